Background: an optimization exercise with open tools, aiming at small area, a short achievable clock period and few clock cycles per item. Do not read the settings as production practice. The RTL was checked by simulation tests, not by an equivalence proof against the original design. The runs stand in the order in which they began. Some may have run side by side, so a run need not build on the results above it, and the first need not be the original design. The series may have gaps, and a smaller design here may also do less where the tests do not look. Power figures rest on the tool's default switching activity, not on a simulated workload.

==> design/flow/config.mk <==
export PLATFORM = sky130hd
export DESIGN_NAME = k_way_sorted_merge_unit
export DESIGN_NICKNAME = k_way_sorted_merge_unit
export VERILOG_FILES = /design/flow/design.v
export SDC_FILE = /design/flow/constraint.sdc
export NUM_CORES = 4
export LEC_CHECK = 0
export CAP_MARGIN = 20
export CORE_MARGIN = 2
export CORE_UTILIZATION = 40
export SLEW_MARGIN = 20
export SYNTH_MEMORY_MAX_BITS = 8192
==> design/flow/constraint.sdc <==
create_clock -name core_clock -period 10.0 [get_ports {clock}]
set_input_delay 2.0000 -clock core_clock [delete_from_list [all_inputs] [get_ports {clock}]]
set_output_delay 2.0000 -clock core_clock [all_outputs]
set_load 0.01 [all_outputs]
==> design/flow/design.v <==
package kwm_pkg;
   typedef enum logic [1:0] {
      ST_IDLE,
      ST_SCAN,
      ST_DRAIN,
      ST_COMMIT
   } state_type;
   typedef enum logic {
      OP_LOAD = 1'b0,
      OP_PULL = 1'b1
   } op_type;
   typedef enum logic {
      CSR_ROW_COUNT  = 1'b0,
      CSR_ROW_LENGTH = 1'b1
   } csr_index_type;
   localparam int VALUE_W      = 32;
   localparam int ROW_SEL_W    = 3;
   localparam int COL_SEL_W    = 4;
   localparam int ROW_COUNT_W  = 4;
   localparam int ROW_LENGTH_W = 5;
   localparam int CSR_DATA_W   = 5;
   localparam int REQ_DATA_W   = 40;
   localparam int RSP_DATA_W   = 40;
   localparam int RSP_PAD_W    = RSP_DATA_W - VALUE_W - ROW_SEL_W;
   localparam logic [ROW_COUNT_W-1:0]  ROW_COUNT_RESET  = 4'd8;
   localparam logic [ROW_LENGTH_W-1:0] ROW_LENGTH_RESET = 5'd16;
   typedef struct packed {
      logic clear;
      logic valid;
      logic live;
   } cand_ctl_type;
endpackage
module kwm_ram #(
   parameter int WIDTH = 32,
   parameter int DEPTH = 128
) (
   input  logic                     clock,
   input  logic                     we,
   input  logic [$clog2(DEPTH)-1:0] waddr,
   input  logic [WIDTH-1:0]         wdata,
   input  logic [$clog2(DEPTH)-1:0] raddr,
   output logic [WIDTH-1:0]         rdata
);
   logic [WIDTH-1:0] mem [DEPTH];
   logic [WIDTH-1:0] rdata_ff;
   always_ff @(posedge clock) begin
      if (we) begin
         mem[waddr] <= wdata;
      end
      rdata_ff <= mem[raddr];
   end
   assign rdata = rdata_ff;
endmodule
module kwm_min_unit #(
   parameter int ROW_W  = 3,
   parameter int HEAD_W = 5,
   parameter int REM_W  = 8
) (
   input  logic                                clock,
   input  logic                                reset,
   input  kwm_pkg::cand_ctl_type               cand_ctl,
   input  logic signed [kwm_pkg::VALUE_W-1:0]  cand_value,
   input  logic [ROW_W-1:0]                    cand_row,
   input  logic [HEAD_W-1:0]                   cand_head,
   input  logic [HEAD_W-1:0]                   cand_remain,
   output logic                                found,
   output logic signed [kwm_pkg::VALUE_W-1:0]  best_value,
   output logic [ROW_W-1:0]                    best_row,
   output logic [HEAD_W-1:0]                   best_head,
   output logic [REM_W-1:0]                    remain
);
   logic                               found_ff, found_in;
   logic [REM_W-1:0]                   remain_ff, remain_in;
   logic signed [kwm_pkg::VALUE_W-1:0] best_value_ff;
   logic [ROW_W-1:0]                   best_row_ff;
   logic [HEAD_W-1:0]                  best_head_ff;
   logic                               live;
   logic                               take;
   always_comb begin
      live      = cand_ctl.valid && cand_ctl.live;
      take      = live && (!found_ff || (cand_value < best_value_ff));
      found_in  = cand_ctl.clear ? 1'b0 : (found_ff || live);
      remain_in = cand_ctl.clear ? '0
                : (live ? remain_ff + REM_W'(cand_remain) : remain_ff);
   end
   always_ff @(posedge clock) begin
      if (reset) begin
         found_ff  <= 1'b0;
         remain_ff <= '0;
      end else begin
         found_ff  <= found_in;
         remain_ff <= remain_in;
      end
   end
   always_ff @(posedge clock) begin
      if (take) begin
         best_value_ff <= cand_value;
         best_row_ff   <= cand_row;
         best_head_ff  <= cand_head;
      end
   end
   assign found      = found_ff;
   assign best_value = best_value_ff;
   assign best_row   = best_row_ff;
   assign best_head  = best_head_ff;
   assign remain     = remain_ff;
endmodule
module k_way_sorted_merge_unit #(
   parameter int MAX_ROWS = 8,
   parameter int MAX_COLS = 16
) (
   input  logic                                clock,
   input  logic                                reset,
   input  logic                                req_tvalid,
   output logic                                req_tready,
   input  logic [kwm_pkg::REQ_DATA_W-1:0]      req_tdata,
   input  logic                                req_tuser,
   output logic                                rsp_tvalid,
   input  logic                                rsp_tready,
   output logic [kwm_pkg::RSP_DATA_W-1:0]      rsp_tdata,
   output logic                                rsp_tlast,
   output logic                                rsp_tuser,
   input  logic                                csr_we,
   input  logic [0:0]                          csr_addr,
   input  logic [kwm_pkg::CSR_DATA_W-1:0]      csr_wdata
);
   localparam int ROW_W   = $clog2(MAX_ROWS);
   localparam int ROWC_W  = $clog2(MAX_ROWS + 1);
   localparam int COL_W   = (MAX_COLS > 1) ? $clog2(MAX_COLS) : 1;
   localparam int HEAD_W  = $clog2(MAX_COLS + 1);
   localparam int STORE_D = MAX_ROWS * (2 ** COL_W);
   localparam int STORE_A = $clog2(STORE_D);
   localparam int REM_W   = $clog2(MAX_ROWS * MAX_COLS + 1);
   kwm_pkg::state_type state_ff, state_in;
   logic [kwm_pkg::ROW_COUNT_W-1:0]  row_count_ff, row_count_in;
   logic [kwm_pkg::ROW_LENGTH_W-1:0] row_length_ff, row_length_in;
   logic [ROWC_W-1:0]                rows_eff;
   logic [HEAD_W-1:0]                len_eff;
   logic [kwm_pkg::ROW_SEL_W-1:0]     req_row_sel;
   logic [kwm_pkg::COL_SEL_W-1:0]     req_column_sel;
   logic [kwm_pkg::VALUE_W-1:0]       req_element_value;
   logic                              req_fire;
   logic                              load_fire;
   logic                              pull_fire;
   logic                              load_ok;
   logic                              issue;
   logic                              commit;
   logic [ROWC_W-1:0]                 iss_ff, iss_in;
   logic [MAX_ROWS-1:0]               valid_ff, valid_in;
   logic [HEAD_W-1:0]                 head_rdata;
   logic                              head_we;
   logic [HEAD_W-1:0]                 head_wdata;
   logic                              store_we;
   logic [STORE_A-1:0]                store_waddr;
   logic [STORE_A-1:0]                store_raddr;
   logic [kwm_pkg::VALUE_W-1:0]       store_rdata;
   logic                              s1_v_ff;
   logic [ROW_W-1:0]                  s1_row_ff;
   logic [HEAD_W-1:0]                 s1_head;
   logic                              s1_live;
   logic                              s2_v_ff;
   logic [ROW_W-1:0]                  s2_row_ff;
   logic [HEAD_W-1:0]                 s2_head_ff;
   logic                              s2_live_ff;
   logic [HEAD_W-1:0]                 s2_remain;
   kwm_pkg::cand_ctl_type             cand_ctl;
   logic                              found;
   logic signed [kwm_pkg::VALUE_W-1:0] best_value;
   logic [ROW_W-1:0]                  best_row;
   logic [HEAD_W-1:0]                 best_head;
   logic [REM_W-1:0]                  remain;
   logic                              rsp_valid_ff, rsp_valid_in;
   logic [kwm_pkg::VALUE_W-1:0]       rsp_value_ff;
   logic [kwm_pkg::ROW_SEL_W-1:0]     rsp_row_ff;
   logic                              rsp_final_ff;
   logic                              rsp_exh_ff;
   assign req_row_sel       = req_tdata[2:0];
   assign req_column_sel    = req_tdata[6:3];
   assign req_element_value = req_tdata[38:7];
   assign req_tready = (state_ff == kwm_pkg::ST_IDLE);
   assign req_fire   = req_tvalid && req_tready;
   assign load_fire  = req_fire && (req_tuser == kwm_pkg::OP_LOAD);
   assign pull_fire  = req_fire && (req_tuser == kwm_pkg::OP_PULL);
   always_comb begin
      rows_eff = (int'(row_count_ff) > MAX_ROWS) ? ROWC_W'(MAX_ROWS) : ROWC_W'(row_count_ff);
      len_eff  = (int'(row_length_ff) > MAX_COLS) ? HEAD_W'(MAX_COLS)
               : HEAD_W'(row_length_ff);
   end
   always_comb begin
      row_count_in  = row_count_ff;
      row_length_in = row_length_ff;
      if (csr_we) begin
         unique case (csr_addr)
            kwm_pkg::CSR_ROW_COUNT:  row_count_in  = csr_wdata[kwm_pkg::ROW_COUNT_W-1:0];
            kwm_pkg::CSR_ROW_LENGTH: row_length_in = csr_wdata;
            default: ;
         endcase
      end
   end
   always_ff @(posedge clock) begin
      if (reset) begin
         row_count_ff  <= kwm_pkg::ROW_COUNT_RESET;
         row_length_ff <= kwm_pkg::ROW_LENGTH_RESET;
      end else begin
         row_count_ff  <= row_count_in;
         row_length_ff <= row_length_in;
      end
   end
   always_comb begin
      state_in = state_ff;
      unique case (state_ff)
         kwm_pkg::ST_IDLE: begin
            if (pull_fire) begin
               state_in = kwm_pkg::ST_SCAN;
            end
         end
         kwm_pkg::ST_SCAN: begin
            if (iss_ff >= rows_eff) begin
               state_in = kwm_pkg::ST_DRAIN;
            end
         end
         kwm_pkg::ST_DRAIN: begin
            if (!s1_v_ff && !s2_v_ff) begin
               state_in = kwm_pkg::ST_COMMIT;
            end
         end
         kwm_pkg::ST_COMMIT: begin
            if (!rsp_valid_ff || rsp_tready) begin
               state_in = kwm_pkg::ST_IDLE;
            end
         end
         default: state_in = kwm_pkg::ST_IDLE;
      endcase
   end
   always_comb begin
      issue  = 1'b0;
      commit = 1'b0;
      unique case (state_ff)
         kwm_pkg::ST_IDLE:   ;
         kwm_pkg::ST_SCAN:   issue  = (iss_ff < rows_eff);
         kwm_pkg::ST_DRAIN:  ;
         kwm_pkg::ST_COMMIT: commit = !rsp_valid_ff || rsp_tready;
         default: ;
      endcase
   end
   always_comb begin
      iss_in = pull_fire ? '0 : (issue ? iss_ff + ROWC_W'(1) : iss_ff);
      valid_in = valid_ff;
      if (load_fire) begin
         valid_in = '0;
      end else if (commit && found) begin
         valid_in[best_row] = 1'b1;
      end
   end
   always_ff @(posedge clock) begin
      if (reset) begin
         state_ff <= kwm_pkg::ST_IDLE;
         iss_ff   <= '0;
         valid_ff <= '0;
         s1_v_ff  <= 1'b0;
         s2_v_ff  <= 1'b0;
      end else begin
         state_ff <= state_in;
         iss_ff   <= iss_in;
         valid_ff <= valid_in;
         s1_v_ff  <= issue;
         s2_v_ff  <= s1_v_ff;
      end
   end
   assign load_ok = (int'(req_row_sel) < MAX_ROWS) && (int'(req_column_sel) < MAX_COLS);
   assign store_we    = load_fire && load_ok;
   assign store_waddr = {ROW_W'(req_row_sel), COL_W'(req_column_sel)};
   assign head_we    = commit && found;
   assign head_wdata = best_head + HEAD_W'(1);
   kwm_ram #(
      .WIDTH (HEAD_W),
      .DEPTH (MAX_ROWS)
   ) u_head_ram (
      .clock (clock),
      .we    (head_we),
      .waddr (best_row),
      .wdata (head_wdata),
      .raddr (iss_ff[ROW_W-1:0]),
      .rdata (head_rdata)
   );
   always_comb begin
      s1_head     = valid_ff[s1_row_ff] ? head_rdata : '0;
      s1_live     = s1_head < len_eff;
      store_raddr = {s1_row_ff, s1_head[COL_W-1:0]};
   end
   kwm_ram #(
      .WIDTH (kwm_pkg::VALUE_W),
      .DEPTH (STORE_D)
   ) u_store_ram (
      .clock (clock),
      .we    (store_we),
      .waddr (store_waddr),
      .wdata (req_element_value),
      .raddr (store_raddr),
      .rdata (store_rdata)
   );
   always_ff @(posedge clock) begin
      s1_row_ff  <= iss_ff[ROW_W-1:0];
      s2_row_ff  <= s1_row_ff;
      s2_head_ff <= s1_head;
      s2_live_ff <= s1_live;
   end
   assign s2_remain = len_eff - s2_head_ff;
   assign cand_ctl.clear = pull_fire;
   assign cand_ctl.valid = s2_v_ff;
   assign cand_ctl.live  = s2_live_ff;
   kwm_min_unit #(
      .ROW_W  (ROW_W),
      .HEAD_W (HEAD_W),
      .REM_W  (REM_W)
   ) u_min_unit (
      .clock       (clock),
      .reset       (reset),
      .cand_ctl    (cand_ctl),
      .cand_value  (store_rdata),
      .cand_row    (s2_row_ff),
      .cand_head   (s2_head_ff),
      .cand_remain (s2_remain),
      .found       (found),
      .best_value  (best_value),
      .best_row    (best_row),
      .best_head   (best_head),
      .remain      (remain)
   );
   assign rsp_valid_in = commit ? 1'b1 : (rsp_tready ? 1'b0 : rsp_valid_ff);
   always_ff @(posedge clock) begin
      if (reset) begin
         rsp_valid_ff <= 1'b0;
      end else begin
         rsp_valid_ff <= rsp_valid_in;
      end
   end
   always_ff @(posedge clock) begin
      if (commit) begin
         rsp_value_ff <= found ? best_value : '0;
         rsp_row_ff   <= found ? kwm_pkg::ROW_SEL_W'(best_row) : '0;
         rsp_final_ff <= found && (remain == REM_W'(1));
         rsp_exh_ff   <= !found;
      end
   end
   assign rsp_tvalid = rsp_valid_ff;
   assign rsp_tdata  = {{kwm_pkg::RSP_PAD_W{1'b0}}, rsp_row_ff, rsp_value_ff};
   assign rsp_tlast  = rsp_final_ff;
   assign rsp_tuser  = rsp_exh_ff;
endmodule
==> design/flow/run.sh <==
#!/bin/bash
# synth_recipe.tcl (not shown) runs the flow's synth.tcl, then flattens the netlist and writes it again
# the make line also repeats each setting of config.mk as NAME=value (left out here)
make -C /OpenROAD-flow-scripts/flow DESIGN_CONFIG=/design/flow/config.mk WORK_HOME=/design/flow/orfs CLKGATE_MAP_FILE= SYNTH_SCRIPT=/design/flow/synth_recipe.tcl finish
==> flow_summary.json, run 1 <==
{
  "rows": 236,
  "start_util": 0.403,
  "hold_path_end": "u_min_unit.best_row_ff[2]$_DFFE_PP_",
  "synthCells": 9732,
  "hold_depth": 0,
  "worst_hold_path_type": "reg -> reg",
  "io_buffers": 89,
  "gp_congestion": 0.827,
  "final.fill_count": 34800,
  "hold_viol": 0,
  "r2r_slack_ps": 3780,
  "syn2layout_area_growth_pct": 13.2,
  "track_usage": 0.229,
  "post_cts_resized": 0,
  "crit_path_start_kind": "register",
  "async_flop_share": 0,
  "cts_root_buffer": "clkbuf_16",
  "r2r-start": "s1_row_ff[1]$_DFF_P_",
  "synth_area_um2": 167000,
  "core_um2": 414000,
  "dpl_cell_area_um2": 175000,
  "grt_overflow": 0,
  "pin_count": 96,
  "vias": 96300,
  "synthTopCellsByArea": "edfxtp_1 (76%), mux2i_1 (4.5%), mux4_2 (2.3%)",
  "synth_edf_count": 4213,
  "rr_endpoint": "u_store_ram.rdata_ff[9]$_DFF_P_",
  "cp.required_ps": 10920,
  "ys.flop_type": "edfxtp_1",
  "fin_cells": 15700,
  "grt_max_degree": 129,
  "p_leak_nw": 59.7,
  "cts.sinks": 4297,
  "worstPathArrival_ps": 7150,
  "yosysSeqAreaShare": 0.770,
  "drive_gt1_frac": 0.135,
  "slew_violations": 0,
  "fp.dieW_um": 649,
  "die-area_um2": 421000,
  "drt_wl_total_um": 498000,
  "fin_area_um2": 188000,
  "fmax_mhz": 161,
  "wl_per_cell_um": 31.7,
  "status": "no timing/DRC/antenna violations",
  "ys_ff_latch": 4297,
  "setup_tns_ps": 0,
  "rsz0062_at_grt": "no",
  "yosysUniqueCellTypes": 77,
  "via_per_inst": 6.13,
  "finalCritPeriodShare": 0.622,
  "firstDrtPassIters": 9,
  "fin_hold_ws_ps": 399,
  "setup_viol": 0,
  "hpwl_um": 268000,
  "crit_type": "reg -> reg",
  "power_density_nw_per_um2": 219,
  "cts_buffer_depth": 4,
  "finClkSkew_ps": 66.8,
  "postRouteAntennaNets": 0,
  "drtIter0Drc": 12600,
  "cts_tree": "built",
  "antenna_found_initial": 32,
  "cp_max_fo": 57,
  "worstSetupEndpointType": "register",
  "worst_r2r_path_depth": 11,
  "drc": 0,
  "hold_buffers": 0,
  "max-cap-violations": 0,
  "synth_top_area_frac": 0.760,
  "synth_area_per_cell_um2": 17.1,
  "slew_headroom": 0.0802,
  "cts_buffers": 429,
  "placedCellCount": 14900,
  "p_total_mw": 41.2,
  "worst_ir_drop_vdd_uv": 166,
  "ys_warn_count": 4,
  "clkTransAtPathRegs_ps": 60,
  "die_y_um": 649,
  "clk-insertion-delay-late_ps": 1010,
  "htreeDepth": 5,
  "grt_pass1_wl_um": 699000,
  "yosysTopAreaCell": "edfxtp_1",
  "grt_pass1_vias": 94800,
  "post_cts_buffers": 0,
  "hp-start": "s2_row_ff[2]$_DFF_P_",
  "worst_pin_slew_ps": 1380,
  "period_minus_slack_ps": 6220,
  "nets": 9971
}
-- cell usage in the layout, fill, tap and decap left out, drive strengths merged, types with 57 or more instances in the layout --
cell type         n
edfxtp         4213
mux2i           747
clkbuf          530
a211oi          443
a21oi           426
nor3            387
buf             341
nand2           339
nor2            321
o22ai           300
clkinv          206
nand3           203
o221ai          189
mux4            171
o22a            145
a31oi            97
a221oi           95
o21ai            91
dfxtp            84
inv              75
nand4            72
a21o             70
mux2             70
ha               58
clkdlybuf4s50    57
-- layer usage --
| metal | track usage | vias up | wire, um |
|---|---|---|---|
| met1 | 0.309 | 50200 | 195000 |
| met5 | 0 | - | 109 |
| met2 | 0.367 | 5160 | 232000 |
| li1 | - | 40000 | - |
| met3 | 0.0447 | 855 | 49400 |
| met4 | 0.0875 | 10 | 20700 |
-- worst max-delay path, cell delays in order, from the launching register on --
cell,delay (ps)
dfxtp_1,750
nor2_2,80
buf_4,350
a2bb2oi_4,400
buf_4,580
nand3_4,770
inv_6,860
a221o_1,280
nand2_1,140
o22ai_1,1070
a21oi_1,550
nand4_1,250
-- report_power, final --
| group | internal (mW) | total [mW] | switching [mW] | leakage [nW] |
|---|---|---|---|---|
| clock | 8.81 | 15.6 | 6.75 | 6.59 |
| sequential | 19.9 | 20.2 | 0.247 | 38.6 |
| combinational | 1.76 | 5.45 | 3.69 | 14.6 |
| total | 30.5 | 41.2 | 10.7 | 59.7 |
-- synth_stat cells, drive strengths merged (19+ instances only) --
cell and count:
edfxtp 4213, mux2i 747, a211oi 443, clkbuf 436
a21oi 426, nor3 387, nand2 339, nor2 321
o22ai 300, buf 271, nand3 203, o221ai 189
mux4 171, o22a 145, a31oi 97, a221oi 95
o21ai 91, dfxtp 84, nand4 72, a21o 70
mux2 70, ha 58, inv 58, a22oi 41
and3 37, a222oi 33, a221o 32, or3 31
a31o 30, o2111ai 30, a22o 29, nor3b 29
o31ai 29, o311ai 28, nor2b 19
-- through the flow --
step | util | worst slack (ps)
2_1_floorplan | - | 5390
3_3_place_gp | 0.423 | 3950
3_5_place_dp | 0.423 | 3970
4_1_cts | 0.455 | 3930
5_1_grt | 0.456 | 3660
6_report | 0.456 | 3780
-- worst max path at each step --
stage / from / end / slack (ps) / cells after the start
global placement: s1_row_ff[1]$_DFF_P_ / u_store_ram.rdata_ff[7]$_DFF_P_ / 3950 / 13
floorplan: req_tvalid / u_store_ram.mem[107][0]$_DFFE_PP_ / 5390 / 5
global route: s1_row_ff[1]$_DFF_P_ / u_store_ram.rdata_ff[7]$_DFF_P_ / 3660 / 13
CTS: s1_row_ff[1]$_DFF_P_ / u_store_ram.rdata_ff[7]$_DFF_P_ / 3930 / 13
finish: s1_row_ff[1]$_DFF_P_ / u_store_ram.rdata_ff[9]$_DFF_P_ / 3780 / 11
detailed placement: s1_row_ff[1]$_DFF_P_ / u_store_ram.rdata_ff[7]$_DFF_P_ / 3970 / 13
-- cell type report --
| cell class | count | area (um^2) | area share |
|---|---|---|---|
| Antenna cell | 14 | 35.0 | 0.000186 |
| Clock buffer | 529 | 11300 | 0.0602 |
| Clock inverter | 257 | 2060 | 0.0109 |
| Inverter | 60 | 240 | 0.00127 |
| Multi-Input combinational cell | 4672 | 36200 | 0.192 |
| Sequential cell | 4297 | 128000 | 0.680 |
| Tap cell | 5474 | 6850 | 0.0363 |
| Timing Repair Buffer | 399 | 3540 | 0.0188 |
-- sequential cells by signal (all words and copies together), names as in the netlist, 2 cells and up --
| signal | cells |
|---|---|
| u_min_unit.best_value_ff | 32 |
| rsp_row_ff | 3 |
| s2_head_ff | 5 |
| row_count_ff | 4 |
| u_head_ram.rdata_ff | 5 |
| rsp_value_ff | 32 |
| s1_row_ff | 3 |
| state_ff | 2 |
| u_store_ram.rdata_ff | 32 |
| iss_ff | 4 |
| row_length_ff | 5 |
| valid_ff | 8 |
| u_min_unit.remain_ff | 8 |
| u_min_unit.best_row_ff | 3 |
| u_head_ram.mem | 40 |
| s2_row_ff | 3 |
| u_store_ram.mem | 4096 |
| u_min_unit.best_head_ff | 5 |
-- kinds of logic after synthesis --
logic type / after synthesis / share of synthesized area
multiplexers: 988 / 0.0728
AO/OA/AOI/OAI: 2136 / 0.0909
other: 1 / 0.0000225
adder cells (fa/ha/maj): 60 / 0.00460
AND/OR/NAND/NOR: 1465 / 0.0414
buffers and inverters: 767 / 0.0195
flip-flops: 4297 / 0.770
XOR/XNOR: 18 / 0.000947
Testbench counts, summed over its fixed seeds: cycles 43,328, items 3,096.
==> run 2: changes to the inputs <==
==> design/flow/design.v (replaced) <==
package kwm_pkg;
   typedef enum logic {
      OP_LOAD = 1'b0,
      OP_PULL = 1'b1
   } op_type;
   typedef enum logic {
      CSR_ROW_COUNT  = 1'b0,
      CSR_ROW_LENGTH = 1'b1
   } csr_index_type;
   localparam int VALUE_W      = 32;
   localparam int ROW_SEL_W    = 3;
   localparam int COL_SEL_W    = 4;
   localparam int ROW_COUNT_W  = 4;
   localparam int ROW_LENGTH_W = 5;
   localparam int CSR_DATA_W   = 5;
   localparam int REQ_DATA_W   = 40;
   localparam int RSP_DATA_W   = 40;
   localparam int RSP_PAD_W    = RSP_DATA_W - VALUE_W - ROW_SEL_W;
   localparam logic [ROW_COUNT_W-1:0]  ROW_COUNT_RESET  = 4'd8;
   localparam logic [ROW_LENGTH_W-1:0] ROW_LENGTH_RESET = 5'd16;
endpackage
module kwm_ram #(
   parameter int WIDTH    = 32,
   parameter int MAX_ROWS = 8,
   parameter int MAX_COLS = 16,
   parameter int ROW_W    = $clog2(MAX_ROWS),
   parameter int COL_W    = $clog2(MAX_COLS)
) (
   input  logic                          clock,
   input  logic                          we,
   input  logic [ROW_W-1:0]              wrow,
   input  logic [COL_W-1:0]              wcol,
   input  logic [WIDTH-1:0]              wdata,
   input  logic [MAX_ROWS*COL_W-1:0]     rptr,
   output logic [MAX_ROWS*WIDTH-1:0]     rdata
);
   logic [WIDTH-1:0] mem [MAX_ROWS][MAX_COLS];
   always_ff @(posedge clock) begin
      if (we) begin
         mem[wrow][wcol] <= wdata;
      end
   end
   always_comb begin
      for (int r = 0; r < MAX_ROWS; r++) begin
         rdata[r*WIDTH +: WIDTH] = mem[r][rptr[r*COL_W +: COL_W]];
      end
   end
endmodule
module kwm_min_unit #(
   parameter int MAX_ROWS = 8
) (
   input  logic [MAX_ROWS*kwm_pkg::VALUE_W-1:0] heads,
   input  logic [MAX_ROWS-1:0]                  live,
   output logic [MAX_ROWS-1:0]                  win
);
   localparam int W = kwm_pkg::VALUE_W;
   logic [MAX_ROWS-1:0] le [MAX_ROWS];
   always_comb begin
      for (int i = 0; i < MAX_ROWS; i++) begin
         le[i] = '0;
         for (int j = i + 1; j < MAX_ROWS; j++) begin
            le[i][j] = {!heads[i*W+W-1], heads[i*W +: W-1]} <= {!heads[j*W+W-1], heads[j*W +: W-1]};
         end
      end
      for (int i = 0; i < MAX_ROWS; i++) begin
         win[i] = live[i];
         for (int j = 0; j < MAX_ROWS; j++) begin
            if (j < i) win[i] = win[i] & (!live[j] | !le[j][i]);
            if (j > i) win[i] = win[i] & (!live[j] | le[i][j]);
         end
      end
   end
endmodule
module k_way_sorted_merge_unit #(
   parameter int MAX_ROWS = 8,
   parameter int MAX_COLS = 16
) (
   input  logic                                clock,
   input  logic                                reset,
   input  logic                                req_tvalid,
   output logic                                req_tready,
   input  logic [kwm_pkg::REQ_DATA_W-1:0]      req_tdata,
   input  logic                                req_tuser,
   output logic                                rsp_tvalid,
   input  logic                                rsp_tready,
   output logic [kwm_pkg::RSP_DATA_W-1:0]      rsp_tdata,
   output logic                                rsp_tlast,
   output logic                                rsp_tuser,
   input  logic                                csr_we,
   input  logic [0:0]                          csr_addr,
   input  logic [kwm_pkg::CSR_DATA_W-1:0]      csr_wdata
);
   localparam int W       = kwm_pkg::VALUE_W;
   localparam int ROW_W   = $clog2(MAX_ROWS);
   localparam int ROWC_W  = $clog2(MAX_ROWS + 1);
   localparam int COL_W   = $clog2(MAX_COLS);
   localparam int HEAD_W  = $clog2(MAX_COLS + 1);
   localparam int Q_W     = 2 + ROW_W + W;
   logic [kwm_pkg::ROW_COUNT_W-1:0]  row_count_ff;
   logic [kwm_pkg::ROW_LENGTH_W-1:0] row_length_ff;
   logic [ROWC_W-1:0]                rows_eff;
   logic [HEAD_W-1:0]                len_eff;
   logic                      ready_ff;
   logic                      ir_v_ff, ir_v_in;
   logic                      ir_pull_ff;
   logic [ROW_W-1:0]          ir_row_ff;
   logic [COL_W-1:0]          ir_col_ff;
   logic [W-1:0]              ir_val_ff;
   logic                      do_load;
   logic                      do_pull;
   logic                      do_refresh;
   logic                      stale_ff, stale_in;
   logic [HEAD_W-1:0]         h_ff   [MAX_ROWS];
   logic [COL_W-1:0]          ptr_ff [MAX_ROWS];
   logic [W-1:0]              head_ff [MAX_ROWS];
   logic [MAX_ROWS*COL_W-1:0] rptr;
   logic [MAX_ROWS*W-1:0]     rdata;
   logic [MAX_ROWS*W-1:0]     heads;
   logic [MAX_ROWS-1:0]       live;
   logic [MAX_ROWS-1:0]       lastcand;
   logic [MAX_ROWS-1:0]       win;
   logic                      found;
   logic                      single;
   logic [W-1:0]              new_val;
   logic [ROW_W-1:0]          new_row;
   logic                      new_last;
   logic [Q_W-1:0]            new_ent;
   logic                      push;
   logic                      q0v_ff, q1v_ff, q0v_in, q1v_in;
   logic [Q_W-1:0]            q0_ff, q1_ff;
   logic                      take;
   always_comb begin
      rows_eff = (int'(row_count_ff) > MAX_ROWS) ? ROWC_W'(MAX_ROWS) : ROWC_W'(row_count_ff);
      len_eff  = (int'(row_length_ff) > MAX_COLS) ? HEAD_W'(MAX_COLS)
               : HEAD_W'(row_length_ff);
   end
   always_ff @(posedge clock) begin
      if (reset) begin
         row_count_ff  <= kwm_pkg::ROW_COUNT_RESET;
         row_length_ff <= kwm_pkg::ROW_LENGTH_RESET;
      end else if (csr_we) begin
         if (csr_addr == kwm_pkg::CSR_ROW_COUNT) begin
            row_count_ff <= csr_wdata[kwm_pkg::ROW_COUNT_W-1:0];
         end else begin
            row_length_ff <= csr_wdata;
         end
      end
   end
   assign do_load    = ir_v_ff && (ir_pull_ff == kwm_pkg::OP_LOAD);
   assign do_pull    = ir_v_ff && (ir_pull_ff == kwm_pkg::OP_PULL) && !stale_ff && !q1v_ff;
   assign do_refresh = stale_ff && !do_load;
   assign stale_in   = do_load ? 1'b1 : (do_refresh ? 1'b0 : stale_ff);
   assign ir_v_in = ready_ff ? req_tvalid : ir_v_ff;
   always_ff @(posedge clock) begin
      if (ready_ff) begin
         ir_pull_ff <= req_tuser;
         ir_row_ff  <= req_tdata[2:0];
         ir_col_ff  <= req_tdata[6:3];
         ir_val_ff  <= req_tdata[38:7];
      end
   end
   logic ready_in;
   logic ir_pull_in;
   assign ir_pull_in = ready_ff ? req_tuser : ir_pull_ff;
   assign ready_in   = !ir_v_in || !ir_pull_in || (!stale_in && !q1v_in);
   always_ff @(posedge clock) begin
      if (reset) begin
         ready_ff <= 1'b1;
         ir_v_ff  <= 1'b0;
         stale_ff <= 1'b1;
      end else begin
         ready_ff <= ready_in;
         ir_v_ff  <= ready_ff ? req_tvalid : (ir_v_ff && !(do_load || do_pull));
         stale_ff <= stale_in;
      end
   end
   assign req_tready = ready_ff;
   kwm_ram #(
      .WIDTH    (W),
      .MAX_ROWS (MAX_ROWS),
      .MAX_COLS (MAX_COLS)
   ) u_store (
      .clock (clock),
      .we    (do_load),
      .wrow  (ir_row_ff),
      .wcol  (ir_col_ff),
      .wdata (ir_val_ff),
      .rptr  (rptr),
      .rdata (rdata)
   );
   always_comb begin
      for (int r = 0; r < MAX_ROWS; r++) begin
         rptr[r*COL_W +: COL_W] = ptr_ff[r];
         heads[r*W +: W]        = head_ff[r];
         live[r]     = (r < int'(rows_eff)) && (h_ff[r] < len_eff);
         lastcand[r] = (h_ff[r] + HEAD_W'(1)) == len_eff;
      end
   end
   kwm_min_unit #(
      .MAX_ROWS (MAX_ROWS)
   ) u_min_unit (
      .heads (heads),
      .live  (live),
      .win   (win)
   );
   assign found = |live;
   always_comb begin
      logic seen;
      seen   = 1'b0;
      single = 1'b0;
      for (int r = 0; r < MAX_ROWS; r++) begin
         single = live[r] ? !seen : single;
         seen   = seen | live[r];
      end
   end
   always_comb begin
      new_val  = '0;
      new_row  = '0;
      new_last = 1'b0;
      for (int r = 0; r < MAX_ROWS; r++) begin
         new_val  = new_val | (head_ff[r] & {W{win[r]}});
         new_row  = new_row | (ROW_W'(r) & {ROW_W{win[r]}});
         new_last = new_last | (win[r] & lastcand[r]);
      end
      new_last = new_last && single;
      new_ent  = {!found, new_last, new_row, new_val};
   end
   always_ff @(posedge clock) begin
      for (int r = 0; r < MAX_ROWS; r++) begin
         if (reset || do_load) begin
            h_ff[r]   <= '0;
            ptr_ff[r] <= '0;
         end else if (do_refresh) begin
            ptr_ff[r] <= COL_W'(1);
         end else if (do_pull && win[r]) begin
            h_ff[r]   <= h_ff[r] + HEAD_W'(1);
            ptr_ff[r] <= ptr_ff[r] + COL_W'(1);
         end
      end
   end
   always_ff @(posedge clock) begin
      for (int r = 0; r < MAX_ROWS; r++) begin
         if (do_refresh || (do_pull && win[r])) begin
            head_ff[r] <= rdata[r*W +: W];
         end
      end
   end
   assign push   = do_pull;
   assign take   = q0v_ff && rsp_tready;
   assign q0v_in = (!q0v_ff || rsp_tready) ? (q1v_ff || push) : 1'b1;
   assign q1v_in = !rsp_tready && (q1v_ff || (push && q0v_ff));
   always_ff @(posedge clock) begin
      if (reset) begin
         q0v_ff <= 1'b0;
         q1v_ff <= 1'b0;
      end else begin
         q0v_ff <= q0v_in;
         q1v_ff <= q1v_in;
      end
   end
   always_ff @(posedge clock) begin
      if (!q0v_ff || rsp_tready) begin
         q0_ff <= q1v_ff ? q1_ff : new_ent;
      end
      if (push && q0v_ff && !rsp_tready) begin
         q1_ff <= new_ent;
      end
   end
   assign rsp_tvalid = q0v_ff;
   assign rsp_tdata  = {{kwm_pkg::RSP_PAD_W{1'b0}}, q0_ff[ROW_W+W-1:0]};
   assign rsp_tlast  = q0_ff[ROW_W+W];
   assign rsp_tuser  = q0_ff[ROW_W+W+1];
endmodule
==> flow_summary.json, run 2 <==
{
  "status": "no timing/DRC/antenna violations",
  "final.fill_count": 40200,
  "finClkSkew_ps": 92.3,
  "r2r-start": "head_ff[5][28]$_DFFE_PP_",
  "rsz0062_at_grt": "no",
  "ys_ff_latch": 4552,
  "multi_input_area_um2": 55600,
  "track_usage": 0.250,
  "synth_top_area_frac": 0.696,
  "cts_root_buffer": "clkbuf_16",
  "yosysSeqAreaShare": 0.705,
  "hold_path_end": "row_length_ff[3]$_SDFFE_PP0P_",
  "drc": 0,
  "setup_tns_ps": 0,
  "p_leak_nw": 70.5,
  "drt_wl_total_um": 623000,
  "grt_pass1_wl_um": 843000,
  "fmax_mhz": 155,
  "die-area_um2": 487000,
  "cts_buffers": 450,
  "gp_congestion": 0.986,
  "fp.dieW_um": 698,
  "drtIter0Drc": 14500,
  "post_cts_buffers": 0,
  "nets": 11300,
  "start_util": 0.402,
  "cts.sinks": 4552,
  "synth_area_um2": 193000,
  "cp_max_fo": 32,
  "vias": 104000,
  "synth_area_per_cell_um2": 19.8,
  "pin_count": 96,
  "hold_viol": 0,
  "ys.flop_type": "edfxtp_1",
  "power_density_nw_per_um2": 191,
  "synthCells": 9746,
  "cp.required_ps": 10850,
  "clkTransAtPathRegs_ps": 60,
  "r2r_slack_ps": 3570,
  "rows": 254,
  "cts_tree": "built",
  "worst_pin_slew_ps": 1200,
  "area.sequential_um2": 136000,
  "antenna_found_initial": 69,
  "post_cts_resized": 0,
  "drive_gt1_frac": 0.236,
  "dpl_cell_area_um2": 204000,
  "yosysTopAreaCell": "edfxtp_1",
  "die_y_um": 698,
  "regMostFlops": "u_store.mem",
  "rr_endpoint": "q0_ff[5]$_DFFE_PN_",
  "crit_path_start_kind": "register",
  "syn2layout_area_growth_pct": 13.5,
  "firstDrtPassIters": 9,
  "htreeDepth": 5,
  "setup_viol": 0,
  "largest_reg_flops": 4096,
  "worstSetupEndpointType": "register",
  "grt_max_degree": 109,
  "period_minus_slack_ps": 6430,
  "hp-start": "row_length_ff[3]$_SDFFE_PP0P_",
  "worst_ir_drop_vdd_uv": 165,
  "max-cap-violations": 0,
  "final_cell_mix": "edfxtp_1 (4465), mux4_2 (1280), ha_1 (953)",
  "grt_pass1_vias": 102000,
  "ys_warn_count": 7,
  "core_um2": 479000,
  "cts_buffer_depth": 4,
  "yosysMostFrequentCell": "edfxtp_1",
  "worstPathArrival_ps": 7290,
  "hold_buffers": 0,
  "hold_depth": 2,
  "synth_common_cells": "edfxtp_1 (4465), mux4_2 (1280), ha_1 (953)",
  "async_flop_share": 0,
  "postRouteAntennaNets": 0,
  "top_regs": "u_store.mem: 4096 flops, head_ff: 256 flops, h_ff: 40 flops",
  "worst_r2r_path_depth": 13,
  "finalCritPeriodShare": 0.643,
  "slew_violations": 0,
  "wl_per_cell_um": 36.5,
  "via_per_inst": 6.13,
  "fin_area_um2": 219000,
  "worst_hold_path_type": "reg -> reg",
  "synthTopCellsByArea": "edfxtp_1 (70%), mux4_2 (15%), ha_1 (6.2%)",
  "crit_type": "reg -> reg",
  "final_common_cell": "edfxtp_1",
  "grt_overflow": 0,
  "yosysUniqueCellTypes": 88,
  "slew_headroom": 0.203,
  "clk-insertion-delay-late_ps": 1030,
  "io_buffers": 89,
  "synth_edf_count": 4465,
  "hpwl_um": 384000
}
## run 2: changes by cell type after synthesis, sizes merged, moves of 186 or more
| cell | before | now |
|---|---|---|
| mux4 | 171 | 1280 |
| ha | 58 | 953 |
| mux2i | 747 | 19 |
| a211oi | 443 | 30 |
| nor3 | 387 | 51 |
| o22ai | 300 | 1 |
| edfxtp | 4213 | 4465 |
| inv | 58 | 264 |
| clkbuf | 436 | 246 |
| o221ai | 189 | 3 |
## run 2: where the power goes
group | total (mW) | internal [mW] | switching, mW
Sequential | 21.6 | 21.2 | 0.415
Combinational | 3.20 | 1.18 | 2.02
Clock | 16.9 | 9.55 | 7.37
## run 2: routing by layer
metal | wire length, um | track usage | vias to the layer above
met5 | 57 | 0 | -
met4 | 24000 | 0.0851 | 8
met3 | 51100 | 0.0370 | 888
met2 | 286000 | 0.388 | 5215
met1 | 262000 | 0.363 | 56300
li1 | - | - | 42100
## run 2: cells by family (layout without fill, tap and decap cells)
logic type | after synthesis | in the layout | synth area share
flip-flops | 4552 | 4552 | 0.705
multiplexers | 1307 | 1307 | 0.151
AND/OR/NAND/NOR | 1144 | 1144 | 0.0299
AO/OA/AOI/OAI | 1059 | 1059 | 0.0360
adder cells (fa/ha/maj) | 953 | 953 | 0.0619
buffers and inverters | 647 | 1530 | 0.0129
XOR/XNOR | 83 | 83 | 0.00377
other | 1 | 25 | 0.0000195
## run 2: worst max-delay path: stages, from the launching register on
cell and delay, ps:
edfxtp_1 810, inv_1 490, ha_1 420, nand4_1 140
nor4_1 570, nand4_1 310, a311oi_1 450, nor3_1 80
a2111oi_0 810, and4bb_2 690, buf_4 570, nand2_1 320
o211ai_1 340, o22a_1 240
## run 2: final cells by class
class | count | share of cell area
clock inverter | 301 | 0.0142
clock buffer | 536 | 0.0534
antenna | 20 | 0.000229
tap | 6400 | 0.0366
inverter | 264 | 0.00453
sequential | 4552 | 0.621
multi-input combinational | 4551 | 0.254
timing repair buffer | 429 | 0.0161
## run 2: how the worst max path moves through the flow
| stage | startpoint | endpoint | depth (start not counted) |
|---|---|---|---|
| after floorplan | rsp_tready | q1_ff[0]$_DFFE_PP_ | 2 |
| after global placement | head_ff[5][28]$_DFFE_PP_ | q0_ff[1]$_DFFE_PN_ | 13 |
| after detailed placement | head_ff[5][30]$_DFFE_PP_ | q0_ff[13]$_DFFE_PN_ | 13 |
| after CTS | head_ff[5][30]$_DFFE_PP_ | q0_ff[13]$_DFFE_PN_ | 13 |
| after global routing | head_ff[5][23]$_DFFE_PP_ | head_ff[2][19]$_DFFE_PP_ | 11 |
| final | head_ff[5][28]$_DFFE_PP_ | q0_ff[5]$_DFFE_PN_ | 13 |
## run 2: stage by stage
step,instances,power (mW),hold WS (ps),setup WS [ps],util
CTS,17000,41.9,467,3800,0.456
floorplan,9750,23.6,432,4940,-
detailed placement,16200,25.1,450,3860,0.426
global route,17000,42.9,500,3640,0.457
global placement,16200,25.0,450,3810,0.425
finish,17100,41.7,466,3570,0.457
Testbench counts for the RTL of run 2, summed over its fixed seeds: cycles 6,208, items 3,096.
==> run 3: changes to the inputs <==
--- a/design/flow/design.v
+++ b/design/flow/design.v
@@ -31,7 +31,7 @@
    input  logic [ROW_W-1:0]              wrow,
    input  logic [COL_W-1:0]              wcol,
    input  logic [WIDTH-1:0]              wdata,
-   input  logic [MAX_ROWS*COL_W-1:0]     rptr,
+   input  logic [MAX_ROWS*MAX_COLS-1:0]  rptr,
    output logic [MAX_ROWS*WIDTH-1:0]     rdata
 );
    logic [WIDTH-1:0] mem [MAX_ROWS][MAX_COLS];
@@ -42,7 +42,10 @@
    end
    always_comb begin
       for (int r = 0; r < MAX_ROWS; r++) begin
-         rdata[r*WIDTH +: WIDTH] = mem[r][rptr[r*COL_W +: COL_W]];
+         rdata[r*WIDTH +: WIDTH] = '0;
+         for (int c = 0; c < MAX_COLS; c++) begin
+            rdata[r*WIDTH +: WIDTH] = rdata[r*WIDTH +: WIDTH] | (mem[r][c] & {WIDTH{rptr[r*MAX_COLS + c]}});
+         end
       end
    end
 endmodule
@@ -54,12 +57,28 @@
    output logic [MAX_ROWS-1:0]                  win
 );
    localparam int W = kwm_pkg::VALUE_W;
+   function automatic logic gt_signed(input logic [W-1:0] a, input logic [W-1:0] b);
+      logic [W-1:0] g, l;
+      for (int k = 0; k < W; k++) begin
+         g[k] = a[k] & !b[k];
+         l[k] = !a[k] & b[k];
+      end
+      g[W-1] = !a[W-1] & b[W-1];
+      l[W-1] = a[W-1] & !b[W-1];
+      for (int s = 1; s < W; s = s * 2) begin
+         for (int k = 0; k + s < W; k = k + 2 * s) begin
+            g[k] = g[k + s] | (!l[k + s] & g[k]);
+            l[k] = l[k + s] | (!g[k + s] & l[k]);
+         end
+      end
+      gt_signed = g[0];
+   endfunction
    logic [MAX_ROWS-1:0] le [MAX_ROWS];
    always_comb begin
       for (int i = 0; i < MAX_ROWS; i++) begin
          le[i] = '0;
          for (int j = i + 1; j < MAX_ROWS; j++) begin
-            le[i][j] = {!heads[i*W+W-1], heads[i*W +: W-1]} <= {!heads[j*W+W-1], heads[j*W +: W-1]};
+            le[i][j] = !gt_signed(heads[i*W +: W], heads[j*W +: W]);
          end
       end
       for (int i = 0; i < MAX_ROWS; i++) begin
@@ -111,9 +130,9 @@
    logic                      do_refresh;
    logic                      stale_ff, stale_in;
    logic [HEAD_W-1:0]         h_ff   [MAX_ROWS];
-   logic [COL_W-1:0]          ptr_ff [MAX_ROWS];
+   logic [MAX_COLS-1:0]       ptr_ff [MAX_ROWS];
    logic [W-1:0]              head_ff [MAX_ROWS];
-   logic [MAX_ROWS*COL_W-1:0] rptr;
+   logic [MAX_ROWS*MAX_COLS-1:0] rptr;
    logic [MAX_ROWS*W-1:0]     rdata;
    logic [MAX_ROWS*W-1:0]     heads;
    logic [MAX_ROWS-1:0]       live;
@@ -190,7 +209,7 @@
    );
    always_comb begin
       for (int r = 0; r < MAX_ROWS; r++) begin
-         rptr[r*COL_W +: COL_W] = ptr_ff[r];
+         rptr[r*MAX_COLS +: MAX_COLS] = ptr_ff[r];
          heads[r*W +: W]        = head_ff[r];
          live[r]     = (r < int'(rows_eff)) && (h_ff[r] < len_eff);
          lastcand[r] = (h_ff[r] + HEAD_W'(1)) == len_eff;
@@ -229,12 +248,12 @@
       for (int r = 0; r < MAX_ROWS; r++) begin
          if (reset || do_load) begin
             h_ff[r]   <= '0;
-            ptr_ff[r] <= '0;
+            ptr_ff[r] <= MAX_COLS'(1);
          end else if (do_refresh) begin
-            ptr_ff[r] <= COL_W'(1);
+            ptr_ff[r] <= MAX_COLS'(2);
          end else if (do_pull && win[r]) begin
             h_ff[r]   <= h_ff[r] + HEAD_W'(1);
-            ptr_ff[r] <= ptr_ff[r] + COL_W'(1);
+            ptr_ff[r] <= {ptr_ff[r][MAX_COLS-2:0], ptr_ff[r][MAX_COLS-1]};
          end
       end
    end
--- a/design/flow/config.mk
+++ b/design/flow/config.mk
@@ -8,5 +8,6 @@
 export CAP_MARGIN = 20
 export CORE_MARGIN = 2
 export CORE_UTILIZATION = 40
+export SETUP_SLACK_MARGIN = 5
 export SLEW_MARGIN = 20
 export SYNTH_MEMORY_MAX_BITS = 8192
==> flow_summary.json, run 3 <==
{
  "status": "no timing/DRC/antenna violations",
  "wl_per_cell_um": 37.7,
  "worst_r2r_path_depth": 14,
  "rr_endpoint": "head_ff[5][17]$_DFFE_PP_",
  "yosysSeqAreaShare": 0.738,
  "core_um2": 464000,
  "finClkSkew_ps": 130,
  "grt_pass1_vias": 115000,
  "rsz0062_at_grt": "yes",
  "syn2layout_area_growth_pct": 14.3,
  "hold_path_end": "row_length_ff[3]$_SDFFE_PP0P_",
  "finalCritPeriodShare": 0.507,
  "cp.required_ps": 10660,
  "setup_viol": 0,
  "hold_viol": 0,
  "r2r-start": "head_ff[7][12]$_DFFE_PP_",
  "setup_tns_ps": 0,
  "cts.sinks": 4648,
  "final_cell_mix": "edfxtp_1 (4465), a221oi_1 (1059), a22o_1 (1032)",
  "worst_pin_slew_ps": 1210,
  "via_per_inst": 6.58,
  "worstSetupEndpointType": "register",
  "worst_hold_path_type": "reg -> reg",
  "hold_buffers": 0,
  "worst_ir_drop_vdd_uv": 170,
  "drive_gt1_frac": 0.136,
  "slew_violations": 0,
  "gp_congestion": 1.03,
  "synth_top_area_frac": 0.719,
  "drt_wl_total_um": 711000,
  "post-place-ws_ps": 3100,
  "fmax_mhz": 197,
  "cts_root_buffer": "clkbuf_16",
  "drtIter0Drc": 20200,
  "cts_buffer_depth": 4,
  "fp.dieW_um": 687,
  "crit_path_start_kind": "register",
  "hold_depth": 2,
  "cts_buffers": 457,
  "top_regs": "u_store.mem: 4096 flops, head_ff: 256 flops, ptr_ff: 128 flops",
  "cp_max_fo": 43,
  "grt_pass1_wl_um": 962000,
  "worstPathArrival_ps": 5730,
  "synthCells": 12000,
  "antenna_found_initial": 59,
  "yosysMostFrequentCell": "edfxtp_1",
  "ys_warn_count": 7,
  "synth_area_per_cell_um2": 15.5,
  "hpwl_um": 419000,
  "regMostFlops": "u_store.mem",
  "period_minus_slack_ps": 5070,
  "largest_reg_flops": 4096,
  "grt_max_degree": 129,
  "synth_area_um2": 187000,
  "synth_edf_count": 4465,
  "yosysUniqueCellTypes": 103,
  "track_usage": 0.291,
  "die-area_um2": 472000,
  "p_leak_nw": 67.4,
  "ys_ff_latch": 4648,
  "postRouteAntennaNets": 0,
  "synthTopCellsByArea": "edfxtp_1 (72%), a221oi_1 (5.0%), a22o_1 (4.8%)",
  "hp-start": "row_length_ff[3]$_SDFFE_PP0P_",
  "clkTransAtPathRegs_ps": 60,
  "grt_overflow": 0,
  "clk-insertion-delay-late_ps": 1060,
  "max-cap-violations": 0,
  "yosysTopAreaCell": "edfxtp_1",
  "pin_count": 96,
  "slew_headroom": 0.185,
  "htreeDepth": 5,
  "async_flop_share": 0,
  "start_util": 0.402,
  "fin_ws_ps": 4930,
  "nets": 12400,
  "crit_type": "reg -> reg",
  "drc": 0,
  "synth_common_cells": "edfxtp_1 (4465), a221oi_1 (1064), a22o_1 (1032)",
  "r2r_slack_ps": 4930,
  "ys.flop_type": "edfxtp_1",
  "firstDrtPassIters": 8,
  "final_common_cell": "edfxtp_1",
  "rows": 250,
  "io_buffers": 89,
  "vias": 124000,
  "die_y_um": 687,
  "cts_tree": "built",
  "power_density_nw_per_um2": 199
}
-- run 3: area by class of cell --
type | count | area [um^2]
multi-input cells | 6122 | 45400
diodes | 28 | 70.1
clock buffers | 641 | 12500
well taps | 6174 | 7720
inverters | 283 | 1120
clock inverters | 208 | 2190
repair buffers | 746 | 6330
flip-flops and latches | 4648 | 138000
fillers | 40200 | 251000
-- run 3: worst max-delay path by stage --
stage / start / depth (start not counted) / end
after floorplan: row_length_ff[4]$_SDFFE_PP1P_ / 17 / head_ff[1][0]$_DFFE_PP_
after global placement: row_length_ff[4]$_SDFFE_PP1P_ / 14 / q0_ff[8]$_DFFE_PN_
after detailed placement: row_length_ff[4]$_SDFFE_PP1P_ / 15 / head_ff[5][17]$_DFFE_PP_
after global routing: head_ff[1][1]$_DFFE_PP_ / 13 / head_ff[7][18]$_DFFE_PP_
after CTS: row_length_ff[4]$_SDFFE_PP1P_ / 17 / head_ff[0][25]$_DFFE_PP_
final: head_ff[7][12]$_DFFE_PP_ / 14 / head_ff[5][17]$_DFFE_PP_
-- run 3: power breakdown --
part / leakage [nW] / internal (mW) / total, mW / switching (mW)
logic: 18.2 / 1.05 / 3.67 / 2.61
registers: 42.0 / 21.6 / 21.9 / 0.347
clock network: 7.15 / 9.52 / 17.0 / 7.43
total: 67.4 / 32.2 / 42.6 / 10.4
-- run 3: repair_timing --
item	4_1_cts	5_1_grt
gates resized for setup	99	37
setup endpoints to repair	497	333
pin swaps	6	3
cloned	3	1
setup buffers	91	49
-- run 3: logic make-up (layout without fill, tap and decap cells) --
| logic type | Yosys count | after routing | share of synthesized area |
|---|---|---|---|
| flops | 4648 | 4648 | 0.738 |
| mux | 85 | 85 | 0.00459 |
| compound gates | 3690 | 3690 | 0.156 |
| xor+xnor | 66 | 66 | 0.00310 |
| fa+ha+maj | 347 | 347 | 0.0193 |
| other cells | 1 | 33 | 0.0000201 |
| buf+inv | 1258 | 1878 | 0.0265 |
| simple gates | 1925 | 1929 | 0.0525 |
-- run 3: metrics by stage --
stage | instance area (um^2) | utilization | hold slack, ps | total power [mW] | std cells
floorplan | 187000 | - | 432 | 23.8 | 12000
global placement | 196000 | 0.423 | 449 | 25.7 | 17800
detailed placement | 197000 | 0.423 | 452 | 25.7 | 17800
CTS | 213000 | 0.458 | 465 | 42.5 | 18800
global route | 213000 | 0.459 | 486 | 43.5 | 18800
finish | 213000 | 0.459 | 463 | 42.6 | 18900
-- run 3: layer usage --
layer  track usage  up-vias  wire length (um)
met3        0.0534     1318             73800
met2         0.447     7960            319000
met4         0.120       14             33600
met5             0        -                72
li1              -    50000                 -
met1         0.408    64700            284000
-- run 3: worst max-delay path, stage by stage (launching register included) --
cell and delay, ps:
edfxtp_1 330, buf_4 320, nand2b_1 160, a22oi_1 90
maj3_1 370, maj3_1 520, nand4b_1 530, a211oi_2 360
nor2_1 70, nor4_1 390, and4b_4 340, buf_12 260
nand2_4 280, nand2_1 190, clkbuf_8 320
Testbench counts for the RTL of run 3, summed over its fixed seeds: cycles 6,208, items 3,096.
==> run 4: changes to the inputs <==
--- a/design/flow/config.mk
+++ b/design/flow/config.mk
@@ -5,9 +5,11 @@
 export SDC_FILE = /design/flow/constraint.sdc
 export NUM_CORES = 4
 export LEC_CHECK = 0
+export ABC_CLOCK_PERIOD_IN_PS = 3500
 export CAP_MARGIN = 20
 export CORE_MARGIN = 2
-export CORE_UTILIZATION = 40
+export CORE_UTILIZATION = 60
 export SETUP_SLACK_MARGIN = 5
 export SLEW_MARGIN = 20
 export SYNTH_MEMORY_MAX_BITS = 8192
+export TNS_END_PERCENT = 100
==> flow_summary.json, run 4 <==
{
  "post-place-ws_ps": 3350,
  "fp.dieW_um": 562,
  "finalCritPeriodShare": 0.515,
  "synthCells": 12000,
  "syn2layout_area_growth_pct": 12.7,
  "crit_type": "reg -> reg",
  "via_per_inst": 7.55,
  "final_cell_mix": "edfxtp_1 (4465), a221oi_1 (1058), a22o_1 (1032)",
  "grt_overflow": 0,
  "synth_top_area_frac": 0.719,
  "synth_common_cells": "edfxtp_1 (4465), a221oi_1 (1064), a22o_1 (1032)",
  "worst_pin_slew_ps": 1230,
  "core_um2": 309000,
  "hold_buffers": 0,
  "die-area_um2": 315000,
  "slew_violations": 0,
  "die_y_um": 562,
  "p_leak_nw": 67.1,
  "final_util": 0.680,
  "wl_per_cell_um": 40.9,
  "regMostFlops": "u_store.mem",
  "nets": 12300,
  "yosysTopAreaCell": "edfxtp_1",
  "firstDrtPassIters": 11,
  "antenna_found_initial": 59,
  "rows": 204,
  "ys_warn_count": 7,
  "start_util": 0.604,
  "synth_area_um2": 187000,
  "final_common_cell": "edfxtp_1",
  "fin_cells": 16800,
  "fmax_mhz": 194,
  "drt_wl_total_um": 684000,
  "cts_buffer_depth": 4,
  "max-cap-violations": 0,
  "cts_tree": "built",
  "slew_headroom": 0.177,
  "pin_count": 96,
  "ys.flop_type": "edfxtp_1",
  "rsz0062_at_grt": "yes",
  "cts_buffers": 435,
  "track_usage": 0.424,
  "synth_edf_count": 4465,
  "cp.required_ps": 10770,
  "postRouteAntennaNets": 0,
  "grt_pass1_wl_um": 929000,
  "worstSetupEndpointType": "register",
  "io_buffers": 89,
  "finClkSkew_ps": 109,
  "cts.sinks": 4648,
  "cp_max_fo": 35,
  "hold_viol": 0,
  "p_total_mw": 42.1,
  "setup_tns_ps": 0,
  "vias": 127000,
  "async_flop_share": 0,
  "placedCellCount": 15700,
  "clk-insertion-delay-late_ps": 1030,
  "synthTopCellsByArea": "edfxtp_1 (72%), a221oi_1 (5.0%), a22o_1 (4.8%)",
  "yosysMostFrequentCell": "edfxtp_1",
  "synth_area_per_cell_um2": 15.5,
  "grt_max_degree": 129,
  "crit_path_start_kind": "register",
  "fin_ws_ps": 4850,
  "largest_reg_flops": 4096,
  "worst_ir_drop_vdd_uv": 175,
  "yosysUniqueCellTypes": 103,
  "power_density_nw_per_um2": 200,
  "htreeDepth": 5,
  "top_regs": "u_store.mem: 4096 flops, head_ff: 256 flops, ptr_ff: 128 flops",
  "setup_viol": 0,
  "cts_root_buffer": "clkbuf_16",
  "worst_hold_path_type": "reg -> reg",
  "grt_pass1_vias": 118000,
  "gp_congestion": 1.07,
  "drtIter0Drc": 22500,
  "worstPathArrival_ps": 5920,
  "clkTransAtPathRegs_ps": 60,
  "ys_ff_latch": 4648,
  "period_minus_slack_ps": 5150,
  "yosysSeqAreaShare": 0.738,
  "drc": 0,
  "drive_gt1_frac": 0.132,
  "status": "no timing/DRC/antenna violations",
  "hpwl_um": 401000
}
[run 4: cell count changes in the layout (fill, tap and decap cells not counted), sizes merged]
cell,previous run,this run
and2,21,19
buf,656,643
bufinv,29,44
clkbuf,642,553
clkinv,194,226
clkinvlp,18,16
diode,28,38
inv,250,251
nand2,399,404
or2,7,8
[run 4: path summary, 6_finish.rpt]
kind / startpoint / to / slack [ps] / depth (start not counted)
max: head_ff[6][14]$_DFFE_PP_ / q0_ff[9]$_DFFE_PN_ / 4850 / 12
min reg2reg: row_length_ff[0]$_SDFFE_PP0P_ / row_length_ff[0]$_SDFFE_PP0P_ / 460 / 2
max reg2reg: head_ff[6][14]$_DFFE_PP_ / q0_ff[9]$_DFFE_PN_ / 4850 / 12
min: row_length_ff[0]$_SDFFE_PP0P_ / row_length_ff[0]$_SDFFE_PP0P_ / 460 / 2
[run 4: final cells by class]
type / instances / area, um^2
Antenna cell: 38 / 95.1
Multi-Input combinational cell: 6126 / 45600
Timing Repair Buffer: 734 / 6130
Clock buffer: 551 / 11500
Sequential cell: 4648 / 138000
Fill cell: 20300 / 98800
Inverter: 283 / 1110
Clock inverter: 254 / 2850
Tap cell: 4120 / 5150
[run 4: power by group]
part	switching (mW)	internal, mW	total [mW]
Clock	7.23	9.32	16.6
Sequential	0.375	21.6	22.0
Combinational	2.52	1.04	3.56
[run 4: stage by stage]
stage	hold slack, ps	instance area, um^2
floorplan	432	187000
CTS	458	209000
detailed placement	451	194000
global placement	449	194000
finish	464	210000
global route	495	210000
[run 4: timing repair]
item,4_1_cts,5_1_grt
gates resized for setup,91,44
setup endpoints to repair,472,346
hold endpoints to repair,0,0
cloned,4,5
pin swaps,7,12
setup buffers,80,89
[run 4: worst max-delay path: stages (launching register included)]
cell	delay, ps
edfxtp_1	340
buf_4	340
inv_1	360
o221ai_1	920
o221ai_1	650
o211ai_1	420
a21oi_1	150
a211o_1	310
nor3_4	170
buf_6	310
buf_8	310
a22oi_1	190
a32oi_1	320
[run 4: kinds of logic (layout without fill, tap and decap cells)]
group                      after synthesis  after routing  share of synthesized area
muxes                                   85             85                    0.00459
adders and majority gates              347            347                     0.0193
other                                    1             43                  0.0000201
and+or+nand+nor                       1925           1933                     0.0525
DFF                                   4648           4648                      0.738
buffers and inverters                 1258           1822                     0.0265
xor gates and xnor gates                66             66                    0.00310
AOI/OAI and AO/OA                     3690           3690                      0.156
[run 4: per-layer routing]
layer | up-vias | share of wire | track usage
li1 | 50000 | - | -
met1 | 64000 | 0.35 | 0.581
met2 | 10800 | 0.44 | 0.631
met3 | 1841 | 0.14 | 0.115
met4 | 44 | 0.058 | 0.211
met5 | - | 0.00044 | 0.00316
==> run 5: changes to the inputs <==
==> design/flow/flow/run.sh (new file) <==
#!/bin/bash
# The standard layout, with timing repair aimed at a slack of 6.5 ns (a 3.5 ns
# period) instead of stopping as soon as the 10 ns clock is met. The SDC,
# clock period and every other setting are the standard flow's own.
set -euo pipefail
bash standard.sh finish SETUP_SLACK_MARGIN=6.5 > standard_flow.log 2>&1
==> design/flow/standard.sh (new file) <==
#!/bin/bash
# synth_recipe.tcl (not shown) runs the flow's synth.tcl, then flattens the netlist and writes it again
# the make line also repeats each setting of config.mk as NAME=value (left out here)
make -C /OpenROAD-flow-scripts/flow DESIGN_CONFIG=/design/flow/config.mk WORK_HOME=/design/flow/orfs CLKGATE_MAP_FILE= SYNTH_SCRIPT=/design/flow/synth_recipe.tcl "${@:-finish}"
==> design/flow/config.mk (replaced) <==
export PLATFORM = sky130hd
export DESIGN_NAME = k_way_sorted_merge_unit
export DESIGN_NICKNAME = k_way_sorted_merge_unit
export VERILOG_FILES = /design/flow/design.v
export SDC_FILE = /design/flow/constraint.sdc
export NUM_CORES = 4
export LEC_CHECK = 0
export CAP_MARGIN = 20
export CORE_MARGIN = 2
export CORE_UTILIZATION = 45
export SLEW_MARGIN = 20
export SYNTH_MEMORY_MAX_BITS = 8192
export TNS_END_PERCENT = 100
removed: design/flow/run.sh
==> flow_summary.json, run 5 <==
{
  "crit_path_start_kind": "register",
  "synthSimpleGateAreaFrac": 0.0525,
  "hold_buffers": 0,
  "final_cell_mix": "edfxtp_1 (4465), a221oi_1 (1048), a22o_1 (1032)",
  "fmax_mhz": 220,
  "syn2layout_area_growth_pct": 19.5,
  "cpMostUsedCell": "buf_12",
  "async_flop_share": 0,
  "clkTransAtPathRegs_ps": 60,
  "start_util": 0.452,
  "synth_common_cells": "edfxtp_1 (4465), a221oi_1 (1064), a22o_1 (1032)",
  "cts_root_buffer": "clkbuf_16",
  "regMostFlops": "u_store.mem",
  "synthCells": 12000,
  "synth_comb_area_leader": "compound AO/OA/AOI/OAI gates",
  "hold_viol": 0,
  "die-area_um2": 420000,
  "hp-start": "row_length_ff[0]$_SDFFE_PP0P_",
  "grt_pass1_wl_um": 1010000,
  "pin_count": 96,
  "drive_gt1_frac": 0.216,
  "worst_pin_slew_ps": 1220,
  "yosysTopAreaCell": "edfxtp_1",
  "htreeDepth": 5,
  "yosysUniqueCellTypes": 103,
  "slew_violations": 0,
  "crit_type": "reg -> reg",
  "ys.flop_type": "edfxtp_1",
  "die_y_um": 648,
  "drtIter0Drc": 22100,
  "cts_buffers": 452,
  "ys_warn_count": 7,
  "final_common_cell": "edfxtp_1",
  "via_per_inst": 6.93,
  "antenna_found_initial": 68,
  "firstDrtPassIters": 9,
  "setup_tns_ps": 0,
  "nets": 13000,
  "cp_num_buf_inv": 5,
  "synth_xor_area_frac": 0.00310,
  "worst_hold_path_type": "reg -> reg",
  "ys_ff_latch": 4648,
  "slew_headroom": 0.184,
  "synthTopCellsByArea": "edfxtp_1 (72%), a221oi_1 (5.0%), a22o_1 (4.8%)",
  "grt_pass1_vias": 120000,
  "io_buffers": 89,
  "worstSetupStartpoint": "head_ff[1][1]$_DFFE_PP_",
  "yosys.area_share.adder": 0.0193,
  "synth_area_um2": 187000,
  "r2r-start": "head_ff[1][1]$_DFFE_PP_",
  "final_util": 0.540,
  "crit_chain": "inv_2 -> a211oi_2 -> nor3_4 -> or3_1 -> o211ai_1 -> a211oi_4 -> buf_12 -> o22ai_1 -> or4_4 -> nor2_4 -> buf_12 -> buf_12 -> nand2_8 -> buf_12 -> mux2i_2 -> nor2_1",
  "finalCritPeriodShare": 0.455,
  "cp_top_family": "simple AND/OR/NAND/NOR gates",
  "final.fill_count": 32800,
  "postRouteAntennaNets": 0,
  "cts.sinks": 4648,
  "gp_congestion": 1.03,
  "cts_tree": "built",
  "cp.required_ps": 10870,
  "worstPathArrival_ps": 5420,
  "slowest_delay_ps": 620,
  "rows": 236,
  "drc": 0,
  "cts_buffer_depth": 4,
  "p_leak_nw": 71.8,
  "core_um2": 413000,
  "max-cap-violations": 0,
  "hpwl_um": 422000,
  "period_minus_slack_ps": 4550,
  "cp_max_fo": 8,
  "rsz0062_at_grt": "yes",
  "synth_top_area_frac": 0.719,
  "power_density_nw_per_um2": 196,
  "largest_reg_flops": 4096,
  "worstSetupEndpointType": "register",
  "grt_max_degree": 82,
  "yosysSeqAreaShare": 0.738,
  "synth_compound_area_frac": 0.156,
  "drt_wl_total_um": 760000,
  "setup_viol": 0,
  "wl_per_cell_um": 40.5,
  "yosysMostFrequentCell": "edfxtp_1",
  "clk-insertion-delay-late_ps": 1070,
  "slowest_stage": "or4_4",
  "synth.area.mux_share": 0.00459,
  "vias": 130000,
  "fp.dieW_um": 648,
  "track_usage": 0.350,
  "synth_area_per_cell_um2": 15.5,
  "grt_overflow": 0,
  "fin_hold_ws_ps": 485,
  "top_regs": "u_store.mem: 4096 flops, head_ff: 256 flops, ptr_ff: 128 flops",
  "status": "no timing/DRC/antenna violations",
  "worst_ir_drop_vdd_uv": 186,
  "synth_edf_count": 4465,
  "finClkSkew_ps": 109
}
-- run 5: final timing paths --
path	to	slack (ps)	cells past startpoint
setup reg to reg	ptr_ff[1][13]$_SDFFE_PP0P_	5450	16
hold / removal	row_length_ff[0]$_SDFFE_PP0P_	490	2
hold reg to reg	row_length_ff[0]$_SDFFE_PP0P_	490	2
setup / recovery	ptr_ff[1][13]$_SDFFE_PP0P_	5450	16
-- run 5: power by group --
group	switching [mW]	total (mW)	leakage [nW]	internal (mW)
clock	7.50	17.0	7.18	9.54
sequential	0.203	21.8	42.0	21.6
combinational	3.22	4.79	22.6	1.57
-- run 5: area by class of cell --
type                            count  area [um^2]  area share
Tap cell                         5474         6850      0.0307
Inverter                          283         1320     0.00593
Timing Repair Buffer             1342        13200      0.0590
Multi-Input combinational cell   6150        48900       0.219
Timing Repair inverter              1         8.76   0.0000393
Clock inverter                    261         2760      0.0124
Antenna cell                       34         85.1    0.000382
Sequential cell                  4648       138000       0.618
Clock buffer                      588        12000      0.0539
-- run 5: logic make-up (layout without fill, tap and decap cells) --
kind of cell	after synthesis	after routing
other cells	1	39
xor+xnor	66	66
fa+ha+maj	347	347
compound gates	3690	3690
mux	85	85
buf+inv	1258	2475
simple gates	1925	1957
flops	4648	4648
-- run 5: through the flow --
| step | area (um^2) | cells | setup WS (ps) | total power, mW |
|---|---|---|---|---|
| 6_report | 223000 | 18800 | 5450 | 43.6 |
| 2_1_floorplan | 187000 | 12000 | 6400 | 23.9 |
| 3_3_place_gp | 196000 | 17100 | 3490 | 25.7 |
| 3_5_place_dp | 196000 | 17100 | 3470 | 25.7 |
| 5_1_grt | 223000 | 18800 | 5500 | 44.5 |
| 4_1_cts | 220000 | 18600 | 5690 | 43.3 |
-- run 5: worst reg2reg max path, cell delays in order (launching register included) --
cell	delay (ps)
edfxtp_1	560
inv_2	240
a211oi_2	120
nor3_4	350
or3_1	170
o211ai_1	290
a211oi_4	380
buf_12	160
o22ai_1	80
or4_4	620
nor2_4	370
buf_12	230
buf_12	160
nand2_8	120
buf_12	260
mux2i_2	220
nor2_1	60
-- run 5: what timing repair did --
item,in CTS,in global routing
setup buffers,607,141
pin swaps,187,184
setup endpoints to repair,2705,622
gates resized for setup,945,327
gates cloned,45,12
-- run 5: routing by layer --
layer / track usage / wire length [um] / up-vias
met4: 0.180 / 48800 / 22
met2: 0.525 / 332000 / 9549
met1: 0.474 / 283000 / 67400
met5: 0 / 184 / -
met3: 0.0846 / 95800 / 1807
li1: - / - / 51400
==> run 6: changes to the inputs <==
--- a/design/flow/design.v
+++ b/design/flow/design.v
@@ -23,28 +23,26 @@
    parameter int WIDTH    = 32,
    parameter int MAX_ROWS = 8,
    parameter int MAX_COLS = 16,
-   parameter int ROW_W    = $clog2(MAX_ROWS),
-   parameter int COL_W    = $clog2(MAX_COLS)
+   parameter int ROW_W    = $clog2(MAX_ROWS)
 ) (
    input  logic                          clock,
    input  logic                          we,
    input  logic [ROW_W-1:0]              wrow,
-   input  logic [COL_W-1:0]              wcol,
    input  logic [WIDTH-1:0]              wdata,
-   input  logic [MAX_ROWS*MAX_COLS-1:0]  rptr,
+   input  logic [MAX_ROWS*MAX_COLS-1:0]  rsel,
    output logic [MAX_ROWS*WIDTH-1:0]     rdata
 );
-   logic [WIDTH-1:0] mem [MAX_ROWS][MAX_COLS];
-   always_ff @(posedge clock) begin
-      if (we) begin
-         mem[wrow][wcol] <= wdata;
-      end
-   end
-   always_comb begin
-      for (int r = 0; r < MAX_ROWS; r++) begin
+   for (genvar r = 0; r < MAX_ROWS; r++) begin : g_row
+      logic [MAX_COLS*WIDTH-1:0] ring;
+      always_ff @(posedge clock) begin
+         ring[(MAX_COLS-1)*WIDTH-1:0]          <= ring[MAX_COLS*WIDTH-1:WIDTH];
+         ring[MAX_COLS*WIDTH-1 -: WIDTH]       <= (we && (wrow == ROW_W'(r))) ? wdata : ring[WIDTH-1:0];
+      end
+      always_comb begin
          rdata[r*WIDTH +: WIDTH] = '0;
-         for (int c = 0; c < MAX_COLS; c++) begin
-            rdata[r*WIDTH +: WIDTH] = rdata[r*WIDTH +: WIDTH] | (mem[r][c] & {WIDTH{rptr[r*MAX_COLS + c]}});
+         for (int k = 0; k < MAX_COLS; k++) begin
+            rdata[r*WIDTH +: WIDTH] = rdata[r*WIDTH +: WIDTH]
+                                    | (ring[k*WIDTH +: WIDTH] & {WIDTH{rsel[r*MAX_COLS + k]}});
          end
       end
    end
@@ -129,6 +127,7 @@
    logic                      do_pull;
    logic                      do_refresh;
    logic                      stale_ff, stale_in;
+   logic [COL_W-1:0]          g_ff;
    logic [HEAD_W-1:0]         h_ff   [MAX_ROWS];
    logic [MAX_COLS-1:0]       ptr_ff [MAX_ROWS];
    logic [W-1:0]              head_ff [MAX_ROWS];
@@ -165,7 +164,7 @@
          end
       end
    end
-   assign do_load    = ir_v_ff && (ir_pull_ff == kwm_pkg::OP_LOAD);
+   assign do_load    = ir_v_ff && (ir_pull_ff == kwm_pkg::OP_LOAD) && (ir_col_ff == g_ff);
    assign do_pull    = ir_v_ff && (ir_pull_ff == kwm_pkg::OP_PULL) && !stale_ff && !q1v_ff;
    assign do_refresh = stale_ff && !do_load;
    assign stale_in   = do_load ? 1'b1 : (do_refresh ? 1'b0 : stale_ff);
@@ -180,14 +179,19 @@
    end
    logic ready_in;
    logic ir_pull_in;
+   logic [COL_W-1:0] ir_col_in;
    assign ir_pull_in = ready_ff ? req_tuser : ir_pull_ff;
-   assign ready_in   = !ir_v_in || !ir_pull_in || (!stale_in && !q1v_in);
+   assign ir_col_in  = ready_ff ? req_tdata[6:3] : ir_col_ff;
+   assign ready_in   = !ir_v_in
+                    || (ir_pull_in ? (!stale_in && !q1v_in) : (ir_col_in == g_ff + COL_W'(1)));
    always_ff @(posedge clock) begin
       if (reset) begin
          ready_ff <= 1'b1;
          ir_v_ff  <= 1'b0;
          stale_ff <= 1'b1;
+         g_ff     <= '0;
       end else begin
+         g_ff     <= g_ff + COL_W'(1);
          ready_ff <= ready_in;
          ir_v_ff  <= ready_ff ? req_tvalid : (ir_v_ff && !(do_load || do_pull));
          stale_ff <= stale_in;
@@ -202,9 +206,8 @@
       .clock (clock),
       .we    (do_load),
       .wrow  (ir_row_ff),
-      .wcol  (ir_col_ff),
       .wdata (ir_val_ff),
-      .rptr  (rptr),
+      .rsel  (rptr),
       .rdata (rdata)
    );
    always_comb begin
@@ -244,16 +247,20 @@
       new_last = new_last && single;
       new_ent  = {!found, new_last, new_row, new_val};
    end
+   logic [MAX_COLS-1:0] col0_sel;
+   assign col0_sel = MAX_COLS'(1) << (COL_W'(MAX_COLS - 1) - g_ff);
    always_ff @(posedge clock) begin
       for (int r = 0; r < MAX_ROWS; r++) begin
          if (reset || do_load) begin
             h_ff[r]   <= '0;
-            ptr_ff[r] <= MAX_COLS'(1);
+            ptr_ff[r] <= col0_sel;
          end else if (do_refresh) begin
-            ptr_ff[r] <= MAX_COLS'(2);
+            ptr_ff[r] <= ptr_ff[r];
          end else if (do_pull && win[r]) begin
             h_ff[r]   <= h_ff[r] + HEAD_W'(1);
-            ptr_ff[r] <= {ptr_ff[r][MAX_COLS-2:0], ptr_ff[r][MAX_COLS-1]};
+            ptr_ff[r] <= ptr_ff[r];
+         end else begin
+            ptr_ff[r] <= {ptr_ff[r][0], ptr_ff[r][MAX_COLS-1:1]};
          end
       end
    end
--- a/design/flow/config.mk
+++ b/design/flow/config.mk
@@ -5,6 +5,7 @@
 export SDC_FILE = /design/flow/constraint.sdc
 export NUM_CORES = 4
 export LEC_CHECK = 0
+export ABC_CLOCK_PERIOD_IN_PS = 3000
 export CAP_MARGIN = 20
 export CORE_MARGIN = 2
 export CORE_UTILIZATION = 45
==> flow_summary.json, run 6 <==
{
  "synthTopCellsByArea": "dfxtp_1 (56%), edfxtp_1 (10%), a221oi_1 (6.3%)",
  "grt_use_met2": 0.494,
  "use_met3": 0.107,
  "r2r_slack_ps": 5400,
  "setup_tns_ps": 0,
  "power_density_nw_per_um2": 222,
  "yosysTopAreaCell": "dfxtp_1",
  "cts_root_buffer": "clkbuf_16",
  "clk-insertion-delay-late_ps": 1030,
  "slew_headroom": 0.251,
  "post-place-ws_ps": 4040,
  "fin_hold_ws_ps": 309,
  "yosysSeqAreaShare": 0.661,
  "grt_pass1_wl_um": 817000,
  "drtIter0Drc": 15200,
  "track_usage": 0.339,
  "crit_chain": "buf_12 -> buf_4 -> nor2_4 -> a22oi_1 -> maj3_1 -> o211ai_1 -> o211ai_1 -> o2111ai_2 -> nand3b_1 -> nor3_4 -> buf_6 -> buf_12 -> nand2_8 -> nand2_8 -> buf_12 -> buf_12",
  "final_common_cell": "dfxtp_1",
  "start_util": 0.453,
  "io_buffers": 89,
  "regMostFlops": "u_store.g_row.ring",
  "worstPathArrival_ps": 5270,
  "critical_path_cell_count": 16,
  "drt_wl_total_um": 587000,
  "slowest_delay_ps": 670,
  "cp_num_buf_inv": 6,
  "grt_max_degree": 71,
  "cp.required_ps": 10670,
  "drc": 0,
  "fin_ws_ps": 5400,
  "slowest_stage": "nor3_4",
  "cts_buffers": 433,
  "setup_viol": 0,
  "yosysUniqueCellTypes": 98,
  "worstSetupStartpoint": "head_ff[4][16]$_DFFE_PP_",
  "die_y_um": 578,
  "worst_pin_slew_ps": 1120,
  "grt-busiest-layer": "met2",
  "final_cell_mix": "dfxtp_1 (4153), a221oi_1 (1049), a22o_1 (1038)",
  "largest_reg_flops": 4096,
  "grt_overflow": 0,
  "slew_violations": 0,
  "period_minus_slack_ps": 4600,
  "fin_area_um2": 179000,
  "die-area_um2": 334000,
  "crit_type": "reg -> reg",
  "p_leak_nw": 68.9,
  "cts_tree": "built",
  "vias": 113000,
  "crit_path_start_kind": "register",
  "wl_per_cell_um": 33.8,
  "ys_warn_count": 7,
  "rr_endpoint": "head_ff[4][28]$_DFFE_PP_",
  "htreeDepth": 5,
  "finClkSkew_ps": 103,
  "ys.flop_type": "dfxtp_1",
  "synth_area_per_cell_um2": 12.4,
  "hpwl_um": 349000,
  "worst_r2r_path_depth": 16,
  "drive_gt1_frac": 0.200,
  "firstDrtPassIters": 17,
  "status": "no timing/DRC/antenna violations",
  "hold_buffers": 0,
  "synthCells": 11900,
  "worst_ir_drop_vdd_uv": 173,
  "top_regs": "u_store.g_row.ring: 4096 flops, head_ff: 256 flops, ptr_ff: 128 flops",
  "cts.sinks": 4652,
  "synth_area_um2": 148000,
  "synth_top_area_frac": 0.561,
  "worstSetupEndpointType": "register",
  "ys_ff_latch": 4652,
  "clkTransAtPathRegs_ps": 70,
  "worst_hold_path_type": "reg -> reg",
  "use_met1": 0.442,
  "cp_max_fo": 8,
  "gp_congestion": 1.03,
  "postRouteAntennaNets": 0,
  "dpl_cell_area_um2": 154000,
  "fp.dieW_um": 578,
  "r2r-start": "head_ff[4][16]$_DFFE_PP_",
  "via_per_inst": 6.49,
  "nets": 12700,
  "syn2layout_area_growth_pct": 20.9,
  "core_um2": 328000,
  "yosysMostFrequentCell": "dfxtp_1",
  "cpMostUsedCell": "buf_12",
  "cts_buffer_depth": 4,
  "finalCritPeriodShare": 0.460,
  "pin_count": 96,
  "synth_common_cells": "dfxtp_1 (4159), a221oi_1 (1065), a22o_1 (1038)",
  "crit_end": "head_ff[4][28]$_DFFE_PP_",
  "final.fill_count": 26900,
  "rows": 210,
  "grt_pass1_vias": 109000,
  "hold_viol": 0,
  "fmax_mhz": 217,
  "max-cap-violations": 0,
  "rsz0062_at_grt": "yes",
  "cp_top_family": "simple AND/OR/NAND/NOR gates",
  "async_flop_share": 0,
  "antenna_found_initial": 63,
  "synth_edf_count": 493
}
run 6: through the flow:
stage                     utilization  std cells  power [mW]
after floorplan                     -      12000        21.1
after global placement          0.469      15700        22.7
after detailed placement        0.469      15700        22.7
after CTS                       0.542      17200        39.7
after global routing            0.547      17300        40.8
final                           0.547      17400        39.8
run 6: how the worst min path moves through the flow:
| stage | from | end | slack [ps] | cells after the start |
|---|---|---|---|---|
| floorplan | u_store.g_row[0].ring[32]$_DFF_P_ | u_store.g_row[0].ring[0]$_DFF_P_ | 330 | 0 |
| global placement | u_store.g_row[6].ring[127]$_DFF_P_ | u_store.g_row[6].ring[95]$_DFF_P_ | 330 | 0 |
| global route | u_store.g_row[3].ring[178]$_DFF_P_ | u_store.g_row[3].ring[146]$_DFF_P_ | 300 | 0 |
| detailed placement | u_store.g_row[2].ring[407]$_DFF_P_ | u_store.g_row[2].ring[375]$_DFF_P_ | 340 | 0 |
| CTS | u_store.g_row[3].ring[178]$_DFF_P_ | u_store.g_row[3].ring[146]$_DFF_P_ | 300 | 0 |
| finish | u_store.g_row[3].ring[178]$_DFF_P_ | u_store.g_row[3].ring[146]$_DFF_P_ | 310 | 0 |
run 6: cell families after synthesis:
kind of cell / Yosys count / synth area share
xor+xnor: 70 / 0.00413
simple gates: 1632 / 0.0577
buf+inv: 1202 / 0.0312
mux: 307 / 0.0232
other cells: 1 / 0.0000253
flops: 4652 / 0.661
fa+ha+maj: 322 / 0.0228
compound gates: 3760 / 0.200
run 6: layout make-up:
type | count | area [um^2] | area share
multi-input cells | 6113 | 48900 | 0.273
inverters | 265 | 1260 | 0.00702
well taps | 4346 | 5440 | 0.0303
flip-flops and latches | 4652 | 98100 | 0.547
repair buffers | 1128 | 10700 | 0.0598
repair inverters | 1 | 11.3 | 0.0000628
clock buffers | 632 | 12700 | 0.0707
diodes | 100 | 250 | 0.00140
clock inverters | 152 | 1990 | 0.0111
run 6: layer usage:
metal  share of wire  vias to the layer above
li1                -                    47200
met4           0.063                       22
met3            0.12                     1734
met1            0.40                    56500
met5         0.00040                        -
met2            0.42                     7432
run 6: worst register-to-register path, stage by stage, from the launching register on:
cell and delay [ps]:
edfxtp_1 420, buf_12 180, buf_4 160, nor2_4 250, a22oi_1 150, maj3_1 350
o211ai_1 430, o211ai_1 260, o2111ai_2 340, nand3b_1 170, nor3_4 670, buf_6 200
buf_12 110, nand2_8 50, nand2_8 160, buf_12 200, buf_12 170
run 6: timing repair:
action / CTS / global route
endpoints found under the setup margin: 663 / 533
gates resized for setup: 848 / 178
pin swaps: 186 / 91
cloned: 34 / 5
setup buffers: 638 / 81
run 6: power breakdown:
group / switching, mW / internal (mW)
combinational: 2.67 / 1.04
clock: 7.21 / 9.57
sequential: 0.235 / 19.1
Testbench counts for the RTL of run 6, summed over its fixed seeds: cycles 6,544, items 3,096.
==> run 7: changes to the inputs <==
--- a/design/flow/config.mk
+++ b/design/flow/config.mk
@@ -9,6 +9,8 @@
 export CAP_MARGIN = 20
 export CORE_MARGIN = 2
 export CORE_UTILIZATION = 45
+export CTS_CLUSTER_DIAMETER = 70
+export CTS_CLUSTER_SIZE = 22
 export SLEW_MARGIN = 20
 export SYNTH_MEMORY_MAX_BITS = 8192
 export TNS_END_PERCENT = 100
==> flow_summary.json, run 7 <==
{
  "clkTransAtPathRegs_ps": 90,
  "hold_path_end": "u_store.g_row[1].ring[30]$_DFF_P_",
  "fin_hold_ws_ps": 319,
  "wl_met1_um": 234000,
  "clk-insertion-delay-late_ps": 980,
  "power_frac_seq": 0.561,
  "syn2layout_area_growth_pct": 16.6,
  "setup_tns_ps": 0,
  "final.fill_count": 27500,
  "hp-start": "u_store.g_row[1].ring[62]$_DFF_P_",
  "ys.flop_type": "dfxtp_1",
  "start_util": 0.453,
  "cts_buffer_depth": 4,
  "worstSetupEndpointType": "register",
  "synth_area_um2": 148000,
  "firstDrtPassIters": 13,
  "finalCritPeriodShare": 0.456,
  "post-place-ws_ps": 4040,
  "grt_max_degree": 72,
  "ys_ff_latch": 4652,
  "synthTopCellsByArea": "dfxtp_1 (56%), edfxtp_1 (10%), a221oi_1 (6.3%)",
  "max-cap-violations": 0,
  "rsz0062_at_grt": "yes",
  "yosysUniqueCellTypes": 98,
  "setup_viol": 0,
  "fin_ws_ps": 5440,
  "grt_pass1_wl_um": 807000,
  "worstPathArrival_ps": 5230,
  "rows": 210,
  "hold_buffers": 0,
  "slew_headroom": 0.195,
  "drtIter0Drc": 15400,
  "vias": 112000,
  "hold_viol": 0,
  "nets": 12600,
  "yosysSeqAreaShare": 0.661,
  "cp.required_ps": 10680,
  "r2r_slack_ps": 5440,
  "grt_overflow": 0,
  "intPower_mw": 25.3,
  "synth_edf_count": 493,
  "die-area_um2": 334000,
  "htreeDepth": 5,
  "synthCells": 11900,
  "synth_common_cells": "dfxtp_1 (4159), a221oi_1 (1065), a22o_1 (1038)",
  "postRouteAntennaNets": 0,
  "top_layer": "met5",
  "via_per_inst": 6.58,
  "met3WireLength_um": 68200,
  "p_sw_frac": 0.266,
  "worst_ir_drop_vdd_uv": 144,
  "slew_violations": 0,
  "dr_wl_met2_um": 245000,
  "synth_top_area_frac": 0.561,
  "final_common_cell": "dfxtp_1",
  "cts_tree": "built",
  "die_y_um": 578,
  "p_comb_frac": 0.108,
  "ys_warn_count": 7,
  "regMostFlops": "u_store.g_row.ring",
  "top_regs": "u_store.g_row.ring: 4096 flops, head_ff: 256 flops, ptr_ff: 128 flops",
  "p_leak_nw": 65.8,
  "yosysMostFrequentCell": "dfxtp_1",
  "synth_area_per_cell_um2": 12.4,
  "crit_path_start_kind": "register",
  "power_density_nw_per_um2": 199,
  "cts.sinks": 4652,
  "worst_r2r_path_depth": 17,
  "p_clk_frac": 0.331,
  "worst_hold_path_type": "reg -> reg",
  "drc": 0,
  "final_cell_mix": "dfxtp_1 (4153), a221oi_1 (1051), a22o_1 (1036)",
  "largest_reg_flops": 4096,
  "p_total_mw": 34.5,
  "pin_count": 96,
  "gp_congestion": 1.03,
  "finClkSkew_ps": 76.8,
  "track_usage": 0.335,
  "wl_per_cell_um": 34.3,
  "yosysTopAreaCell": "dfxtp_1",
  "rr_endpoint": "q0_ff[25]$_DFFE_PN_",
  "grt_pass1_vias": 107000,
  "hold_depth": 0,
  "cts_root_buffer": "clkbuf_16",
  "r2r-start": "head_ff[4][2]$_DFFE_PP_",
  "fmax_mhz": 219,
  "period_minus_slack_ps": 4560,
  "switching_power_mw": 9.17,
  "cts_buffers": 266,
  "status": "no timing/DRC/antenna violations",
  "cp_max_fo": 5,
  "async_flop_share": 0,
  "core_um2": 328000,
  "fp.dieW_um": 578,
  "worst_pin_slew_ps": 1200,
  "io_buffers": 89,
  "drive_gt1_frac": 0.183,
  "hpwl_um": 349000,
  "drt_wl_total_um": 584000,
  "antenna_found_initial": 74,
  "crit_type": "reg -> reg"
}
[run 7: cell counts after synthesis]
No cell type changed its count.
[run 7: cell type report]
cell class	instances	area (um^2)	area share
tap	4346	5440	0.0315
clock buffer	321	7010	0.0406
timing repair buffer	1163	11000	0.0638
multi-input combinational	6119	48900	0.283
antenna	120	300	0.00174
timing repair inverter	1	5.00	0.0000290
clock inverter	51	818	0.00473
sequential	4652	98100	0.567
inverter	265	1250	0.00724
[run 7: worst max-delay path by stage]
stage / start / to / slack [ps] / cells after the start
2_1_floorplan: row_length_ff[4]$_SDFFE_PP1P_ / ptr_ff[6][0]$_DFFE_PP_ / 6280 / 17
3_3_place_gp: head_ff[2][25]$_DFFE_PP_ / q0_ff[18]$_DFFE_PN_ / 4100 / 13
3_5_place_dp: head_ff[2][25]$_DFFE_PP_ / q0_ff[18]$_DFFE_PN_ / 4040 / 13
4_1_cts: head_ff[3][13]$_DFFE_PP_ / q0_ff[18]$_DFFE_PN_ / 5660 / 15
5_1_grt: head_ff[1][12]$_DFFE_PP_ / q0_ff[25]$_DFFE_PN_ / 5430 / 18
6_report: head_ff[4][2]$_DFFE_PP_ / q0_ff[25]$_DFFE_PN_ / 5440 / 17
[run 7: kinds of logic after synthesis]
family | count (synthesis) | share of synthesized area
XOR/XNOR | 70 | 0.00413
adder cells (fa/ha/maj) | 322 | 0.0228
AND/OR/NAND/NOR | 1632 | 0.0577
flip-flops | 4652 | 0.661
multiplexers | 307 | 0.0232
buffers and inverters | 1202 | 0.0312
AO/OA/AOI/OAI | 3760 | 0.200
other | 1 | 0.0000253
[run 7: metal layers]
layer / GRT usage / vias up
li1: - / 46700
met1: 0.449 / 56400
met2: 0.488 / 7419
met3: 0.0912 / 1649
met4: 0.189 / 26
met5: 0 / -
[run 7: power by group through the flow]
stage	logic, mW	registers (mW)	clock network [mW]
after floorplan	1.46	19.6	0
after global placement	2.78	19.9	0
after detailed placement	2.78	19.9	0
after CTS	3.46	19.3	11.5
after global routing	3.74	19.3	12.2
final	3.73	19.3	11.4
[run 7: through the flow]
step	cells	utilization	area, um^2
2_1_floorplan	12000	-	149000
3_3_place_gp	15700	0.469	154000
3_5_place_dp	15700	0.469	154000
4_1_cts	16800	0.522	171000
5_1_grt	16900	0.527	173000
6_report	17000	0.528	173000
[run 7: critical path, stage by stage, from the launching register on]
cell and delay [ps]:
edfxtp_1 570, buf_4 190, nor2b_1 180, nor2_1 60, a211o_1 390, a311oi_4 360
nor3_4 140, o211ai_1 360, o2111ai_2 230, nand3b_1 220, nor3_4 60, buf_12 140
buf_12 140, buf_16 120, buf_12 140, a222oi_1 420, nand3_1 230, mux2_4 300
[run 7: timing repair]
action | CTS | global route
endpoints found under the hold margin | 0 | 0
gates resized for setup | 880 | 167
endpoints found under the setup margin | 664 | 525
gates cloned | 37 | 6
setup buffers | 666 | 90
pin swaps | 178 | 103
==> run 8: changes to the inputs <==
--- a/design/flow/config.mk
+++ b/design/flow/config.mk
@@ -8,7 +8,7 @@
 export ABC_CLOCK_PERIOD_IN_PS = 3000
 export CAP_MARGIN = 20
 export CORE_MARGIN = 2
-export CORE_UTILIZATION = 45
+export CORE_UTILIZATION = 50
 export CTS_CLUSTER_DIAMETER = 70
 export CTS_CLUSTER_SIZE = 22
 export SLEW_MARGIN = 20
==> flow_summary.json, run 8 <==
{
  "synth_area_per_cell_um2": 12.4,
  "rows": 199,
  "status": "no timing/DRC/antenna violations",
  "fin_ws_ps": 5440,
  "cts.sinks": 4652,
  "grt_overflow": 0,
  "postRouteAntennaNets": 0,
  "slowest_delay_ps": 510,
  "drt_wl_total_um": 575000,
  "final_cell_mix": "dfxtp_1 (4153), a221oi_1 (1047), a22o_1 (1036)",
  "yosysTopAreaCell": "dfxtp_1",
  "crit_type": "reg -> reg",
  "syn2layout_area_growth_pct": 15.6,
  "placedCellCount": 15300,
  "worstSetupEndpointType": "register",
  "yosysMostFrequentCell": "dfxtp_1",
  "period_minus_slack_ps": 4560,
  "synth_common_cells": "dfxtp_1 (4159), a221oi_1 (1065), a22o_1 (1038)",
  "start_util": 0.503,
  "fp.dieW_um": 549,
  "max-cap-violations": 0,
  "drc": 0,
  "slew_violations": 0,
  "drive_gt1_frac": 0.181,
  "grt_pass1_vias": 107000,
  "nets": 12600,
  "top_regs": "u_store.g_row.ring: 4096 flops, head_ff: 256 flops, ptr_ff: 128 flops",
  "setup_viol": 0,
  "slew_headroom": 0.0519,
  "worst_pin_slew_ps": 1420,
  "final_util": 0.582,
  "cts_buffer_depth": 4,
  "met3WireLength_um": 67000,
  "fin_hold_ws_ps": 300,
  "p_sw_frac": 0.264,
  "cp.required_ps": 10650,
  "rsz0062_at_grt": "yes",
  "fmax_mhz": 219,
  "switching_power_mw": 8.89,
  "post-place-ws_ps": 3960,
  "regMostFlops": "u_store.g_row.ring",
  "crit_path_start_kind": "register",
  "cts_buffers": 244,
  "dpl_cell_area_um2": 153000,
  "p_total_mw": 33.6,
  "wl_per_cell_um": 34.8,
  "firstDrtPassIters": 13,
  "p_leak_nw": 65.5,
  "htreeDepth": 4,
  "finalCritPeriodShare": 0.456,
  "synth_top_area_frac": 0.561,
  "setup_tns_ps": 0,
  "yosysUniqueCellTypes": 98,
  "die-area_um2": 301000,
  "cp_max_fo": 7,
  "track_usage": 0.366,
  "finClkSkew_ps": 85.9,
  "clkTransAtPathRegs_ps": 90,
  "largest_reg_flops": 4096,
  "crit_chain": "inv_2 -> nand2_1 -> and3_1 -> a311oi_2 -> maj3_2 -> or4b_4 -> a31oi_4 -> o31a_1 -> nor3_4 -> buf_6 -> buf_12 -> a222oi_1 -> nand3_1 -> mux2_2",
  "slowest_stage": "or4b_4",
  "synth_edf_count": 493,
  "synth_area_um2": 148000,
  "synthCells": 11900,
  "hold_viol": 0,
  "final_common_cell": "dfxtp_1",
  "grt_pass1_wl_um": 796000,
  "ys.flop_type": "dfxtp_1",
  "cts_tree": "built",
  "die_y_um": 549,
  "cts_root_buffer": "clkbuf_16",
  "core_um2": 295000,
  "ys_ff_latch": 4652,
  "dr_wl_met2_um": 239000,
  "fin_area_um2": 172000,
  "wl_met1_um": 231000,
  "drtIter0Drc": 14900,
  "top_layer": "met5",
  "gp_congestion": 1.07,
  "power_density_nw_per_um2": 196,
  "hpwl_um": 342000,
  "io_buffers": 89,
  "worst_hold_path_type": "reg -> reg",
  "async_flop_share": 0,
  "vias": 111000,
  "grt_max_degree": 144,
  "intPower_mw": 24.7,
  "ys_warn_count": 7,
  "fin_cells": 16500,
  "worstPathArrival_ps": 5220,
  "antenna_found_initial": 67,
  "power_frac_seq": 0.574,
  "pin_count": 96,
  "yosysSeqAreaShare": 0.661,
  "via_per_inst": 6.74,
  "synthTopCellsByArea": "dfxtp_1 (56%), edfxtp_1 (10%), a221oi_1 (6.3%)",
  "clk-insertion-delay-late_ps": 980,
  "p_comb_frac": 0.112,
  "p_clk_frac": 0.314,
  "worst_ir_drop_vdd_uv": 167
}
run 8: cell counts after synthesis:
Identical to the previous run, type by type.
run 8: final timing paths:
| path | start | to | slack, ps | cells after the start |
|---|---|---|---|---|
| max reg2reg | head_ff[1][26]$_DFFE_PP_ | q0_ff[3]$_DFFE_PN_ | 5440 | 14 |
| max | head_ff[1][26]$_DFFE_PP_ | q0_ff[3]$_DFFE_PN_ | 5440 | 14 |
| min | u_store.g_row[7].ring[214]$_DFF_P_ | u_store.g_row[7].ring[182]$_DFF_P_ | 300 | 0 |
| min reg2reg | u_store.g_row[7].ring[214]$_DFF_P_ | u_store.g_row[7].ring[182]$_DFF_P_ | 300 | 0 |
run 8: power by group through the flow:
stage | logic [mW] | registers (mW) | clock network [mW]
after floorplan | 1.46 | 19.6 | 0
after global placement | 2.77 | 19.9 | 0
after detailed placement | 2.77 | 19.9 | 0
after CTS | 3.46 | 19.3 | 10.7
after global routing | 3.80 | 19.3 | 11.3
final | 3.77 | 19.3 | 10.6
run 8: kinds of logic after synthesis:
group | Yosys count | synth area share
and+or+nand+nor | 1632 | 0.0577
xor gates and xnor gates | 70 | 0.00413
DFF | 4652 | 0.661
AOI/OAI and AO/OA | 3760 | 0.200
muxes | 307 | 0.0232
other | 1 | 0.0000253
adders and majority gates | 322 | 0.0228
buffers and inverters | 1202 | 0.0312
run 8: metal layers:
layer | vias to the layer above | global-route usage
li1 | 46500 | -
met1 | 56000 | 0.495
met2 | 7122 | 0.530
met3 | 1612 | 0.0987
met4 | 24 | 0.208
met5 | - | 0
run 8: what timing repair did:
action | in CTS | in global routing
resized for setup | 856 | 254
gates cloned | 37 | 12
pin swaps | 159 | 94
setup endpoints to repair | 661 | 547
setup buffers | 679 | 101
hold buffers | 0 | 0
run 8: worst max-delay path: cells and delay by family (launching register included):
kind | cells | cell delay [ps]
adders and majority gates | 1 | 360
DFF | 1 | 480
AOI/OAI and AO/OA | 4 | 1390
buffers and inverters | 3 | 550
and+or+nand+nor | 5 | 1150
muxes | 1 | 300
run 8: area by class of cell:
| type | instances | area, um^2 |
|---|---|---|
| well taps | 3919 | 4900 |
| clock buffers | 293 | 6340 |
| inverters | 265 | 1230 |
| fillers | 23800 | 123000 |
| repair inverters | 1 | 6.26 |
| flip-flops and latches | 4652 | 98100 |
| multi-input cells | 6117 | 49100 |
| repair buffers | 1168 | 11100 |
| clock inverters | 35 | 567 |
| diodes | 62 | 155 |
==> run 9: changes to the inputs <==
--- a/design/flow/design.v
+++ b/design/flow/design.v
@@ -235,17 +235,19 @@
          seen   = seen | live[r];
       end
    end
+   logic [MAX_ROWS-1:0] pick;
+   assign pick = win & {MAX_ROWS{!q1v_ff}};
    always_comb begin
       new_val  = '0;
       new_row  = '0;
       new_last = 1'b0;
       for (int r = 0; r < MAX_ROWS; r++) begin
-         new_val  = new_val | (head_ff[r] & {W{win[r]}});
-         new_row  = new_row | (ROW_W'(r) & {ROW_W{win[r]}});
-         new_last = new_last | (win[r] & lastcand[r]);
+         new_val  = new_val | (head_ff[r] & {W{pick[r]}});
+         new_row  = new_row | (ROW_W'(r) & {ROW_W{pick[r]}});
+         new_last = new_last | (pick[r] & lastcand[r]);
       end
       new_last = new_last && single;
-      new_ent  = {!found, new_last, new_row, new_val};
+      new_ent  = {!found && !q1v_ff, new_last, new_row, new_val};
    end
    logic [MAX_COLS-1:0] col0_sel;
    assign col0_sel = MAX_COLS'(1) << (COL_W'(MAX_COLS - 1) - g_ff);
@@ -286,7 +288,7 @@
    end
    always_ff @(posedge clock) begin
       if (!q0v_ff || rsp_tready) begin
-         q0_ff <= q1v_ff ? q1_ff : new_ent;
+         q0_ff <= (q1_ff & {Q_W{q1v_ff}}) | new_ent;
       end
       if (push && q0v_ff && !rsp_tready) begin
          q1_ff <= new_ent;
--- a/design/flow/config.mk
+++ b/design/flow/config.mk
@@ -8,7 +8,7 @@
 export ABC_CLOCK_PERIOD_IN_PS = 3000
 export CAP_MARGIN = 20
 export CORE_MARGIN = 2
-export CORE_UTILIZATION = 50
+export CORE_UTILIZATION = 45
 export CTS_CLUSTER_DIAMETER = 70
 export CTS_CLUSTER_SIZE = 22
 export SLEW_MARGIN = 20
==> flow_summary.json, run 9 <==
{
  "power_frac_seq": 0.558,
  "synth_edf_count": 493,
  "cts_root_buffer": "clkbuf_16",
  "cp.required_ps": 10590,
  "drc": 0,
  "switching_power_mw": 9.28,
  "track_usage": 0.333,
  "syn2layout_area_growth_pct": 16.8,
  "synth_area_um2": 149000,
  "rsz0062_at_grt": "yes",
  "worst_pin_slew_ps": 1200,
  "io_buffers": 89,
  "clk-insertion-delay-late_ps": 970,
  "cp_max_fo": 16,
  "cts.sinks": 4652,
  "setup_viol": 0,
  "async_flop_share": 0,
  "status": "no timing/DRC/antenna violations",
  "via_per_inst": 6.59,
  "worst_hold_path_type": "reg -> reg",
  "hold_depth": 0,
  "worstSetupEndpointType": "register",
  "yosysUniqueCellTypes": 120,
  "p_sw_frac": 0.267,
  "synthTopCellsByArea": "dfxtp_1 (56%), edfxtp_1 (9.9%), a221oi_1 (6.2%)",
  "slew_violations": 0,
  "setup_tns_ps": 0,
  "synthCells": 12000,
  "period_minus_slack_ps": 4480,
  "synth_area_per_cell_um2": 12.4,
  "grt_overflow": 0,
  "worstPathArrival_ps": 5070,
  "core_um2": 330000,
  "crit_type": "reg -> reg",
  "firstDrtPassIters": 14,
  "p_clk_frac": 0.333,
  "top_regs": "u_store.g_row.ring: 4096 flops, head_ff: 256 flops, ptr_ff: 128 flops",
  "regMostFlops": "u_store.g_row.ring",
  "cts_tree": "built",
  "power_density_nw_per_um2": 199,
  "synth_top_area_frac": 0.558,
  "drive_gt1_frac": 0.186,
  "worst_r2r_path_depth": 15,
  "die_y_um": 580,
  "hpwl_um": 353000,
  "crit_path_start_kind": "register",
  "slew_headroom": 0.200,
  "ys_ff_latch": 4652,
  "intPower_mw": 25.5,
  "htreeDepth": 5,
  "ys_warn_count": 7,
  "largest_reg_flops": 4096,
  "synth_common_cells": "dfxtp_1 (4159), a221oi_1 (1061), a22o_1 (1032)",
  "ys.flop_type": "dfxtp_1",
  "vias": 113000,
  "finalCritPeriodShare": 0.448,
  "drtIter0Drc": 16000,
  "fin_hold_ws_ps": 331,
  "worst_ir_drop_vdd_uv": 144,
  "antenna_found_initial": 68,
  "cts_buffers": 269,
  "die-area_um2": 336000,
  "gp_congestion": 1.04,
  "max-cap-violations": 0,
  "nets": 12700,
  "cts_buffer_depth": 4,
  "fmax_mhz": 223,
  "grt_pass1_vias": 108000,
  "grt_max_degree": 57,
  "finClkSkew_ps": 50.7,
  "grt_pass1_wl_um": 813000,
  "postRouteAntennaNets": 0,
  "pin_count": 96,
  "final_common_cell": "dfxtp_1",
  "p_leak_nw": 66.3,
  "start_util": 0.452,
  "drt_wl_total_um": 586000,
  "rows": 211,
  "yosysMostFrequentCell": "dfxtp_1",
  "yosysSeqAreaShare": 0.657,
  "final.fill_count": 27800,
  "hold_viol": 0,
  "wl_per_cell_um": 34.2,
  "final_cell_mix": "dfxtp_1 (4153), a221oi_1 (1051), a22o_1 (1032)",
  "clkTransAtPathRegs_ps": 90,
  "p_comb_frac": 0.109,
  "yosysTopAreaCell": "dfxtp_1",
  "fp.dieW_um": 580
}
[run 9: changes by cell type after synthesis, sizes merged, moves of 13 or more]
cell / previous run / this run
maj3: 267 / 296
a222oi: 84 / 97
o21ai: 309 / 295
inv: 223 / 241
nand4: 270 / 321
a31o: 1 / 14
nand2b: 162 / 177
buf: 112 / 165
clkbuf: 825 / 784
clkinv: 42 / 27
mux2: 295 / 259
[run 9: power groups by stage]
| stage | logic [mW] | clock network (mW) | registers (mW) |
|---|---|---|---|
| 6_report | 3.78 | 11.6 | 19.4 |
| 3_5_place_dp | 2.78 | 0 | 20.0 |
| 3_3_place_gp | 2.77 | 0 | 20.0 |
| 4_1_cts | 3.48 | 11.7 | 19.4 |
| 5_1_grt | 3.81 | 12.4 | 19.4 |
| 2_1_floorplan | 1.50 | 0 | 19.6 |
[run 9: stage by stage]
stage / setup slack, ps / power [mW] / utilization / instances / cell area [um^2]
final: 5520 / 34.7 / 0.527 / 17100 / 174000
after global routing: 5600 / 35.6 / 0.527 / 17100 / 174000
after CTS: 5850 / 34.5 / 0.520 / 16900 / 172000
after detailed placement: 3910 / 22.7 / 0.467 / 15800 / 154000
after global placement: 3990 / 22.7 / 0.467 / 15800 / 154000
after floorplan: 6220 / 21.1 / - / 12000 / 149000
[run 9: cells by family (layout without fill, tap and decap cells)]
family / after synthesis / count (layout) / synth area share
buffers and inverters: 1217 / 1835 / 0.0325
multiplexers: 268 / 268 / 0.0202
adder cells (fa/ha/maj): 351 / 351 / 0.0248
flip-flops: 4652 / 4652 / 0.657
AND/OR/NAND/NOR: 1693 / 1714 / 0.0602
XOR/XNOR: 68 / 68 / 0.00399
AO/OA/AOI/OAI: 3769 / 3770 / 0.201
other: 1 / 94 / 0.0000251
[run 9: layer usage]
metal | vias up | track usage | routed length, um
li1 | 47000 | - | -
met1 | 56500 | 0.437 | 231000
met2 | 7427 | 0.495 | 248000
met3 | 1778 | 0.0936 | 70600
met4 | 36 | 0.181 | 35900
met5 | - | 0.00128 | 254
[run 9: layout make-up]
| class | count | area [um^2] | area share |
|---|---|---|---|
| sequential | 4652 | 98100 | 0.563 |
| timing repair buffer | 1190 | 11700 | 0.0670 |
| clock inverter | 59 | 833 | 0.00478 |
| antenna | 89 | 223 | 0.00128 |
| multi-input combinational | 6176 | 49600 | 0.285 |
| tap | 4366 | 5460 | 0.0314 |
| clock buffer | 318 | 7110 | 0.0408 |
| inverter | 268 | 1240 | 0.00715 |
[run 9: worst paths after layout]
kind | from | endpoint | slack, ps
worst max-delay path | head_ff[0][4]$_DFFE_PP_ | q0_ff[24]$_DFFE_PN_ | 5520
worst min-delay path | u_store.g_row[1].ring[385]$_DFF_P_ | u_store.g_row[1].ring[353]$_DFF_P_ | 330
worst max register to register | head_ff[0][4]$_DFFE_PP_ | q0_ff[24]$_DFFE_PN_ | 5520
worst min register to register | u_store.g_row[1].ring[385]$_DFF_P_ | u_store.g_row[1].ring[353]$_DFF_P_ | 330
[run 9: timing repair]
action	CTS	global route
gates cloned	44	6
hold buffers	0	0
endpoints found under the hold margin	0	0
gates resized for setup	790	250
setup endpoints to repair	759	648
pin swaps	174	179
setup buffers	664	119
[run 9: critical path, stage by stage (launching register included)]
cell and delay, ps:
edfxtp_1 490, buf_12 210, clkinvlp_4 160, a21oi_2 170
o221a_4 230, o21ai_4 70, o211ai_1 680, a311oi_2 400
o211ai_1 200, buf_4 190, buf_12 110, a221oi_4 60
and2_4 200, buf_12 150, a222oi_1 480, nand4_1 310
Testbench counts for the RTL of run 9, summed over its fixed seeds: cycles 6,544, items 3,096.

-- static timing again, ports no longer ideal --
The flow's constraints put no driver on any port. The routed layouts listed below were extracted and timed again, unchanged, in two steps. Step 1 assumes that a clkbuf_16 drives the clock port and a buf_2 every other input. Step 2, shift: input delay + t, output delay - t, t = (earliest + latest rising clock arrival at the registers) / 2. This alone moves slack from input paths to output paths. Slacks: ideal / step 1 / step 2; pairs: ideal / step 1.
run | shift t [ns] | setup WS [ns] | cell pins on the clock port's net
run 1 | 1.095 | 3.775 / 3.775 / 3.775 | 1
run 2 | 1.118 | 3.567 / 3.567 / 3.567 | 1
run 3 | 1.111 | 4.933 / 4.933 / 4.933 | 1
run 4 | 1.087 | 4.849 / 4.849 / 4.849 | 1
run 5 | 1.143 | 5.451 / 5.451 / 5.132 | 1
run 6 | 1.088 | 5.398 / 5.398 / 5.398 | 1
run 7 | 1.056 | 5.444 / 5.444 / 5.444 | 1
run 8 | 1.043 | 5.438 / 5.438 / 5.438 | 1
run 9 | 1.049 | 5.518 / 5.518 / 5.484 | 1
After both steps setup and hold are still met in every run listed. The setup slack of run 5, which loses most, moves by 0.000 ns with the drivers and by -0.319 ns with both steps.
